This is an optimization exercise on Yosys and OpenROAD, whose aim is small area and a short achievable clock period, not a production implementation. The RTL was checked by simulation tests, not by an equivalence proof against the original design. The runs stand in the order in which they began. Some may have run side by side, so a run need not build on the results above it, and the first need not be the original design. Not every run is shown, and edits may drop behaviour that the tests do not exercise. Power is estimated from default activity; no workload was simulated.

### design/flow/design.v
`default_nettype none
package core_pkg;
	typedef logic [32-1:0]     data_t;     
	typedef logic [5-1:0] reg_idx_t;  
	typedef logic [31:0]               inst_t;     
	typedef logic [11:0]               imm12_t;    
	typedef enum logic [2:0] {
		ALU_ADD = 3'd0,
		ALU_SUB = 3'd1,
		ALU_AND = 3'd2,
		ALU_OR  = 3'd3,
		ALU_XOR = 3'd4
	} alu_op_t;
	typedef enum logic [1:0] {
		KIND_ALU     = 2'd0,  
		KIND_HALT    = 2'd1,  
		KIND_ILLEGAL = 2'd2   
	} inst_kind_t;
	typedef enum logic [1:0] {
		STATUS_RUN     = 2'd0,
		STATUS_HALTED  = 2'd1,
		STATUS_ILLEGAL = 2'd2
	} status_t;
endpackage
`default_nettype wire
`timescale 1ns/1ps
`default_nettype none
module decode_stage (
	input  logic                 clock,
	input  logic                 reset,
	input  logic                 in_valid,
	input  core_pkg::inst_t      in_inst,
	input  logic                 running,   
	output logic                 dec_valid,    
	output core_pkg::inst_kind_t dec_kind,
	output core_pkg::alu_op_t    dec_alu_op,
	output core_pkg::reg_idx_t   dec_rs1,
	output core_pkg::reg_idx_t   dec_rs2,
	output core_pkg::data_t      dec_imm,      
	output logic                 dec_use_imm,  
	output core_pkg::reg_idx_t   dec_rd
);
	logic [6:0] opcode;
	logic [2:0] funct3;
	logic [6:0] funct7;
	core_pkg::imm12_t     imm_raw;
	core_pkg::inst_kind_t kind_next;
	core_pkg::alu_op_t    op_next;
	logic       use_imm_next;
	assign opcode  = in_inst[6:0];
	assign funct3  = in_inst[14:12];
	assign funct7  = in_inst[31:25];
	assign imm_raw = in_inst[31:20];
	always_comb begin
		kind_next    = core_pkg::KIND_ILLEGAL;  
		op_next      = core_pkg::ALU_ADD;
		use_imm_next = 1'b0;
		case (opcode)
			7'b0110011: begin
				if (funct7 == 7'b0000000) begin
					kind_next = core_pkg::KIND_ALU;
					case (funct3)
						3'b000: op_next = core_pkg::ALU_ADD;
						3'b100:     op_next = core_pkg::ALU_XOR;
						3'b110:      op_next = core_pkg::ALU_OR;
						3'b111:     op_next = core_pkg::ALU_AND;
						default:          kind_next = core_pkg::KIND_ILLEGAL;  
					endcase
				end else if (funct7 == 7'b0100000 && funct3 == 3'b000) begin
					kind_next = core_pkg::KIND_ALU;
					op_next   = core_pkg::ALU_SUB;
				end
			end
			7'b0010011: begin
				if (funct3 == 3'b000) begin
					kind_next    = core_pkg::KIND_ALU;
					use_imm_next = 1'b1;
				end
			end
			7'b1110011: begin
				if (in_inst == 32'h10500073)
					kind_next = core_pkg::KIND_HALT;
			end
			default: kind_next = core_pkg::KIND_ILLEGAL;
		endcase
	end
	always_ff @(posedge clock) begin
		if (!reset) begin
			dec_valid <= 1'b0;
		end else begin
			dec_valid <= in_valid && running;  
		end
	end
	always_ff @(posedge clock) begin
		dec_kind    <= kind_next;
		dec_alu_op  <= op_next;
		dec_rs1     <= in_inst[19:15];
		dec_rs2     <= in_inst[24:20];    
		dec_rd      <= in_inst[11:7];
		dec_imm     <= {{(32-12){imm_raw[11]}}, imm_raw};  
		dec_use_imm <= use_imm_next;
	end
endmodule
`default_nettype wire
`timescale 1ns/1ps
`default_nettype none
module execute_stage (
	input  logic                 clock,
	input  logic                 reset,
	input  logic                 dec_valid,
	input  core_pkg::inst_kind_t dec_kind,
	input  core_pkg::alu_op_t    dec_alu_op,
	input  core_pkg::reg_idx_t   dec_rs1,
	input  core_pkg::reg_idx_t   dec_rs2,
	input  core_pkg::data_t      dec_imm,
	input  logic                 dec_use_imm,
	input  core_pkg::reg_idx_t   dec_rd,
	output core_pkg::reg_idx_t   rf_rs1_idx,
	output core_pkg::reg_idx_t   rf_rs2_idx,
	input  core_pkg::data_t      rf_rs1_data,
	input  core_pkg::data_t      rf_rs2_data,
	output logic                 res_valid,
	output core_pkg::inst_kind_t res_kind,
	output core_pkg::reg_idx_t   res_rd,
	output core_pkg::data_t      res_value
);
	logic  fwd_ok;   
	logic  fwd_rs1;
	logic  fwd_rs2;
	core_pkg::data_t op_a;
	core_pkg::data_t rs2_val;
	core_pkg::data_t op_b;
	core_pkg::data_t alu_out;
	assign rf_rs1_idx = dec_rs1;
	assign rf_rs2_idx = dec_rs2;
	assign fwd_ok  = res_valid && (res_kind == core_pkg::KIND_ALU) && (res_rd != '0);
	assign fwd_rs1 = fwd_ok && (res_rd == dec_rs1);
	assign fwd_rs2 = fwd_ok && (res_rd == dec_rs2);
	assign op_a    = fwd_rs1 ? res_value : rf_rs1_data;
	assign rs2_val = fwd_rs2 ? res_value : rf_rs2_data;
	assign op_b    = dec_use_imm ? dec_imm : rs2_val;  
	always_comb begin
		case (dec_alu_op)
			core_pkg::ALU_ADD: alu_out = op_a + op_b;
			core_pkg::ALU_SUB: alu_out = op_a - op_b;
			core_pkg::ALU_AND: alu_out = op_a & op_b;
			core_pkg::ALU_OR:  alu_out = op_a | op_b;
			core_pkg::ALU_XOR: alu_out = op_a ^ op_b;
			default: alu_out = op_a + op_b;
		endcase
	end
	always_ff @(posedge clock) begin
		if (!reset) begin
			res_valid <= 1'b0;
		end else begin
			res_valid <= dec_valid;  
		end
	end
	always_ff @(posedge clock) begin
		res_kind  <= dec_kind;
		res_rd    <= dec_rd;
		res_value <= alu_out;  
	end
endmodule
`default_nettype wire
`timescale 1ns/1ps
`default_nettype none
module writeback_stage (
	input  logic                 clock,
	input  logic                 reset,
	input  logic                 res_valid,
	input  core_pkg::inst_kind_t res_kind,
	input  core_pkg::reg_idx_t   res_rd,
	input  core_pkg::data_t      res_value,
	input  core_pkg::reg_idx_t   rf_rs1_idx,
	input  core_pkg::reg_idx_t   rf_rs2_idx,
	output core_pkg::data_t      rf_rs1_data,
	output core_pkg::data_t      rf_rs2_data,
	output logic                 running,
	output logic                 commit_valid,
	output logic                 commit_wr_en,
	output core_pkg::reg_idx_t   commit_wr_idx,
	output core_pkg::data_t      commit_wr_data,
	output core_pkg::status_t    status
);
	core_pkg::data_t regs [0:32-1];
	logic  take;      
	logic  do_write;  
	assign rf_rs1_data = (rf_rs1_idx == '0) ? '0 : regs[rf_rs1_idx];
	assign rf_rs2_data = (rf_rs2_idx == '0) ? '0 : regs[rf_rs2_idx];
	assign running  = (status == core_pkg::STATUS_RUN);
	assign take     = res_valid && running;  
	assign do_write = take && (res_kind == core_pkg::KIND_ALU) && (res_rd != '0);
	always_ff @(posedge clock) begin
		if (do_write)
			regs[res_rd] <= res_value;
	end
	always_ff @(posedge clock) begin
		commit_wr_idx  <= res_rd;
		commit_wr_data <= res_value;
	end
	always_ff @(posedge clock) begin
		if (!reset) begin
			commit_valid <= 1'b0;
			commit_wr_en <= 1'b0;
			status       <= core_pkg::STATUS_RUN;
		end else begin
			commit_valid <= take;
			commit_wr_en <= do_write;    
			if (take) begin
				case (res_kind)
					core_pkg::KIND_HALT:    status <= core_pkg::STATUS_HALTED;
					core_pkg::KIND_ILLEGAL: status <= core_pkg::STATUS_ILLEGAL;
					default:      status <= core_pkg::STATUS_RUN;
				endcase
			end
		end
	end
endmodule
`default_nettype wire
`timescale 1ns/1ps
`default_nettype none
module core_top (
	input  logic        clock,
	input  logic        reset,           
	input  logic        in_valid,
	input  logic [31:0] in_inst,
	output logic        in_ready,        
	output logic        commit_valid,
	output logic        commit_wr_en,
	output logic [4:0]  commit_wr_idx,
	output logic [31:0] commit_wr_data,
	output logic [1:0]  status
);
	logic       dec_valid;
	core_pkg::inst_kind_t dec_kind;
	core_pkg::alu_op_t    dec_alu_op;
	core_pkg::reg_idx_t   dec_rs1;
	core_pkg::reg_idx_t   dec_rs2;
	core_pkg::data_t      dec_imm;
	logic       dec_use_imm;
	core_pkg::reg_idx_t   dec_rd;
	logic       res_valid;
	core_pkg::inst_kind_t res_kind;
	core_pkg::reg_idx_t   res_rd;
	core_pkg::data_t      res_value;
	core_pkg::reg_idx_t   rf_rs1_idx;
	core_pkg::reg_idx_t   rf_rs2_idx;
	core_pkg::data_t      rf_rs1_data;
	core_pkg::data_t      rf_rs2_data;
	core_pkg::status_t    status_q;
	assign status = status_q;
	decode_stage i_decode (
		.clock       (clock),
		.reset       (reset),
		.in_valid    (in_valid),
		.in_inst     (in_inst),
		.running     (in_ready),
		.dec_valid   (dec_valid),
		.dec_kind    (dec_kind),
		.dec_alu_op  (dec_alu_op),
		.dec_rs1     (dec_rs1),
		.dec_rs2     (dec_rs2),
		.dec_imm     (dec_imm),
		.dec_use_imm (dec_use_imm),
		.dec_rd      (dec_rd)
	);
	execute_stage i_execute (
		.clock       (clock),
		.reset       (reset),
		.dec_valid   (dec_valid),
		.dec_kind    (dec_kind),
		.dec_alu_op  (dec_alu_op),
		.dec_rs1     (dec_rs1),
		.dec_rs2     (dec_rs2),
		.dec_imm     (dec_imm),
		.dec_use_imm (dec_use_imm),
		.dec_rd      (dec_rd),
		.rf_rs1_idx  (rf_rs1_idx),
		.rf_rs2_idx  (rf_rs2_idx),
		.rf_rs1_data (rf_rs1_data),
		.rf_rs2_data (rf_rs2_data),
		.res_valid   (res_valid),
		.res_kind    (res_kind),
		.res_rd      (res_rd),
		.res_value   (res_value)
	);
	writeback_stage i_writeback (
		.clock          (clock),
		.reset          (reset),
		.res_valid      (res_valid),
		.res_kind       (res_kind),
		.res_rd         (res_rd),
		.res_value      (res_value),
		.rf_rs1_idx     (rf_rs1_idx),
		.rf_rs2_idx     (rf_rs2_idx),
		.rf_rs1_data    (rf_rs1_data),
		.rf_rs2_data    (rf_rs2_data),
		.running        (in_ready),
		.commit_valid   (commit_valid),
		.commit_wr_en   (commit_wr_en),
		.commit_wr_idx  (commit_wr_idx),
		.commit_wr_data (commit_wr_data),
		.status         (status_q)
	);
endmodule
`default_nettype wire
### design/flow/config.mk
export PLATFORM = sky130hd
export DESIGN_NAME = core_top
export DESIGN_NICKNAME = core_top
export VERILOG_FILES = /design/flow/design.v
export SDC_FILE = /design/flow/constraint.sdc
export NUM_CORES = 4
export LEC_CHECK = 0
export CAP_MARGIN = 20
export CORE_MARGIN = 2
export CORE_UTILIZATION = 40
export SLEW_MARGIN = 20
### design/flow/constraint.sdc
create_clock -name core_clock -period 6.0 [get_ports {clock}]
set_input_delay 1.2000 -clock core_clock [delete_from_list [all_inputs] [get_ports {clock}]]
set_output_delay 1.2000 -clock core_clock [all_outputs]
set_load 0.01 [all_outputs]
### design/flow/run.sh
#!/bin/bash
# synth_recipe.tcl (not shown) runs the flow's synth.tcl, then flattens the netlist and writes it again
# the make line also repeats each setting of config.mk as NAME=value (left out here)
make -C /OpenROAD-flow-scripts/flow DESIGN_CONFIG=/design/flow/config.mk WORK_HOME=/design/flow/orfs CLKGATE_MAP_FILE= SYNTH_SCRIPT=/design/flow/synth_recipe.tcl finish
==> results of run 1 <==
==> metrics by stage <==
| stage | setup TNS, ns | area, um^2 |
|---|---|---|
| 2_1_floorplan | 0 | 55100 |
| 3_3_place_gp | -0.0138 | 59400 |
| 3_5_place_dp | -0.0105 | 59500 |
| 4_1_cts | 0 | 63500 |
| 5_1_grt | -0.0284 | 63800 |
| 6_report | 0 | 63800 |
==> routing by layer <==
metal	vias up	part of all wire	GRT usage
met5	-	0.00016	0
met3	273	0.092	0.0481
met1	17491	0.41	0.351
met2	1766	0.46	0.382
li1	13243	-	-
met4	4	0.033	0.0840
==> kinds of logic after synthesis <==
kind of cell,share of synthesized area
adder cells (fa/ha/maj),0.0222
other,0.0000682
multiplexers,0.263
AO/OA/AOI/OAI,0.0443
XOR/XNOR,0.0110
buffers and inverters,0.0262
flip-flops,0.599
AND/OR/NAND/NOR,0.0339
==> sequential cells by signal, summed over array words and instances, names as in the netlist <==
name                        count
i_writeback.regs             1024
i_execute.res_value            32
i_writeback.commit_wr_data     32
i_decode.dec_imm                8
i_decode.dec_rd                 5
i_decode.dec_rs1                5
i_execute.res_rd                5
i_writeback.commit_wr_idx       5
i_decode.dec_rs2                4
i_decode.dec_alu_op             3
i_decode.dec_kind               2
i_execute.res_kind              2
i_writeback.status              2
i_decode.dec_use_imm            1
i_decode.dec_valid              1
i_execute.res_valid             1
i_writeback.commit_valid        1
i_writeback.commit_wr_en        1
==> area by class of cell <==
type,instances,area [um^2],share of cell area
multi-input cells,1635,21100,0.330
flip-flops and latches,1134,33000,0.518
well taps,1794,2240,0.0352
repair buffers,320,3050,0.0478
clock inverters,65,803,0.0126
inverters,97,365,0.00573
clock buffers,159,3230,0.0507
==> power by group <==
| group | total, mW | internal, mW | switching [mW] |
|---|---|---|---|
| Clock | 7.67 | 4.47 | 3.20 |
| Combinational | 3.37 | 1.32 | 2.05 |
| Sequential | 10.5 | 9.97 | 0.493 |
| Total | 21.5 | 15.8 | 5.75 |
==> worst paths after layout <==
| path | startpoint | slack (ns) | endpoint |
|---|---|---|---|
| max | i_decode.dec_rs2[0] | 0.32 | i_execute.res_value[28] |
| min | i_decode.dec_rd[3] | 0.32 | i_execute.res_rd[3] |
| max reg2reg | i_decode.dec_rs2[0] | 0.32 | i_execute.res_value[28] |
| min reg2reg | i_decode.dec_rd[3] | 0.32 | i_execute.res_rd[3] |
==> timing repair <==
action                     CTS  global route
cloned                       0             2
setup endpoints to repair    1             9
pin swaps                    0             2
setup buffers                0             5
resized for setup            1            17
==> cell usage in the layout (no fill, tap or decap), types with 32 or more instances in the layout <==
master	n
conb_1	32
buf_4	210
dfxtp_1	90
clkbuf_16	122
inv_1	95
xnor2_1	50
clkdlybuf4s50_1	76
nand2_1	59
a21oi_1	90
a21o_1	44
nor2_1	107
mux2i_1	123
mux4_2	570
ha_1	96
edfxtp_1	1024
==> run notes, run 1 <==
worst slew pin tran 1.15 ns; crit-path cells buf_4, clkbuf_16, mux4_2, mux2_2, a22oi_1, a31oi_1, mux2i_1, nand3_2, nor2_1, nor2_1, xnor2_1, ha_1, a21oi_1, o21bai_1, a211oi_1, o21ai_0, o211ai_1, a31oi_1, a41oi_2, a21oi_1, a31oi_1, mux2i_1, nand2_1; VDD IR max 0.000228 V; wire per inst ~33 um; Main synth FF type edfxtp_1; final hold violation count 0; post-synth top area share 0.559; CP Data Required Time about 6.7 ns; Vias/cell 6.30; fillers ~11000; fin cells 5204; static leakage 21.3 nW; Pwr Total around 22 mW; Area Growth Syn to Fin 15.9%; kind of critical path reg2reg; final core utilization 0.465; CP max-delay cell mux4_2; vias post-DR 32777; clk root buf clkbuf_16; Global Route Usage Sum 0.247; Max Root-Sink Buffers 3; IO buf count 76; I/O pins 77; core area 137000 um^2; Cells after Synth 3039; count leader, synth edfxtp_1; gpl congestion 0.938; CP startpoint kind register; CP bufs+invs 2; initial drt markers 4190; final worst setup slack roughly 0.32 ns; Final Cycle Share 0.946; vias in the first global route 32539; Netlist cell types 89; Die Wd around 370 um; GRT overflow 0; max incr delay on CP 0.50 ns; antenna fix cells 0; CP arrival 6.34 ns; Commonest cells post-synth 1024 x edfxtp_1, 570 x mux4_2, 140 x nor2_1, 123 x mux2i_1, 110 x dfxtp_1; Antenna Nets Post-Route 0; post-synthesis register bit count between 1000 and 1500; Detailed Place HPWL 109000 um; fmax 176 MHz; Seq/Total Area, Yosys 0.599; hold slack 0.325 ns; crit-path max FO 11; Post-synth ARST share 0; cell row count 136; Netlist Area Pre-Place 55000 um^2; first-pass GRT wire length 246000 um; final critical path time including I/O delays and setup roughly 5.7 ns; largest net degree at the start of global routing 62; dpl cells 4973; DR DRC count 0; Post-synth EDFFs ~1000; Worst Reg-to-Reg Cells 23; Worst slew margin 0.231; Top cell by count, worst path a31oi_1; Min-Delay Path Class reg2reg; TritonCTS clock tree done; critical path capture point type register; starting density of the core 0.402; maxcap violations 0; final wirelength 174000 um; Hold Path Depth 0; Crit path max-delay family compound AO/OA/AOI/OAI gates; total CTS buffers 119; clk slew on worst S/H paths 0.06 ns; Clock Latency Late Sink 0.79 ns; die area 141000 um^2; Warnings, synthesis 3; clock sinks 1134; Setup WS pre-CTS -0.0105 ns; hold_buf cts 0; net count reported at finish 3439; drt first pass iters 6; post-synth top area cell edfxtp_1; synth top area cells edfxtp_1 56%, mux4_2 23%, dfxtp_1 4.0%, mux2i_1 2.2%, ha_1 2.2%; Pwr Density 337 nW/um^2; Stages on worst setup path 23; Slew Viols, Final 0; average instance area after synthesis 18.1 um^2; htree depth 3; Die H roughly 370 um; status no timing/DRC/antenna violations; layout cell share with drive strength beyond 1 0.322; Fin Clk Skew 0.0498 ns; # setup viols final 0; initial antenna violation count 8
==> run 2, diff against run 1 <==
==> design/flow/design.v (replaced) <==
`default_nettype none
package core_pkg;
	typedef logic [32-1:0]     data_t;     
	typedef logic [5-1:0] reg_idx_t;  
	typedef logic [31:0]               inst_t;     
	typedef logic [11:0]               imm12_t;    
	typedef enum logic [2:0] {
		ALU_ADD = 3'd0,
		ALU_SUB = 3'd1,
		ALU_AND = 3'd2,
		ALU_OR  = 3'd3,
		ALU_XOR = 3'd4
	} alu_op_t;
	typedef enum logic [1:0] {
		KIND_ALU     = 2'd0,  
		KIND_HALT    = 2'd1,  
		KIND_ILLEGAL = 2'd2   
	} inst_kind_t;
	typedef enum logic [1:0] {
		STATUS_RUN     = 2'd0,
		STATUS_HALTED  = 2'd1,
		STATUS_ILLEGAL = 2'd2
	} status_t;
endpackage
`default_nettype wire
`timescale 1ns/1ps
`default_nettype none
module core_top (
	input  logic        clock,
	input  logic        reset,           
	input  logic        in_valid,
	input  logic [31:0] in_inst,
	output logic        in_ready,        
	output logic        commit_valid,
	output logic        commit_wr_en,
	output logic [4:0]  commit_wr_idx,
	output logic [31:0] commit_wr_data,
	output logic [1:0]  status
);
	logic        a_valid;
	logic [31:0] a_inst;
	assign in_ready = (status == 2'd0);
	always_ff @(posedge clock) begin
		if (!reset) a_valid <= 1'b0;
		else        a_valid <= in_valid && in_ready;
	end
	always_ff @(posedge clock) a_inst <= in_inst;
	logic [6:0] opcode;
	logic [2:0] funct3;
	logic [6:0] funct7;
	logic [4:0] rs1, rs2, rd;
	logic       is_reg, is_imm, is_alu, is_wfi;
	logic       op_sub, op_and, op_or, op_xor;
	assign opcode = a_inst[6:0];
	assign funct3 = a_inst[14:12];
	assign funct7 = a_inst[31:25];
	assign rs1    = a_inst[19:15];
	assign rs2    = a_inst[24:20];
	assign rd     = a_inst[11:7];
	assign is_imm = (opcode == 7'b0010011) && (funct3 == 3'b000);
	assign is_reg = (opcode == 7'b0110011) &&
		(((funct7 == 7'b0000000) && (funct3 == 3'b000 || funct3 == 3'b100 ||
		  funct3 == 3'b110 || funct3 == 3'b111)) ||
		 ((funct7 == 7'b0100000) && (funct3 == 3'b000)));
	assign is_alu = is_imm || is_reg;
	assign is_wfi = (a_inst == 32'h10500073);
	assign op_sub = is_reg && funct7[5];
	assign op_xor = is_reg && (funct3 == 3'b100);
	assign op_or  = is_reg && (funct3 == 3'b110);
	assign op_and = is_reg && (funct3 == 3'b111);
	logic [31:0] rf [1:31];
	logic        b_valid;
	logic        b_alu;       
	logic        b_halt;      
	logic        b_wr;        
	logic [4:0]  b_rd;
	logic        b_sub, b_and, b_or, b_xor;
	logic [31:0] b_a, b_b;    
	logic        b_fa, b_fb;  
	logic        c_wr;        
	logic [4:0]  c_rd;
	logic [31:0] c_data;
	logic [1:0]  c_status;
	logic        fc_a, fc_b;
	logic [31:0] rd_a, rd_b;
	assign fc_a = c_wr && (c_rd == rs1);
	assign fc_b = c_wr && (c_rd == rs2);
	always_comb begin
		rd_a = fc_a ? c_data : 32'd0;
		rd_b = fc_b ? c_data : 32'd0;
		for (int i = 1; i < 32; i++) begin
			rd_a = rd_a | ({32{!fc_a && (rs1 == 5'(i))}} & rf[i]);
			rd_b = rd_b | ({32{!fc_b && (rs2 == 5'(i))}} & rf[i]);
		end
	end
	always_ff @(posedge clock) begin
		if (!reset) b_valid <= 1'b0;
		else        b_valid <= a_valid;
	end
	always_ff @(posedge clock) begin
		b_alu  <= is_alu;
		b_halt <= is_wfi;
		b_wr   <= is_alu && (rd != 5'd0);
		b_rd   <= rd;
		b_sub  <= op_sub;
		b_and  <= op_and;
		b_or   <= op_or;
		b_xor  <= op_xor;
		b_fa   <= b_valid && b_wr && (b_rd == rs1) && (rs1 != 5'd0);
		b_fb   <= b_valid && b_wr && (b_rd == rs2) && (rs2 != 5'd0) && !is_imm;
		b_a    <= rd_a;
		b_b    <= is_imm ? {{20{a_inst[31]}}, a_inst[31:20]} : (op_sub ? ~rd_b : rd_b);
	end
	logic [31:0] op_a, op_b, alu_out;
	logic [32:0] sum;
	logic        take;
	assign op_a = b_fa ? c_data : b_a;
	assign op_b = b_fb ? (c_data ^ {32{b_sub}}) : b_b;
	assign sum  = {op_a, 1'b1} + {op_b, b_sub};
	always_comb begin
		if (b_and)      alu_out = op_a & op_b;
		else if (b_or)  alu_out = op_a | op_b;
		else if (b_xor) alu_out = op_a ^ op_b;
		else            alu_out = sum[32:1];
	end
	assign take = b_valid && in_ready;
	always_ff @(posedge clock) begin
		c_rd   <= b_rd;
		c_data <= alu_out;
	end
	always_ff @(posedge clock) begin
		if (!reset) begin
			commit_valid <= 1'b0;
			c_wr         <= 1'b0;
			c_status     <= 2'd0;
		end else begin
			commit_valid <= take;
			c_wr         <= take && b_wr;
			if (take && !b_alu)
				c_status <= b_halt ? 2'd1 : 2'd2;
		end
	end
	assign commit_wr_en   = c_wr;
	assign commit_wr_idx  = c_rd;
	assign commit_wr_data = c_data;
	assign status         = c_status;
	always_ff @(posedge clock) begin
		for (int i = 1; i < 32; i++)
			if (c_wr && (c_rd == 5'(i)))
				rf[i] <= c_data;
	end
endmodule
`default_nettype wire
==> run 2 against run 1 <==
Sequential cell count rose by 11. Largest power group unchanged. Via count is 42% higher. Cell count rose by 15%. Global-route usage up 16 points. Critical endpoint is now b_a[16]. Hold slack gained 0.025 ns. Count of clock-buffer cells in the layout down 8. Largest cell class unchanged.
==> run notes, run 2 <==
critical path capture point type register; Netlist Area Pre-Place 51900 um^2 (-5.7%); dpl cell area 56200 um^2 (-5.5%); Clock Latency Late Sink 0.78 ns (about the same); Min-Delay Path Class reg2reg; final hold violation count 0 (unchanged); maxcap violations 0 (unchanged); cell row count 132 (-2.9%); Netlist cell types 88 (-1.1%); clk slew on worst S/H paths 0.06 ns (about the same); Slew Viols, Final 0 (unchanged); post-route cell area 60300 um^2 (-5.4%); WL met1 89400 um (+24%); final core utilization 0.467 (+0.00159); highest routed layer met5; fin cells 5991 (+15%); static leakage 19.8 nW (-7.0%); dpl cells 5737 (+15%); Final Cycle Share 0.803 (-0.143); Area Growth Syn to Fin 16.3%; GRT overflow 0 (unchanged); Cells after Synth 3988 (+31%); Max Root-Sink Buffers 3 (unchanged); Fin Clk Skew 0.0437 ns (-0.00610 ns); total CTS buffers 120 (+0.84%); Top reg by flops rf; first-pass GRT wire length 363000 um (+48%); Worst slew margin 0.0977 (-0.133); post-synth top area share 0.574 (+0.0155); Die H 364 um (-2.9%); count leader, synth edfxtp_1; vias in the first global route 42540 (+31%); Pwr Total 21.3 mW (-0.98%); average instance area after synthesis 13.0 um^2 (-28%); Post-synth EDFFs 992 (-3.1%); Detailed Place HPWL 165000 um (+51%); final wirelength 274000 um (+58%); highest-count cells in the layout ignoring fill and taps 992 x edfxtp_1, 524 x a22oi_1, 228 x buf_4; Worst R2R Setup Slack 1.18 ns (+0.86 ns); Vias/cell 7.76 (+23%); RSZ-0062 raised after global routing false; commonest non-fill, non-tap cell in the layout edfxtp_1; die area 133000 um^2 (-5.7%); initial drt markers 12145 (+190%); # setup viols final 0 (unchanged); Die Wd 364 um (-2.9%); largest net degree at the start of global routing 66 (+6.5%); Post-synth ARST share 0 (unchanged); TritonCTS clock tree done; kind of critical path reg2reg; Pwr Density 353 nW/um^2 (+4.7%); CP arrival 5.19 ns (-1.15 ns); DR DRC count 0 (unchanged); net count reported at finish 4222 (+23%); vias post-DR 46465 (+42%); crit-path max FO 21 (+10); starting density of the core 0.402 (about the same); VDD IR max 0.000260 V (+14%); CP startpoint kind register; wire per inst 45.7 um (+37%); CP Data Required Time 6.37 ns (-0.29 ns); gpl congestion 1.06 (+13%); clock sinks 1145 (+0.97%); met2 wire length 104000 um (+30%); Antenna Nets Post-Route 0 (unchanged); core area 129000 um^2 (-5.7%); initial antenna violation count 23 (+15); max reg flops 992 (-3.1%); Warnings, synthesis 2 (-1); drt first pass iters 13 (+7); post_cts resized 0 (-1); final critical path time including I/O delays and setup 4.82 ns (-0.856 ns); Setup TNS Final 0 ns (unchanged); IO buf count 76 (unchanged); routed wl met3 52000 um (+230%); status no timing/DRC/antenna violations; layout cell share with drive strength beyond 1 0.135 (-0.186); fmax 208 MHz (+18%); htree depth 3 (unchanged); synth top area cells edfxtp_1 57%, a22oi_1 7.6%, dfxtp_1 5.9%, a22o_1 3.0%, a221oi_1 2.0%; Seq/Total Area, Yosys 0.633 (+0.0345); Post-CTS Setup Repair Bufs 0 (unchanged); post-synth top area cell edfxtp_1; Main synth FF type edfxtp_1; hold_buf cts 0 (unchanged); post-synthesis register bit count 1145 (+0.97%); worst slew pin tran 1.35 ns (+0.196 ns); I/O pins 77 (unchanged); Commonest cells post-synth 992 x edfxtp_1, 524 x a22oi_1, 217 x nand2_1, 179 x a22o_1, 177 x clkbuf_1; clk root buf clkbuf_16; Global Route Usage Sum 0.403 (+0.156)
## run 2: layer usage
| metal | track usage | vias up |
|---|---|---|
| li1 | - | 16665 |
| met1 | 0.474 | 22165 |
| met2 | 0.539 | 5787 |
| met3 | 0.230 | 1801 |
| met4 | 0.293 | 47 |
| met5 | 0.0320 | - |
## run 2: power by group
part | switching [mW] | internal [mW]
clock network | 3.35 | 4.26
logic | 2.65 | 0.973
registers | 0.210 | 9.85
total | 6.21 | 15.1
## run 2: final timing paths
path | from | end | cells after the start
worst min register to register | a_inst[11] | b_rd[4] | 0
worst min-delay path | a_inst[11] | b_rd[4] | 0
worst max-delay path | c_wr | b_a[16] | 8
worst max register to register | c_wr | b_a[16] | 8
## run 2: layout make-up
type,count,area [um^2]
fillers,11469,68800
clock inverters,76,687
multi-input cells,2430,18200
flip-flops and latches,1145,32900
well taps,1742,2180
repair buffers,312,2660
diodes,22,55.1
clock buffers,151,3240
inverters,113,424
## run 2: worst max-delay path, cell delays in order, from the launching register on
cell and delay [ns]:
dfxtp_1 0.80, and2_2 0.96, a21o_1 0.60, nor2_4 0.24
buf_4 0.34, a22oi_1 0.25, nand4_1 0.11, nor4_1 0.43
nand4_1 0.64
## run 2: logic make-up after synthesis
family	after synthesis	share of synthesized area
AO/OA/AOI/OAI	1414	0.210
multiplexers	69	0.0138
flip-flops	1145	0.633
XOR/XNOR	80	0.0142
adder cells (fa/ha/maj)	65	0.0158
AND/OR/NAND/NOR	802	0.0796
buffers and inverters	413	0.0328
## run 2: through the flow
step                      worst slack, ns  hold slack, ns
final                                1.18           0.350
after global routing                 1.29           0.362
after CTS                            1.53           0.351
after detailed placement             1.58           0.337
after global placement               1.65           0.338
after floorplan                      2.30           0.331
==> run 3, diff against run 2 <==
--- a/design/flow/design.v
+++ b/design/flow/design.v
@@ -39,12 +39,31 @@
 );
 	logic        a_valid;
 	logic [31:0] a_inst;
-	assign in_ready = (status == 2'd0);
+	logic        a_fc1, a_fc2;  
+	logic        a_fw1, a_fw2;  
+	logic [31:1] a_s1, a_s2;    
+	logic        fc1, fc2, fw1, fw2;
+	logic        r_ready;       
+	assign in_ready = r_ready;
 	always_ff @(posedge clock) begin
 		if (!reset) a_valid <= 1'b0;
 		else        a_valid <= in_valid && in_ready;
 	end
-	always_ff @(posedge clock) a_inst <= in_inst;
+	assign fc1 = b_valid && b_wr && r_ready && (in_inst[19:15] == b_rd);
+	assign fc2 = b_valid && b_wr && r_ready && (in_inst[24:20] == b_rd);
+	assign fw1 = c_wr && (in_inst[19:15] == c_rd);
+	assign fw2 = c_wr && (in_inst[24:20] == c_rd);
+	always_ff @(posedge clock) begin
+		a_inst <= in_inst;
+		a_fc1  <= fc1;
+		a_fc2  <= fc2;
+		a_fw1  <= fw1 && !fc1;
+		a_fw2  <= fw2 && !fc2;
+		for (int i = 1; i < 32; i++) begin
+			a_s1[i] <= (in_inst[19:15] == 5'(i)) && !fc1 && !fw1;
+			a_s2[i] <= (in_inst[24:20] == 5'(i)) && !fc2 && !fw2;
+		end
+	end
 	logic [6:0] opcode;
 	logic [2:0] funct3;
 	logic [6:0] funct7;
@@ -74,23 +93,23 @@
 	logic        b_halt;      
 	logic        b_wr;        
 	logic [4:0]  b_rd;
-	logic        b_sub, b_and, b_or, b_xor;
+	logic        b_add, b_sub, b_and, b_or;
 	logic [31:0] b_a, b_b;    
 	logic        b_fa, b_fb;  
 	logic        c_wr;        
 	logic [4:0]  c_rd;
 	logic [31:0] c_data;
 	logic [1:0]  c_status;
-	logic        fc_a, fc_b;
+	logic [31:0] w_data;      
+	logic [4:0]  w_rd;
+	logic        w_wr;
 	logic [31:0] rd_a, rd_b;
-	assign fc_a = c_wr && (c_rd == rs1);
-	assign fc_b = c_wr && (c_rd == rs2);
 	always_comb begin
-		rd_a = fc_a ? c_data : 32'd0;
-		rd_b = fc_b ? c_data : 32'd0;
+		rd_a = ({32{a_fc1}} & c_data) | ({32{a_fw1}} & w_data);
+		rd_b = ({32{a_fc2}} & c_data) | ({32{a_fw2}} & w_data);
 		for (int i = 1; i < 32; i++) begin
-			rd_a = rd_a | ({32{!fc_a && (rs1 == 5'(i))}} & rf[i]);
-			rd_b = rd_b | ({32{!fc_b && (rs2 == 5'(i))}} & rf[i]);
+			rd_a = rd_a | ({32{a_s1[i]}} & rf[i]);
+			rd_b = rd_b | ({32{a_s2[i]}} & rf[i]);
 		end
 	end
 	always_ff @(posedge clock) begin
@@ -105,39 +124,59 @@
 		b_sub  <= op_sub;
 		b_and  <= op_and;
 		b_or   <= op_or;
-		b_xor  <= op_xor;
+		b_add  <= !op_and && !op_or && !op_xor;
 		b_fa   <= b_valid && b_wr && (b_rd == rs1) && (rs1 != 5'd0);
 		b_fb   <= b_valid && b_wr && (b_rd == rs2) && (rs2 != 5'd0) && !is_imm;
 		b_a    <= rd_a;
 		b_b    <= is_imm ? {{20{a_inst[31]}}, a_inst[31:20]} : (op_sub ? ~rd_b : rd_b);
 	end
 	logic [31:0] op_a, op_b, alu_out;
-	logic [32:0] sum;
+	logic [31:0] x, g, t;
 	logic        take;
+	logic [32:0] cg [0:6];    
+	logic [32:0] cp [0:6];    
 	assign op_a = b_fa ? c_data : b_a;
 	assign op_b = b_fb ? (c_data ^ {32{b_sub}}) : b_b;
-	assign sum  = {op_a, 1'b1} + {op_b, b_sub};
+	assign x    = op_a ^ op_b;
+	assign g    = op_a & op_b;
 	always_comb begin
-		if (b_and)      alu_out = op_a & op_b;
-		else if (b_or)  alu_out = op_a | op_b;
-		else if (b_xor) alu_out = op_a ^ op_b;
-		else            alu_out = sum[32:1];
+		cg[0] = {g, b_sub};
+		cp[0] = {x, 1'b0};
+		for (int l = 0; l < 6; l++) begin
+			for (int i = 0; i < 33; i++) begin
+				if (i >= (1 << l)) begin
+					cg[l+1][i] = cg[l][i] | (cp[l][i] & cg[l][i - (1 << l)]);
+					cp[l+1][i] = cp[l][i] & cp[l][i - (1 << l)];
+				end else begin
+					cg[l+1][i] = cg[l][i];
+					cp[l+1][i] = cp[l][i];
+				end
+			end
+		end
 	end
+	assign t = ({32{b_add}} & cg[6][31:0]) | ({32{b_and}} & (op_a | op_b)) | ({32{b_or}} & g);
+	assign alu_out = x ^ t;
 	assign take = b_valid && in_ready;
 	always_ff @(posedge clock) begin
 		c_rd   <= b_rd;
 		c_data <= alu_out;
+		w_data <= c_data;
+		w_rd   <= c_rd;
+		w_wr   <= c_wr;
 	end
 	always_ff @(posedge clock) begin
 		if (!reset) begin
 			commit_valid <= 1'b0;
 			c_wr         <= 1'b0;
 			c_status     <= 2'd0;
+			r_ready      <= 1'b1;
 		end else begin
 			commit_valid <= take;
 			c_wr         <= take && b_wr;
-			if (take && !b_alu)
+			if (take && !b_alu) begin
 				c_status <= b_halt ? 2'd1 : 2'd2;
+				r_ready  <= 1'b0;
+			end
 		end
 	end
 	assign commit_wr_en   = c_wr;
@@ -146,8 +185,8 @@
 	assign status         = c_status;
 	always_ff @(posedge clock) begin
 		for (int i = 1; i < 32; i++)
-			if (c_wr && (c_rd == 5'(i)))
-				rf[i] <= c_data;
+			if (w_wr && (w_rd == 5'(i)))
+				rf[i] <= w_data;
 	end
 endmodule
 `default_nettype wire
--- a/design/flow/config.mk
+++ b/design/flow/config.mk
@@ -7,5 +7,6 @@
 export LEC_CHECK = 0
 export CAP_MARGIN = 20
 export CORE_MARGIN = 2
-export CORE_UTILIZATION = 40
+export CORE_UTILIZATION = 30
+export SETUP_SLACK_MARGIN = 3.0
 export SLEW_MARGIN = 20
==> run 3 against run 2 <==
Still clean on timing, DRC and antenna. Cell area up 1.2%. Power increased by 6.8%. Via count decreased by 6.8%. Synthesized cell count down 4.7%. Synthesized area shrank 0.18%. Sequential share of layout area rose by 3.2 points. Cell count up 6.0%. Hold slack worse by 0.0071 ns. Count of clock-buffer cells in the layout is 31 higher. Utilization fell by 11 points. Worst setup slack gained 1.6 ns. Die area up 33%. Critical endpoint is now b_b[4].
==> run notes, run 3 <==
largest net degree at the start of global routing 65 (-1.5%); initial drt markers 11152 (-8.2%); CP startpoint a_fc2; worst slew pin tran 1.19 ns (-0.158 ns); maxcap violations 0 (unchanged); vias post-DR 43300 (-6.8%); Clock Power Share 0.365 (+0.007); final wirelength 248000 um (-9.7%); Worst slew margin 0.206 (+0.108); Main synth FF type edfxtp_1; TritonCTS clock tree done; post-synth top area share 0.575 (+0.00104); Cell Int Power 16.3 mW (+8.4%); final core utilization 0.356 (-0.111); Netlist cell types 77 (-13%); net count reported at finish 4022 (-4.7%); FF-to-FF Start a_fc2; static leakage 19.6 nW (-1.1%); Global Route Usage Sum 0.272 (-0.131); max reg flops 992 (unchanged); Antenna Nets Post-Route 0 (unchanged); Top reg by flops rf; Min-Delay Path Class reg2reg; RSZ-0062 raised after global routing true; Setup WS pre-CTS 2.39 ns (+0.810 ns); IO buf count 76 (unchanged); clk root buf clkbuf_16; Warnings, synthesis 4 (+2); clock sinks 1250 (+9.2%); post-route cell area 61000 um^2 (+1.2%); count leader, synth edfxtp_1; final critical path time including I/O delays and setup 3.20 ns (-1.62 ns); Logic pwr share 0.111 (-0.059); Post-synth EDFFs 992 (unchanged); RR Endpoint b_b[4]; final worst setup slack 2.80 ns (+1.62 ns); starting density of the core 0.302 (-0.0998); Die H 419 um (+15%); Commonest cells post-synth 992 x edfxtp_1, 704 x a22oi_1, 258 x dfxtp_1, 226 x clkbuf_1, 174 x nand4_1; initial antenna violation count 15 (-35%); GRT overflow 0 (unchanged); commonest non-fill, non-tap cell in the layout edfxtp_1; Setup TNS Final 0 ns (unchanged); Detailed Place HPWL 133000 um (-20%); crit-path max FO 14 (-33%); Net Sw Power 6.39 mW (+2.8%); die area 176000 um^2 (+33%); VDD IR max 0.000344 V (+32%); critical path capture point b_b[4]; hold_buf cts 0 (unchanged); Final Cycle Share 0.533 (-0.270); layout cell share with drive strength beyond 1 0.143 (+0.00732); Fin Clk Skew 0.0414 ns (-0.00233 ns); Clock Latency Late Sink 0.81 ns (+0.03 ns); fmax 313 MHz (+51%); synth top area cells edfxtp_1 58%, a22oi_1 10%, dfxtp_1 10%, a221oi_1 2.2%, a22o_1 2.2%; # setup viols final 0 (unchanged); Vias/cell 6.82 (-12%); first-pass GRT wire length 330000 um (-9.1%); Flop pwr share 0.524 (+0.052); Pwr Density 373 nW/um^2 (+5.5%); dpl cell area 55900 um^2 (-0.54%); core area 172000 um^2 (+33%); DR DRC count 0 (unchanged); switching share of power 0.281 (-0.0109); CP arrival 3.83 ns (-1.36 ns); critical path capture point type register; Netlist Area Pre-Place 51800 um^2 (-0.18%); Max Root-Sink Buffers 3 (unchanged); global routing's busiest layer met2; CP Data Required Time 6.63 ns (+0.26 ns); post-synthesis register bit count 1250 (+9.2%); fillers 16388 (+43%); wire per inst 39.0 um (-15%); grt met2 use 0.385 (-0.154); Seq/Total Area, Yosys 0.675 (+0.0418); Area Growth Syn to Fin 17.9%; hold slack 0.343 ns (-0.00707 ns); status no timing/DRC/antenna violations; total CTS buffers 130 (+8.3%); I/O pins 77 (unchanged); Cells after Synth 3799 (-4.7%); average instance area after synthesis 13.6 um^2 (+4.8%); post-synth top area cell edfxtp_1; drt first pass iters 10 (-3); Die Wd 419 um (+15%); grt met3 use 0.135 (-0.0947); final hold violation count 0 (unchanged); gpl congestion 0.963 (-9.2%); cell row count 152 (+15%); CP startpoint kind register; Slew Viols, Final 0 (unchanged); Worst R2R Setup Slack 2.80 ns (+1.62 ns); Worst Reg-to-Reg Cells 7 (-1); vias in the first global route 40145 (-5.6%); htree depth 4 (+1); highest-count cells in the layout ignoring fill and taps 992 x edfxtp_1, 704 x a22oi_1, 174 x nand4_1; Post-synth ARST share 0 (unchanged); met1 GRT Util 0.323 (-0.151); kind of critical path reg2reg; clk slew on worst S/H paths 0.06 ns (about the same)
[run 3: changes by cell type after synthesis, moves of 36 or more]
cell	change
clkbuf_1	+49
o21ai_0	-36
nand2_1	-81
o211ai_1	-92
o21ai_1	+37
o2111ai_1	-50
a22oi_1	+180
nand4_1	+63
dfxtp_1	+105
a222oi_1	+44
a22o_1	-51
buf_2	-57
[run 3: logic make-up after synthesis]
group | synth area share
flip-flops | 0.675
buffers and inverters | 0.0247
XOR/XNOR | 0.0161
adder cells (fa/ha/maj) | 0.0155
AO/OA/AOI/OAI | 0.191
multiplexers | 0.00657
AND/OR/NAND/NOR | 0.0708
[run 3: layer usage]
layer,share of wire,vias to the layer above
met3,0.19,1528
met4,0.087,22
li1,-,15918
met1,0.32,20632
met2,0.40,5200
met5,0.0015,-
[run 3: worst max-delay path, cell delays in order (launching register included)]
cell and delay [ns]:
dfxtp_2 0.66, buf_4 0.43, a22oi_1 0.25, nand4_1 0.13, nor4_1 0.38, nand2_1 0.12
xnor2_1 0.89, o21ai_1 0.15
[run 3: layout make-up]
cell class	instances	area (um^2)	area share
multi-input cells	2213	16000	0.263
diodes	10	25.0	0.000410
well taps	2310	2890	0.0474
repair buffers	250	2270	0.0372
flip-flops and latches	1250	35200	0.577
inverters	78	293	0.00480
clock buffers	182	3680	0.0603
clock inverters	58	626	0.0103
[run 3: power groups by stage]
stage	clock network, mW	registers [mW]	logic, mW
global placement	0	12.1	2.11
global route	8.59	12.0	2.66
detailed placement	0	12.1	2.13
floorplan	0	11.6	1.06
finish	8.30	11.9	2.52
CTS	8.24	11.8	2.34
[run 3: worst min-delay path by stage]
stage	start	end	slack [ns]	cells after the start
floorplan	a_inst[10]	b_rd[3]	0.32	0
global placement	a_inst[10]	b_rd[3]	0.33	0
detailed placement	a_inst[8]	b_rd[1]	0.33	0
CTS	a_inst[8]	b_rd[1]	0.35	0
global route	a_inst[8]	b_rd[1]	0.36	0
finish	a_inst[8]	b_rd[1]	0.34	0
[run 3: metrics by stage]
| step | total power [mW] | std cells |
|---|---|---|
| 2_1_floorplan | 12.7 | 3799 |
| 3_3_place_gp | 14.2 | 6061 |
| 3_5_place_dp | 14.2 | 6062 |
| 4_1_cts | 22.4 | 6322 |
| 5_1_grt | 23.2 | 6342 |
| 6_report | 22.7 | 6351 |
[run 3: timing repair]
item / in CTS / in global routing
gates resized for setup: 90 / 62
endpoints found under the setup margin: 63 / 50
setup buffers: 20 / 17
gates cloned: 0 / 1
pin swaps: 0 / 5
==> run 4, diff against run 3 <==
--- a/design/flow/design.v
+++ b/design/flow/design.v
@@ -140,9 +140,9 @@
 	assign x    = op_a ^ op_b;
 	assign g    = op_a & op_b;
 	always_comb begin
-		cg[0] = {g, b_sub};
-		cp[0] = {x, 1'b0};
-		for (int l = 0; l < 6; l++) begin
+		cg[0] = {1'b0, g[31:1], g[0] | (x[0] & b_sub)};
+		cp[0] = {1'b0, x};
+		for (int l = 0; l < 5; l++) begin
 			for (int i = 0; i < 33; i++) begin
 				if (i >= (1 << l)) begin
 					cg[l+1][i] = cg[l][i] | (cp[l][i] & cg[l][i - (1 << l)]);
@@ -154,7 +154,7 @@
 			end
 		end
 	end
-	assign t = ({32{b_add}} & cg[6][31:0]) | ({32{b_and}} & (op_a | op_b)) | ({32{b_or}} & g);
+	assign t = ({32{b_add}} & {cg[5][30:0], b_sub}) | ({32{b_and}} & (op_a | op_b)) | ({32{b_or}} & g);
 	assign alu_out = x ^ t;
 	assign take = b_valid && in_ready;
 	always_ff @(posedge clock) begin
==> design/flow/flow/run.sh (new file) <==
#!/bin/bash
set -euo pipefail
bash standard.sh "BUFFER_PORTS_ARGS=-buffer_cell sky130_fd_sc_hd__buf_4" finish > make_finish.log 2>&1
==> design/flow/standard.sh (new file) <==
#!/bin/bash
# synth_recipe.tcl (not shown) runs the flow's synth.tcl, then flattens the netlist and writes it again
# the make line also repeats each setting of config.mk as NAME=value (left out here)
make -C /OpenROAD-flow-scripts/flow DESIGN_CONFIG=/design/flow/config.mk WORK_HOME=/design/flow/orfs CLKGATE_MAP_FILE= SYNTH_SCRIPT=/design/flow/synth_recipe.tcl "${@:-finish}"
--- a/design/flow/config.mk
+++ b/design/flow/config.mk
@@ -7,6 +7,6 @@
 export LEC_CHECK = 0
 export CAP_MARGIN = 20
 export CORE_MARGIN = 2
-export CORE_UTILIZATION = 30
-export SETUP_SLACK_MARGIN = 3.0
+export CORE_UTILIZATION = 35
+export SETUP_SLACK_MARGIN = 3.4
 export SLEW_MARGIN = 20
removed: design/flow/run.sh
==> run 4 against run 3 <==
Cell area rose by 0.43%. Register-to-register slack better by 0.34 ns. Routed wire length rose by 2.0%. Utilization rose by 6.4 points. Global-route usage up 5.0 points. Fmax grew 12%. Die area fell by 15%. Clock power is 3.5% lower. Critical path type unchanged. Critical endpoint is now c_data[30]. Largest power group unchanged.
==> run notes, run 4 <==
final wirelength 253000 um (+2.0%); first-pass GRT wire length 336000 um (+1.8%); Main synth FF type edfxtp_1; starting density of the core 0.353 (+0.0511); commonest non-fill, non-tap cell in the layout edfxtp_1; # setup viols final 0 (unchanged); Seq/Total Area, Yosys 0.679 (+0.00369); fillers 13131 (-20%); Die Wd 388 um (-7.6%); crit-path max FO 6 (-8); Clock Latency Late Sink 0.78 ns (-0.03 ns); Slew Viols, Final 0 (unchanged); count leader, synth edfxtp_1; fmax 350 MHz (+12%); Antenna Nets Post-Route 0 (unchanged); clk slew on worst S/H paths 0.07 ns (about the same); Netlist Area Pre-Place 51500 um^2 (-0.54%); met1 GRT Util 0.389 (+0.0664); IO buf count 76 (unchanged); I/O pins 77 (unchanged); max reg flops 992 (unchanged); DR DRC count 0 (unchanged); drt first pass iters 13 (+3); Commonest cells post-synth 992 x edfxtp_1, 694 x a22oi_1, 258 x dfxtp_1, 226 x clkbuf_1, 174 x nand4_1; initial antenna violation count 15 (unchanged); clock sinks 1250 (unchanged); total CTS buffers 120 (-7.7%); Final Cycle Share 0.476 (-0.0572); global routing's busiest layer met2; vias in the first global route 39949 (-0.49%); Worst slew margin 0.152 (-0.0538); Detailed Place HPWL 134000 um (+0.82%); vias post-DR 43605 (+0.70%); RSZ-0062 raised after global routing true; gpl congestion 0.955 (-0.89%); die area 150000 um^2 (-15%); static leakage 19.8 nW (+1.2%); worst slew pin tran 1.27 ns (+0.0807 ns); hold_buf cts 0 (unchanged); GRT overflow 0 (unchanged); Netlist cell types 68 (-12%); synth top area cells edfxtp_1 58%, a22oi_1 10%, dfxtp_1 10%, a221oi_1 2.3%, a22o_1 2.3%; Pwr Density 371 nW/um^2 (-0.42%); post-route cell area 61300 um^2 (+0.43%); largest net degree at the start of global routing 47 (-28%); Global Route Usage Sum 0.322 (+0.0500); Warnings, synthesis 4 (unchanged); net count reported at finish 4018 (-0.099%); core area 146000 um^2 (-15%); final hold violation count 0 (unchanged); final critical path time including I/O delays and setup 2.86 ns (-0.343 ns); Die H 388 um (-7.6%); Fin Clk Skew 0.0361 ns (-0.00528 ns); Post-synth ARST share 0 (unchanged); maxcap violations 0 (unchanged); VDD IR max 0.000310 V (-9.8%); kind of critical path reg2reg; Max Root-Sink Buffers 3 (unchanged); cell row count 140 (-7.9%); clk root buf clkbuf_16; Cells after Synth 3753 (-1.2%); average instance area after synthesis 13.7 um^2 (+0.68%); Setup TNS Final 0 ns (unchanged); post-synthesis register bit count 1250 (unchanged); grt met3 use 0.157 (+0.0217); TritonCTS clock tree done; CP startpoint kind register; dpl cell area 54800 um^2 (-1.9%); post-synth top area share 0.579 (+0.00315); highest-count cells in the layout ignoring fill and taps 992 x edfxtp_1, 694 x a22oi_1, 265 x buf_4; CP Data Required Time 6.66 ns (+0.03 ns); layout cell share with drive strength beyond 1 0.202 (+0.0596); status no timing/DRC/antenna violations; htree depth 3 (-1); Post-synth EDFFs 992 (unchanged); CP arrival 3.52 ns (-0.31 ns); wire per inst 42.4 um (+8.9%); Min-Delay Path Class reg2reg; post-synth top area cell edfxtp_1; initial drt markers 11144 (-0.072%); Top reg by flops rf; Area Growth Syn to Fin 19.0%; critical path capture point type register; Vias/cell 7.33 (+7.5%); grt met2 use 0.450 (+0.0645)
-- run 4: where the power goes --
group	internal (mW)	switching (mW)
Clock	4.51	3.50
Combinational	1.05	1.48
Sequential	10.8	1.43
-- run 4: critical path, cell delays in order, from the launching register on --
cell       delay, ns
dfxtp_4         0.41
buf_12          0.16
mux2i_4         0.26
inv_2           0.07
ha_4            0.26
a21o_1          0.15
nand4_1         0.21
buf_4           0.22
buf_6           0.11
a31oi_4         0.16
nand3_2         0.12
a2111oi_4       0.40
nor3_2          0.10
xnor2_1         0.13
-- run 4: cell families (layout without fill, tap and decap cells) --
kind of cell	count (synthesis)	after routing	share of synthesized area
AOI/OAI and AO/OA	1287	1287	0.191
DFF	1250	1250	0.679
and+or+nand+nor	683	684	0.0663
buffers and inverters	336	607	0.0250
xor gates and xnor gates	99	99	0.0168
adders and majority gates	64	64	0.0156
muxes	34	34	0.00661
other	0	9	0
-- run 4: final cells by class --
class / instances / area (um^2) / share of cell area
inverter: 73 / 274 / 0.00447
tap: 1917 / 2400 / 0.0391
antenna: 9 / 22.5 / 0.000367
timing repair buffer: 306 / 2650 / 0.0433
sequential: 1250 / 35200 / 0.575
clock inverter: 73 / 815 / 0.0133
clock buffer: 155 / 3280 / 0.0535
multi-input combinational: 2168 / 16600 / 0.271
-- run 4: worst paths after layout --
check / start / end / slack, ns / cells after the start
worst max-delay path: b_fa / c_data[30] / 3.14 / 13
worst min-delay path: a_inst[10] / b_rd[3] / 0.35 / 0
worst max register to register: b_fa / c_data[30] / 3.14 / 13
worst min register to register: a_inst[10] / b_rd[3] / 0.35 / 0
-- run 4: repair_timing --
action,4_1_cts,5_1_grt
setup endpoints to repair,288,66
setup buffers,78,28
resized for setup,212,94
cloned,3,0
pin swaps,60,50
-- run 4: per-layer routing --
layer	share of wire	vias to the layer above
met2	0.40	5366
met1	0.32	20860
met3	0.19	1551
met4	0.090	32
li1	-	15796
met5	0.0018	-
-- run 4: per-stage QoR --
step           utilization  cells  hold slack [ns]  total power [mW]  setup WS, ns
5_1_grt              0.420   5942            0.353              23.1          3.08
4_1_cts              0.415   5914            0.350              22.3          3.23
3_3_place_gp         0.375   5601            0.330              14.0          2.41
3_5_place_dp         0.376   5605            0.334              14.1          2.36
2_1_floorplan            -   3753            0.323              12.7          3.40
6_report             0.420   5951            0.351              22.7          3.14
==> run 5, diff against run 4 <==
==> design/flow/flow/run.sh (replaced) <==
#!/bin/bash
set -euo pipefail
bash standard.sh \
  "BUFFER_PORTS_ARGS=-buffer_cell sky130_fd_sc_hd__buf_4" \
  "CTS_ARGS=-sink_clustering_enable -repair_clock_nets -dont_use_dummy_load" \
  finish > make_finish.log 2>&1
==> run 5 against run 4 <==
Global-route usage hardly changed. Register-to-register slack better by 0.03 ns. Cell area is 1.7% lower. Routed wire length is 0.34% lower. Largest cell class unchanged. Synthesized cell count stayed put. Power is 6.4% lower. Sequential power hardly changed. Sequential share of layout area is 0.96 points higher. Fmax is 1.1% higher. Hold slack worse by 0.0011 ns. Critical path depth stayed put. Count of clock-buffer cells in the layout is 35 lower.
==> run notes, run 5 <==
post-synth top area cell edfxtp_1; Cells after Synth 3753 (unchanged); vias post-DR 43105 (-1.1%); Vias/cell 7.38 (+0.71%); initial antenna violation count 19 (+4); Final Cycle Share 0.471 (-0.00524); layout cell share with drive strength beyond 1 0.184 (-0.0179); largest net degree at the start of global routing 47 (unchanged); Netlist Area Pre-Place 51500 um^2 (unchanged); static leakage 19.4 nW (-2.3%); Die H 388 um (unchanged); Antenna Nets Post-Route 0 (unchanged); final critical path time including I/O delays and setup 2.82 ns (-0.0314 ns); I/O pins 77 (unchanged); Die Wd 388 um (unchanged); final wirelength 252000 um (-0.34%); average instance area after synthesis 13.7 um^2 (unchanged); Warnings, synthesis 4 (unchanged); vias in the first global route 39798 (-0.38%); Worst slew margin 0.133 (-0.0186); hold_buf cts 0 (unchanged); total CTS buffers 120 (unchanged); count leader, synth edfxtp_1; commonest non-fill, non-tap cell in the layout edfxtp_1; Main synth FF type edfxtp_1; Post-synth ARST share 0 (unchanged); Area Growth Syn to Fin 17.0%; final hold violation count 0 (unchanged); max reg flops 992 (unchanged); Pwr Density 353 nW/um^2 (-4.7%); fillers 13191 (+0.46%); CP arrival 3.52 ns (about the same); cell row count 140 (unchanged); Top reg by flops rf; status no timing/DRC/antenna violations; # setup viols final 0 (unchanged); wire per inst 43.1 um (+1.5%); CP Data Required Time 6.69 ns (+0.03 ns); synth top area cells edfxtp_1 58%, a22oi_1 10%, dfxtp_1 10%, a221oi_1 2.3%, a22o_1 2.3%; Pwr Total 21.3 mW (-6.4%); core area 146000 um^2 (unchanged); starting density of the core 0.353 (unchanged); highest-count cells in the layout ignoring fill and taps 992 x edfxtp_1, 694 x a22oi_1, 264 x buf_4; Clock Latency Late Sink 0.78 ns (about the same); dpl cells 5605 (unchanged); gpl congestion 0.955 (unchanged); post-synth top area share 0.579 (unchanged); clk root buf clkbuf_16; crit-path max FO 6 (unchanged); htree depth 3 (unchanged); Max Root-Sink Buffers 3 (unchanged); fmax 354 MHz (+1.1%); Seq/Total Area, Yosys 0.679 (unchanged); VDD IR max 0.000301 V (-3.0%); clk slew on worst S/H paths 0.06 ns (about the same); Min-Delay Path Class reg2reg; Netlist cell types 68 (unchanged); Slew Viols, Final 0 (unchanged); die area 150000 um^2 (unchanged); initial drt markers 11620 (+4.3%); Global Route Usage Sum 0.321 (about the same); net count reported at finish 4018 (unchanged); worst slew pin tran 1.30 ns (+0.0280 ns); clock sinks 1250 (unchanged); fin cells 5841 (-1.8%); critical path capture point type register; Commonest cells post-synth 992 x edfxtp_1, 694 x a22oi_1, 258 x dfxtp_1, 226 x clkbuf_1, 174 x nand4_1; first-pass GRT wire length 335000 um (-0.28%); TritonCTS clock tree done; DR DRC count 0 (unchanged); IO buf count 76 (unchanged); Post-synth EDFFs 992 (unchanged); kind of critical path reg2reg; Fin Clk Skew 0.0449 ns (+0.00880 ns); RSZ-0062 raised after global routing true; Detailed Place HPWL 134000 um (unchanged); drt first pass iters 14 (+1); CP startpoint kind register; GRT overflow 0 (unchanged); Setup TNS Final 0 ns (unchanged); maxcap violations 0 (unchanged); post-synthesis register bit count 1250 (unchanged)
[run 5: cell counts after synthesis]
No cell type changed its count.
[run 5: worst max-delay path: stages, from the launching register on]
cell       delay (ns)
dfxtp_4          0.39
buf_12           0.14
buf_8            0.11
mux2i_4          0.23
inv_2            0.07
ha_4             0.31
buf_6            0.11
nand2_4          0.05
a2111oi_4        0.38
o31ai_4          0.16
a21oi_4          0.26
a31oi_4          0.16
o31ai_2          0.23
xor2_1           0.15
[run 5: repair_timing]
item	4_1_cts	5_1_grt
setup buffers	77	28
cloned	4	0
resized for setup	196	95
pin swaps	63	50
setup endpoints to repair	279	67
[run 5: cell families after synthesis]
logic type      share of synthesized area
compound gates                      0.191
flops                               0.679
simple gates                       0.0663
buf+inv                            0.0250
xor+xnor                           0.0168
fa+ha+maj                          0.0156
mux                               0.00661
[run 5: area by class of cell]
type,count,area [um^2],area share
multi-input cells,2168,16700,0.277
repair buffers,306,2690,0.0446
clock buffers,120,3000,0.0498
inverters,73,274,0.00455
well taps,1917,2400,0.0398
flip-flops and latches,1250,35200,0.584
diodes,7,17.5,0.000291
[run 5: through the flow]
stage                     area [um^2]  worst slack [ns]  utilization  hold WS (ns)
after floorplan                 51600              3.40            -         0.323
after global placement          54700              2.41        0.375         0.330
after detailed placement        54800              2.36        0.376         0.334
after CTS                       59500              3.25        0.408         0.349
after global routing            60200              3.10        0.413         0.353
final                           60300              3.18        0.413         0.349
[run 5: routing by layer]
metal  track usage  share of wire  vias to the layer above
li1              -              -                    15677
met1         0.389           0.32                    20629
met2         0.448           0.40                     5210
met3         0.161           0.19                     1557
met4         0.210          0.088                       32
met5       0.00383         0.0014                        -
[run 5: where the power goes]
group,internal [mW],leakage (nW),switching [mW],total [mW]
sequential,10.8,11.1,1.48,12.3
combinational,1.03,6.77,1.41,2.44
clock,3.47,1.48,3.13,6.60
total,15.3,19.4,6.02,21.3
[run 5: worst paths after layout]
path	cells after the start	startpoint	slack, ns	end
worst min-delay path	0	a_inst[11]	0.35	b_rd[4]
worst max-delay path	13	b_fa	3.18	c_data[19]
worst max register to register	13	b_fa	3.18	c_data[19]
worst min register to register	0	a_inst[11]	0.35	b_rd[4]
==> run 6, diff against run 5 <==
--- a/design/flow/config.mk
+++ b/design/flow/config.mk
@@ -10,3 +10,4 @@
 export CORE_UTILIZATION = 35
 export SETUP_SLACK_MARGIN = 3.4
 export SLEW_MARGIN = 20
+export TNS_END_PERCENT = 30
==> run 6 against run 5 <==
Critical endpoint is now b_b[19]. Die area did not move. Combinational power fell by 7%. Routed wire length is 0.33% lower. Largest cell class unchanged. Non-clock buffer count shrank 25. Synthesized cell count unchanged. Worst setup slack worse by 0.12 ns.
==> run notes, run 6 <==
adder-cell area share of the yosys netlist 0.0156 (unchanged); gpl congestion 0.955 (unchanged); CP bufs+invs 1 (-3); fillers 13270 (+0.60%); vias post-DR 42996 (-0.25%); status no timing/DRC/antenna violations; complex-gate fraction of the synthesized area 0.191 (unchanged); largest family of logic cells by synthesized area compound AO/OA/AOI/OAI gates; CP startpoint kind register; htree depth 3 (unchanged); VDD IR max 0.000297 V (-1.3%); Slew Viols, Final 0 (unchanged); die area 150000 um^2 (unchanged); count leader, synth edfxtp_1; Top reg by flops rf; initial antenna violation count 17 (-2); kind of critical path reg2reg; Pwr Density 354 nW/um^2 (+0.29%); first-pass GRT wire length 335000 um (-0.18%); clk slew on worst S/H paths 0.06 ns (about the same); Die Wd 388 um (unchanged); post-synth top area cell edfxtp_1; Main synth FF type edfxtp_1; wire per inst 43.1 um (about the same); Commonest cells post-synth 992 x edfxtp_1, 694 x a22oi_1, 258 x dfxtp_1, 226 x clkbuf_1, 174 x nand4_1; final critical path time including I/O delays and setup 2.95 ns (+0.124 ns); simple-gate portion of the synthesized area 0.0663 (unchanged); Clock Latency Late Sink 0.76 ns (-0.02 ns); Warnings, synthesis 4 (unchanged); GRT overflow 0 (unchanged); Seq/Total Area, Yosys 0.679 (unchanged); cell row count 140 (unchanged); clk root buf clkbuf_16; Logic pwr share 0.108 (-0.007); synth top area cells edfxtp_1 58%, a22oi_1 10%, dfxtp_1 10%, a221oi_1 2.3%, a22o_1 2.3%; vias in the first global route 39787 (-0.028%); Antenna Nets Post-Route 0 (unchanged); XOR/XNOR Fraction of Synth Area 0.0168 (unchanged); Die H 388 um (unchanged); CP Data Required Time 6.59 ns (-0.10 ns); final core utilization 0.408 (-0.00468); CP arrival 3.54 ns (+0.02 ns); Post-synth ARST share 0 (unchanged); Netlist cell types 68 (unchanged); Cells after Synth 3753 (unchanged); layout cell share with drive strength beyond 1 0.168 (-0.0160); clock sinks 1250 (unchanged); Fin Clk Skew 0.0422 ns (-0.00274 ns); Vias/cell 7.39 (+0.12%); Global Route Usage Sum 0.321 (-0.000797); highest-count cells in the layout ignoring fill and taps 992 x edfxtp_1, 694 x a22oi_1, 254 x buf_4; drt first pass iters 14 (unchanged); Final Cycle Share 0.491 (+0.0206); post-synth top area share 0.579 (unchanged); static leakage 19.1 nW (-1.4%); Flop pwr share 0.580 (+0.004); Net Sw Power 5.94 mW (-1.3%); Cell Int Power 15.2 mW (-0.68%); Pwr Total 21.1 mW (-0.85%); worst slew pin tran 1.35 ns (+0.0506 ns); Crit path max-delay family compound AO/OA/AOI/OAI gates; IO buf count 76 (unchanged); # setup viols final 0 (unchanged); net count reported at finish 3993 (-0.62%); CP max-delay cell dfxtp_2; max incr delay on CP 0.90 ns (+0.51 ns); total CTS buffers 120 (unchanged); commonest non-fill, non-tap cell in the layout edfxtp_1; post-synthesis register bit count 1250 (unchanged); max reg flops 992 (unchanged); starting density of the core 0.353 (unchanged); multiplexer share of the synthesized area 0.00661 (unchanged); critical path capture point type register; Area Growth Syn to Fin 15.7%; switching share of power 0.282 (-0.00116); Detailed Place HPWL 134000 um (unchanged); Setup TNS Final 0 ns (unchanged); crit-path cells buf_4, a22oi_1, nand4_1, nor4_1, a21oi_1, a31oi_1, o21ai_0; Netlist Area Pre-Place 51500 um^2 (unchanged); initial drt markers 10984 (-5.5%); Post-synth EDFFs 992 (unchanged); RSZ-0062 raised after global routing true; Worst slew margin 0.0993 (-0.0337); Min-Delay Path Class reg2reg; Clock Power Share 0.312 (+0.002); maxcap violations 0 (unchanged); core area 146000 um^2 (unchanged); I/O pins 77 (unchanged); hold_buf cts 0 (unchanged); final hold violation count 0 (unchanged); largest net degree at the start of global routing 47 (unchanged); TritonCTS clock tree done; fmax 339 MHz (-4.2%); crit-path max FO 21 (+15); final wirelength 251000 um (-0.33%); DR DRC count 0 (unchanged); average instance area after synthesis 13.7 um^2 (unchanged); Max Root-Sink Buffers 3 (unchanged)
## run 6: changes by cell type in the layout (fill, tap and decap cells not counted), sizes merged
cell,previous run,this run
diode,7,10
buf,305,280
## run 6: path summary, 6_finish.rpt
| path | startpoint | endpoint | slack [ns] | depth (start not counted) |
|---|---|---|---|---|
| worst min-delay path | a_inst[9] | b_rd[2] | 0.35 | 0 |
| worst max register to register | a_s2[1] | b_b[19] | 3.05 | 7 |
| worst min register to register | a_inst[9] | b_rd[2] | 0.35 | 0 |
| worst max-delay path | a_s2[1] | b_b[19] | 3.05 | 7 |
## run 6: cell type report
class / instances / area [um^2] / area share
inverter: 73 / 274 / 0.00460
multi-input combinational: 2168 / 16300 / 0.273
tap: 1917 / 2400 / 0.0403
antenna: 10 / 25.0 / 0.000420
sequential: 1250 / 35200 / 0.590
timing repair buffer: 281 / 2410 / 0.0404
clock buffer: 120 / 3000 / 0.0504
## run 6: per-layer routing
layer  vias to the layer above  wire length (um)  track usage  part of all wire
met4                        35             21700        0.209             0.086
li1                      15653                 -            -                 -
met5                         -               419      0.00606            0.0017
met3                      1468             47200        0.157              0.19
met2                      5113             99400        0.448              0.40
met1                     20727             82300        0.390              0.33
## run 6: kinds of logic (layout without fill, tap and decap cells)
group | count (synthesis) | after routing
and+or+nand+nor | 683 | 684
muxes | 34 | 34
AOI/OAI and AO/OA | 1287 | 1287
other | 0 | 10
xor gates and xnor gates | 99 | 99
DFF | 1250 | 1250
adders and majority gates | 64 | 64
buffers and inverters | 336 | 474
## run 6: power groups by stage
stage	registers, mW	logic (mW)	clock network, mW
after floorplan	11.6	1.02	0
after global placement	12.3	1.74	0
after detailed placement	12.3	1.76	0
after CTS	12.1	2.14	6.53
after global routing	12.2	2.39	6.85
final	12.2	2.28	6.59
## run 6: what timing repair did
action | CTS | global route
setup buffers | 65 | 15
cloned | 4 | 0
resized for setup | 177 | 22
pin swaps | 54 | 23
endpoints found under the setup margin | 279 | 244
## run 6: worst register-to-register path, stage by stage, from the launching register on
cell     delay [ns]
dfxtp_2        0.90
buf_4          0.68
a22oi_1        0.26
nand4_1        0.14
nor4_1         0.08
a21oi_1        0.15
a31oi_1        0.09
o21ai_0        0.50
## run 6: metrics by stage
step	instances	instance area (um^2)	setup slack [ns]	hold slack, ns
2_1_floorplan	3753	51600	3.40	0.323
3_3_place_gp	5601	54700	2.41	0.330
3_5_place_dp	5605	54800	2.36	0.334
4_1_cts	5794	59300	3.14	0.349
5_1_grt	5809	59500	3.10	0.353
6_report	5819	59600	3.05	0.348
==> run 7, diff against run 6 <==
--- a/design/flow/config.mk
+++ b/design/flow/config.mk
@@ -10,4 +10,4 @@
 export CORE_UTILIZATION = 35
 export SETUP_SLACK_MARGIN = 3.4
 export SLEW_MARGIN = 20
-export TNS_END_PERCENT = 30
+export TNS_END_PERCENT = 20
==> run 7 against run 6 <==
Non-clock buffer count fell by 7. Sequential power about the same. Sequential share of layout area up 0.13 points. Utilization fell by 0.10 points. Synthesized cell count stayed put. Register-to-register slack worse by 0.03 ns. Die area unchanged. First-iteration DRC count grew 1.7%. Clock skew increased by 0.0028 ns.
==> run notes, run 7 <==
gpl congestion 0.955 (unchanged); drt first pass iters 15 (+1); initial drt markers 11166 (+1.7%); cell row count 140 (unchanged); starting density of the core 0.353 (unchanged); Final Cycle Share 0.496 (+0.00446); core area 146000 um^2 (unchanged); post-route cell area 59400 um^2 (-0.25%); Vias/cell 7.36 (-0.33%); Crit path max-delay family compound AO/OA/AOI/OAI gates; Slew Viols, Final 0 (unchanged); Cells after Synth 3753 (unchanged); max reg flops 992 (unchanged); CP Data Required Time 6.58 ns (about the same); VDD IR max 0.000298 V (+0.21%); maxcap violations 0 (unchanged); final wirelength 250000 um (-0.28%); clk slew on worst S/H paths 0.06 ns (about the same); CP max-delay cell dfxtp_2; Setup TNS Final 0 ns (unchanged); Fin Clk Skew 0.0450 ns (+0.00285 ns); Top reg by flops rf; vias post-DR 42788 (-0.48%); static leakage 19.1 nW (-0.23%); layout cell share with drive strength beyond 1 0.166 (-0.00279); Post-synth EDFFs 992 (unchanged); Die Wd 388 um (unchanged); count leader, synth edfxtp_1; Detailed Place HPWL 134000 um (unchanged); Pwr Density 354 nW/um^2 (about the same); Worst slew margin 0.117 (+0.0175); Netlist cell types 68 (unchanged); adder-cell area share of the yosys netlist 0.0156 (unchanged); first-pass GRT wire length 334000 um (about the same); Die H 388 um (unchanged); RSZ-0062 raised after global routing true; DR DRC count 0 (unchanged); crit-path max FO 21 (unchanged); post-synth top area cell edfxtp_1; XOR/XNOR Fraction of Synth Area 0.0168 (unchanged); largest net degree at the start of global routing 47 (unchanged); final worst setup slack 3.02 ns (-0.0268 ns); I/O pins 77 (unchanged); total CTS buffers 120 (unchanged); fmax 336 MHz (-0.90%); crit-path cells buf_4, a22oi_1, nand4_1, nor4_1, a21oi_1, a31oi_1, o21ai_0; fillers 13287 (+0.13%); simple-gate portion of the synthesized area 0.0663 (unchanged); Max Root-Sink Buffers 3 (unchanged); average instance area after synthesis 13.7 um^2 (unchanged); Min-Delay Path Class reg2reg; initial antenna violation count 19 (+2); # setup viols final 0 (unchanged); Setup WS pre-CTS 2.36 ns (unchanged); final hold violation count 0 (unchanged); htree depth 3 (unchanged); die area 150000 um^2 (unchanged); synth top area cells edfxtp_1 58%, a22oi_1 10%, dfxtp_1 10%, a221oi_1 2.3%, a22o_1 2.3%; final critical path time including I/O delays and setup 2.98 ns (+0.0268 ns); clock sinks 1250 (unchanged); multiplexer share of the synthesized area 0.00661 (unchanged); Commonest cells post-synth 992 x edfxtp_1, 694 x a22oi_1, 258 x dfxtp_1, 226 x clkbuf_1, 174 x nand4_1; CP startpoint kind register; hold_buf cts 0 (unchanged); Global Route Usage Sum 0.320 (about the same); dpl cell area 54800 um^2 (unchanged); largest family of logic cells by synthesized area compound AO/OA/AOI/OAI gates; Clock Latency Late Sink 0.76 ns (about the same); hold slack 0.348 ns (+0.000120 ns); Post-synth ARST share 0 (unchanged); highest-count cells in the layout ignoring fill and taps 992 x edfxtp_1, 694 x a22oi_1, 251 x buf_4; critical path capture point type register; Area Growth Syn to Fin 15.4%; complex-gate fraction of the synthesized area 0.191 (unchanged); status no timing/DRC/antenna violations; Seq/Total Area, Yosys 0.679 (unchanged); commonest non-fill, non-tap cell in the layout edfxtp_1; wire per inst 43.1 um (-0.13%); GRT overflow 0 (unchanged); IO buf count 76 (unchanged); post-synthesis register bit count 1250 (unchanged); Worst R2R Setup Slack 3.02 ns (-0.03 ns); net count reported at finish 3986 (-0.18%); Netlist Area Pre-Place 51500 um^2 (unchanged); CP arrival 3.56 ns (+0.02 ns); Main synth FF type edfxtp_1; TritonCTS clock tree done; Antenna Nets Post-Route 0 (unchanged); worst slew pin tran 1.32 ns (-0.0262 ns); clk root buf clkbuf_16; kind of critical path reg2reg; max incr delay on CP 0.90 ns (about the same); final core utilization 0.407 (-0.00103); Warnings, synthesis 4 (unchanged); CP bufs+invs 1 (unchanged); vias in the first global route 39778 (-0.023%); post-synth top area share 0.579 (unchanged)
==> run 7: cell types whose count changed in the layout (fill, tap and decap cells not counted), moves of 2 or more <==
cell,before,now
buf_12,14,12
buf_4,254,251
buf_6,8,6
dfxtp_2,54,57
dfxtp_4,40,36
diode_2,10,8
mux2i_2,14,16
==> run 7: area by class of cell <==
cell class	instances	area, um^2	share of cell area
Sequential cell	1250	35200	0.592
Multi-Input combinational cell	2168	16200	0.273
Timing Repair Buffer	274	2320	0.0391
Clock buffer	120	3000	0.0505
Antenna cell	8	20.0	0.000337
Tap cell	1917	2400	0.0404
Inverter	73	274	0.00461
==> run 7: final timing paths <==
kind	startpoint	endpoint	depth (start not counted)
max	a_s2[1]	b_b[19]	7
min	a_inst[9]	b_rd[2]	0
max reg2reg	a_s2[1]	b_b[19]	7
min reg2reg	a_inst[9]	b_rd[2]	0
==> run 7: what timing repair did <==
action	4_1_cts	5_1_grt
setup endpoints to repair	279	271
pin swaps	53	17
endpoints found under the hold margin	0	0
setup buffers	63	10
cloned	4	0
resized for setup	170	15
==> run 7: cell families after synthesis <==
family,after synthesis
buf+inv,336
fa+ha+maj,64
mux,34
compound gates,1287
xor+xnor,99
simple gates,683
flops,1250
==> run 7: per-stage QoR <==
| step | std cells | total power, mW |
|---|---|---|
| floorplan | 3753 | 12.7 |
| global placement | 5601 | 14.0 |
| detailed placement | 5605 | 14.1 |
| CTS | 5792 | 20.8 |
| global route | 5803 | 21.5 |
| finish | 5810 | 21.1 |
==> run 7: metal layers <==
layer  vias to the layer above  routed length [um]  track usage
met2                      5034               98600        0.446
met1                     20630               82200        0.388
li1                      15629                   -            -
met4                        39               21700        0.211
met5                         -                 480      0.00478
met3                      1456               47300        0.160
==> run 7: where the power goes <==
part	switching (mW)	total, mW	internal, mW
Combinational	1.31	2.25	0.936
Clock	3.11	6.58	3.47
Sequential	1.49	12.2	10.7

-- afterwards: timing with drivers on the ports --
The results above use ideal ports. As a check the final layouts listed here were re-extracted and re-timed, cells and wires unchanged. Step 1 sets driving cells, clkbuf_16 on the clock port and buf_2 on the other inputs (assumed; they add their load-dependent delay and slew). Step 2 adds t to the input delays and takes it off the output delays; t is the mean of the earliest and latest rising clock arrival at the registers after step 1. Input paths then give back, and output paths get back, about the clock's delay inside the block. Slacks: ideal ports / drivers / drivers and shift; pairs: ideal ports / drivers.
| run | t (ns) | slack for setup (ns) | hold WS [ns] | pins driven straight from the clock port |
|---|---|---|---|---|
| run 1 | 0.841 | 0.325 / 0.325 / 0.325 | 0.325 / 0.325 / 0.325 | 1 |
| run 2 | 0.840 | 1.181 / 1.181 / 1.181 | 0.350 / 0.350 / 0.350 | 1 |
| run 3 | 0.878 | 2.801 / 2.801 / 2.694 | 0.343 / 0.343 / 0.343 | 1 |
| run 4 | 0.832 | 3.144 / 3.144 / 3.141 | 0.351 / 0.351 / 0.351 | 1 |
| run 5 | 0.828 | 3.175 / 3.175 / 3.169 | 0.349 / 0.349 / 0.349 | 1 |
| run 6 | 0.815 | 3.051 / 3.051 / 3.051 | 0.348 / 0.348 / 0.348 | 1 |
| run 7 | 0.810 | 3.025 / 2.962 / 3.025 | 0.348 / 0.348 / 0.348 | 1 |
After both steps every run listed still meets setup and hold. The setup slack of run 3, which loses most, moves by 0.000 ns with the drivers and by -0.107 ns with both steps.
